This design comes from an exercise in tuning for a short achievable clock period and few clock cycles on the open sky130 flow, not from production work. At most, simulation tests tie the RTL to the original design; equivalence was not proved. The runs stand in the order in which they began. Some may have run side by side, so a run need not build on the results above it, and the first need not be the original design. The series may have gaps, and a smaller design here may also do less where the tests do not look. Only the layout flow was run in runs 1 to 3; the RTL was not checked for function there. Power is estimated from default activity; no workload was simulated.

$ cat flow/config.mk
export PLATFORM = sky130hd
export DESIGN_NAME = rv_core
export DESIGN_NICKNAME = rv_core
export VERILOG_FILES = /design/flow/design.v
export SDC_FILE = /design/flow/constraint.sdc
export NUM_CORES = 4
export LEC_CHECK = 0
export CAP_MARGIN = 20
export CORE_MARGIN = 2
export CORE_UTILIZATION = 40
export SLEW_MARGIN = 20
$ cat flow/constraint.sdc
create_clock -name core_clock -period 7.0 [get_ports {clk}]
set_input_delay 1.4000 -clock core_clock [delete_from_list [all_inputs] [get_ports {clk}]]
set_output_delay 1.4000 -clock core_clock [all_outputs]
set_load 0.01 [all_outputs]
$ cat flow/design.v
package rv_pkg;
	typedef logic [32-1:0]   word_t;     
	typedef logic [31:0]           insn_t;     
	typedef logic [4:0]            reg_idx_t;  
	typedef logic [2:0]            funct3_t;   
	typedef logic [32/8-1:0] strb_t;     
	typedef enum logic [3:0] {
		CLS_NONE,    
		CLS_LOAD,
		CLS_OP_IMM,
		CLS_AUIPC,
		CLS_STORE,
		CLS_OP,
		CLS_LUI,
		CLS_BRANCH,
		CLS_JALR,
		CLS_JAL
	} insn_class_e;
	typedef struct packed {
		insn_class_e cls;
		insn_t       insn;
		word_t       pc;
		word_t       pc4;   
	} fd_pkt_t;
	typedef struct packed {
		insn_class_e cls;
		insn_t       insn;  
		word_t       pc;
		word_t       pc4;
		reg_idx_t    rd;    
		funct3_t     funct3;
		word_t       op1;
		word_t       op2;   
	} de_pkt_t;
	typedef struct packed {
		insn_class_e cls;
		reg_idx_t    rd;
		funct3_t     funct3;
		word_t       result;   
		word_t       ls_adrs;  
	} em_pkt_t;
	typedef struct packed {
		logic  taken;
		word_t target;
	} redirect_t;
endpackage
`timescale 1ns/1ps
module rv_core (
	input  logic          clk,
	input  logic          rstn,
	output rv_pkg::word_t insn_adrs,   
	input  rv_pkg::insn_t insn_rdata,  
	output rv_pkg::word_t data_adrs,
	output rv_pkg::word_t data_wdata,
	output logic          data_load,
	output logic          data_store,
	output rv_pkg::strb_t data_wstrb,
	input  rv_pkg::word_t data_rdata   
);
	logic [31:0] pc;           
	logic [31:0] shadow_x1;    
	logic        d_valid;
	logic [31:0] d_insn;
	logic [31:0] d_pc;
	logic [31:0] d_pc4;
	logic [31:0] d_upc;        
	logic        d_bpred;      
	logic        d_jpred;      
	logic [31:0] d_jbase;
	logic        e_valid;
	logic [4:0]  e_rd;         
	logic        e_fwd1;       
	logic        e_fwd2;
	logic [31:0] e_a;
	logic [31:0] e_b;
	logic [31:0] e_imm;        
	logic [10:0] e_op;         
	logic        e_sub;
	logic        e_is_load;
	logic        e_is_store;
	logic        e_is_br;
	logic        e_is_jalr;
	logic [2:0]  e_f3;
	logic        e_bpred;
	logic [31:0] e_alt;        
	logic        e_jpred;
	logic [31:0] e_jbase;
	logic [31:0] e_link;
	logic [31:0] e_pc;
	logic [4:0]  m_rd;
	logic [31:0] m_res;
	logic        m_load;
	logic        m_store;
	logic [31:0] m_adrs;
	logic [31:0] m_wdata;
	logic [3:0]  m_wstrb;
	logic [2:0]  m_f3;
	logic [31:0] regs [1:31];
	function automatic logic [31:0] imm_i(input logic [31:0] in);
		imm_i = {{20{in[31]}}, in[31:20]};
	endfunction
	function automatic logic [31:0] imm_s(input logic [31:0] in);
		imm_s = {{20{in[31]}}, in[31:25], in[11:7]};
	endfunction
	function automatic logic [31:0] imm_b(input logic [31:0] in);
		imm_b = {{19{in[31]}}, in[31], in[7], in[30:25], in[11:8], 1'b0};
	endfunction
	function automatic logic [31:0] imm_j(input logic [31:0] in);
		imm_j = {{11{in[31]}}, in[31], in[19:12], in[20], in[30:21], 1'b0};
	endfunction
	function automatic logic [31:0] imm_u(input logic [31:0] in);
		imm_u = {in[31:12], 12'h000};
	endfunction
	function automatic logic bguess(input logic [31:0] in);
		if (in[19:15] == in[24:20])
			bguess = (in[14:12] == 3'b000) || (in[14:12] == 3'b101) || (in[14:12] == 3'b111);
		else if (in[31])
			bguess = 1'b1;
		else
			bguess = (in[14:12] == 3'b001);
	endfunction
	logic        mispredict;
	logic [31:0] fix_pc;
	logic        stall;
	logic [31:0] fi;
	logic        f_is_jal;
	logic        f_is_br;
	logic        f_is_jalr;
	logic        f_bpred;
	logic        f_jr_au;
	logic        f_jr_x1;
	logic [31:0] f_pc4;
	logic [31:0] f_tgt_b;
	logic [31:0] f_tgt_j;
	logic [31:0] f_tgt_a;
	logic [31:0] f_tgt_r;
	logic [31:0] f_upc;
	logic [31:0] f_next;
	assign insn_adrs = pc;
	assign fi        = insn_rdata;
	assign f_is_jal  = fi[6:0] == 7'b1101111;
	assign f_is_br   = fi[6:0] == 7'b1100011;
	assign f_is_jalr = fi[6:0] == 7'b1100111;
	localparam int BHT_BITS = 8;
	logic [(1<<BHT_BITS)-1:0] bht_seen;
	logic [1:0]               bht_cnt [(1<<BHT_BITS)];
	logic [BHT_BITS-1:0]      f_bidx;
	assign f_bidx  = pc[BHT_BITS+1:2];
	assign f_bpred = bht_seen[f_bidx] ? bht_cnt[f_bidx][1] : bguess(fi);
	assign f_jr_au   = f_is_jalr && d_valid && d_insn[6:0] == 7'b0010111
		&& d_insn[11:7] == fi[19:15] && fi[19:15] != 5'd0;
	assign f_jr_x1   = f_is_jalr && fi[19:15] == 5'd1;
	assign f_pc4   = pc + 32'd4;
	assign f_tgt_b = pc + imm_b(fi);
	assign f_tgt_j = pc + imm_j(fi);
	assign f_tgt_a = (d_upc + imm_i(fi)) & ~32'd1;
	assign f_tgt_r = (shadow_x1 + imm_i(fi)) & ~32'd1;
	assign f_upc   = pc + imm_u(fi);
	always_comb begin
		if (f_is_jal)
			f_next = f_tgt_j;
		else if (f_is_br && f_bpred)
			f_next = f_tgt_b;
		else if (f_jr_au)
			f_next = f_tgt_a;
		else if (f_jr_x1)
			f_next = f_tgt_r;
		else
			f_next = f_pc4;
	end
	always_ff @(posedge clk) begin
		if (!rstn) begin
			pc      <= 32'h0000_0000;
			d_valid <= 1'b0;
		end else if (mispredict) begin
			pc      <= fix_pc;
			d_valid <= 1'b0;
		end else if (!stall) begin
			pc      <= f_next;
			d_valid <= 1'b1;
		end
	end
	always_ff @(posedge clk) begin
		if (!stall) begin
			d_insn  <= fi;
			d_pc    <= pc;
			d_pc4   <= f_pc4;
			d_upc   <= f_upc;
			d_bpred <= f_bpred;
			d_jpred <= f_jr_au || f_jr_x1;
			d_jbase <= f_jr_au ? d_upc : shadow_x1;
		end
	end
	logic [6:0]  d_opc;
	logic [2:0]  d_f3;
	logic [4:0]  d_rs1;
	logic [4:0]  d_rs2;
	logic        is_lui, is_auipc, is_jal, is_jalr, is_br, is_load, is_store, is_op, is_opimm;
	logic        use1, use2, wen;
	logic [31:0] rv1, rv2;
	logic [31:0] m_wbval;
	logic [31:0] d_a, d_b, d_imm;
	logic [10:0] d_op;
	logic        d_sub;
	assign d_opc = d_insn[6:0];
	assign d_f3  = d_insn[14:12];
	assign d_rs1 = d_insn[19:15];
	assign d_rs2 = d_insn[24:20];
	assign is_lui   = d_opc == 7'b0110111;
	assign is_auipc = d_opc == 7'b0010111;
	assign is_jal   = d_opc == 7'b1101111;
	assign is_jalr  = d_opc == 7'b1100111;
	assign is_br    = d_opc == 7'b1100011;
	assign is_load  = d_opc == 7'b0000011;
	assign is_store = d_opc == 7'b0100011;
	assign is_op    = d_opc == 7'b0110011;
	assign is_opimm = d_opc == 7'b0010011;
	assign use1 = is_jalr || is_br || is_load || is_store || is_op || is_opimm;
	assign use2 = is_br || is_store || is_op;
	assign wen  = (is_lui || is_auipc || is_jal || is_jalr || is_load || is_op || is_opimm)
		&& d_insn[11:7] != 5'd0;
	assign rv1 = (d_rs1 == 5'd0) ? 32'd0 : (d_rs1 == m_rd) ? m_wbval : regs[d_rs1];
	assign rv2 = (d_rs2 == 5'd0) ? 32'd0 : (d_rs2 == m_rd) ? m_wbval : regs[d_rs2];
	assign stall = d_valid && e_is_load && e_rd != 5'd0
		&& ((use1 && d_rs1 == e_rd) || (use2 && d_rs2 == e_rd));
	always_comb begin
		d_a = rv1;
		if (is_lui)
			d_a = imm_u(d_insn);
		else if (is_auipc)
			d_a = d_upc;
		else if (is_jal)
			d_a = d_pc4;
	end
	assign d_b   = (is_opimm) ? imm_i(d_insn) : (is_op || is_br || is_store) ? rv2 : 32'd0;
	assign d_imm = is_store ? imm_s(d_insn) : imm_i(d_insn);
	always_comb begin
		d_op  = 11'd0;
		d_sub = 1'b0;
		if (is_op || is_opimm) begin
			case (d_f3)
				3'b000: if (is_op && d_insn[30]) d_op[1] = 1'b1; else d_op[0] = 1'b1;
				3'b001: d_op[2] = 1'b1;
				3'b010: d_op[3] = 1'b1;
				3'b011: d_op[4] = 1'b1;
				3'b100: d_op[5] = 1'b1;
				3'b101: if (d_insn[30]) d_op[7] = 1'b1; else d_op[6] = 1'b1;
				3'b110: d_op[8] = 1'b1;
				default: d_op[9] = 1'b1;
			endcase
		end else if (is_jalr) begin
			d_op[10] = 1'b1;
		end else begin
			d_op[0] = 1'b1;
		end
	end
	always_ff @(posedge clk) begin
		if (!rstn || mispredict || stall || !d_valid) begin
			e_valid    <= 1'b0;
			e_rd       <= 5'd0;
			e_is_load  <= 1'b0;
			e_is_store <= 1'b0;
			e_is_br    <= 1'b0;
			e_is_jalr  <= 1'b0;
		end else begin
			e_valid    <= 1'b1;
			e_rd       <= wen ? d_insn[11:7] : 5'd0;
			e_is_load  <= is_load;
			e_is_store <= is_store;
			e_is_br    <= is_br;
			e_is_jalr  <= is_jalr;
		end
		e_fwd1  <= use1 && d_rs1 != 5'd0 && d_rs1 == e_rd;
		e_fwd2  <= (is_op || is_br || is_store) && d_rs2 != 5'd0 && d_rs2 == e_rd;
		e_a     <= d_a;
		e_b     <= d_b;
		e_imm   <= d_imm;
		e_op    <= d_op;
		e_f3    <= d_f3;
		e_bpred <= d_bpred;
		e_alt   <= d_bpred ? d_pc4 : d_pc + imm_b(d_insn);
		e_jpred <= d_jpred;
		e_jbase <= d_jbase;
		e_link  <= d_pc4;
		e_pc    <= d_pc;
	end
	logic [31:0] a, b;
	logic [31:0] sum, dif, adr, res, st_data;
	logic        eq, lt_s, lt_u, cond;
	logic [3:0]  smask;
	assign a    = e_fwd1 ? m_res : e_a;
	assign b    = e_fwd2 ? m_res : e_b;
	assign sum  = a + b;
	assign dif  = a - b;
	assign adr  = a + e_imm;
	assign eq   = a == b;
	assign lt_s = $signed(a) < $signed(b);
	assign lt_u = a < b;
	assign res = ({32{e_op[0]}} & sum)
		| ({32{e_op[1]}} & dif)
		| ({32{e_op[2]}} & (a << b[4:0]))
		| ({32{e_op[3]}} & {31'd0, lt_s})
		| ({32{e_op[4]}} & {31'd0, lt_u})
		| ({32{e_op[5]}} & (a ^ b))
		| ({32{e_op[6]}} & (a >> b[4:0]))
		| ({32{e_op[7]}} & 32'($signed(a) >>> b[4:0]))
		| ({32{e_op[8]}} & (a | b))
		| ({32{e_op[9]}} & (a & b))
		| ({32{e_op[10]}} & e_link);
	always_comb begin
		case (e_f3)
			3'b000:  cond = eq;
			3'b001:  cond = !eq;
			3'b100:  cond = lt_s;
			3'b101:  cond = !lt_s;
			3'b110:  cond = lt_u;
			default: cond = !lt_u;
		endcase
	end
	assign mispredict = (e_is_br && (cond != e_bpred))
		|| (e_is_jalr && !(e_jpred && a == e_jbase));
	assign fix_pc = e_is_jalr ? {adr[31:1], 1'b0} : e_alt;
	always_comb begin
		case (e_f3[1:0])
			2'b00: begin
				st_data = {4{b[7:0]}};
				smask   = 4'b0001;
			end
			2'b01: begin
				st_data = {2{b[15:0]}};
				smask   = 4'b0011;
			end
			default: begin
				st_data = b;
				smask   = 4'b1111;
			end
		endcase
	end
	always_ff @(posedge clk) begin
		if (!rstn) begin
			m_rd    <= 5'd0;
			m_load  <= 1'b0;
			m_store <= 1'b0;
		end else begin
			m_rd    <= e_rd;
			m_load  <= e_is_load;
			m_store <= e_is_store;
		end
		m_res   <= res;
		m_adrs  <= adr;
		m_wdata <= st_data;
		m_wstrb <= smask << adr[1:0];
		m_f3    <= e_f3;
	end
	logic [BHT_BITS-1:0] e_bidx;
	assign e_bidx = e_pc[BHT_BITS+1:2];
	always_ff @(posedge clk) begin
		if (!rstn)
			bht_seen <= '0;
		else if (e_is_br)
			bht_seen[e_bidx] <= 1'b1;
	end
	always_ff @(posedge clk) begin
		if (e_is_br) begin
			if (!bht_seen[e_bidx])
				bht_cnt[e_bidx] <= cond ? 2'b10 : 2'b01;
			else if (cond && bht_cnt[e_bidx] != 2'b11)
				bht_cnt[e_bidx] <= bht_cnt[e_bidx] + 2'd1;
			else if (!cond && bht_cnt[e_bidx] != 2'b00)
				bht_cnt[e_bidx] <= bht_cnt[e_bidx] - 2'd1;
		end
	end
	always_ff @(posedge clk) begin
		if (e_rd == 5'd1 && !e_is_load)
			shadow_x1 <= res;
		else if (m_rd == 5'd1 && m_load)
			shadow_x1 <= m_wbval;
	end
	logic [31:0] ld_sh;
	logic [31:0] ld_val;
	assign data_load  = m_load;
	assign data_store = m_store;
	assign data_adrs  = m_adrs;
	assign data_wdata = m_wdata;
	assign data_wstrb = m_wstrb;
	assign ld_sh = data_rdata >> {m_adrs[1:0], 3'b000};
	always_comb begin
		case (m_f3)
			3'b000:  ld_val = {{24{ld_sh[7]}}, ld_sh[7:0]};
			3'b100:  ld_val = {24'd0, ld_sh[7:0]};
			3'b001:  ld_val = {{16{ld_sh[15]}}, ld_sh[15:0]};
			3'b101:  ld_val = {16'd0, ld_sh[15:0]};
			default: ld_val = ld_sh;
		endcase
	end
	assign m_wbval = m_load ? ld_val : m_res;
	always_ff @(posedge clk) begin
		if (m_rd != 5'd0)
			regs[m_rd] <= m_wbval;
	end
endmodule
$ cat flow/run.sh
#!/bin/bash
# synth_recipe.tcl (not shown) runs the flow's synth.tcl, then flattens the netlist and writes it again
# the make line also repeats each setting of config.mk as NAME=value (left out here)
make -C /OpenROAD-flow-scripts/flow DESIGN_CONFIG=/design/flow/config.mk WORK_HOME=/design/flow/orfs CLKGATE_MAP_FILE= SYNTH_SCRIPT=/design/flow/synth_recipe.tcl finish
==> out/results.tsv, run 1 <==
stage	metric	value	unit
setup_path	cp_top_family	simple AND/OR/NAND/NOR gates	
global_routing	grt_max_degree	212	
floorplan	core	300000	um^2
pwr	vdd_drop_max	0.254	mV
placed_design	placed_cells	13300	
timing	worstMarginPinSlew	1.25	ns
setup_path	path_max_fanout	17	
cells_and_area	post-route-util	0.452	
cells_and_area	n_fill_cell	26700	
synth	ys.flop_type	edfxtp_1	
placed_design	place_hpwl	296000	um
global_routing	grt_pass1_wl	622000	um
setup_path	crit_required	7.53	ns
status	outcome	timing/DRC/antenna clean	
timing	finClkSkew	0.118	ns
floorplan	die_height	554	um
synth	synth-edff-count	1684	
pwr	powerDensity	256	nW/um^2
synth	syn_area_per_cell	12.7	um^2
global_routing	grt_pass1_vias	84900	
synth	netlist_area	121000	um^2
timing	max_slew_margin	0.170	
clock_tree	cts-htree-levels	4	
clock_tree	clock_sinks	2307	
floorplan	rows	201	
min_path	worstHoldPathType	register to register	
placed_design	port_buffers	167	
timing	final-max-slew-violation-count	0	
route	drt_wl_total	441000	um
setup_path	worstSetupPathType	register to register	
clock_tree	postCtsSetupRepairBufs	0	
clock_tree	cts_tree	done	
clock_tree	tritoncts.num_buffers	245	
floorplan	start_util	0.403	
clock_tree	cts_root_buffer	clkbuf_16	
synth	synth-seq-cells	2307	
route	dr.pass1.iters	6	
timing	rsz0062_at_grt	no	
setup_path	start_kind	register	
flow_run	cap_violations	0	
cells_and_area	drive_gt1_frac	0.188	
setup_path	crit_slowest_cell	dfxtp_2	
clock_tree	cts_buffer_depth	4	
route	drt_iter0_drc	12100	
synth	synth.most_common_cell	edfxtp_1	
setup_path	worstPathArrival	6.84	ns
floorplan	die_area	307000	um^2
placed_design	place_area	127000	um^2
global_routing	grt_antenna_before_repair	38	
cells_and_area	largestRegisters	regs: 992 flops, bht_cnt: 512 flops, bht_seen: 256 flops	
setup_path	cp-end-kind	register	
setup_path	path_buf_inv	1	
setup_path	path_cells	buf_12 -> mux2i_1 -> ha_1 -> or3_1 -> nor2_1 -> and3_1 -> a31oi_1 -> o21ai_1 -> o31ai_4 -> nor3_4 -> mux2i_1 -> o21a_1 -> nand3_2 -> nor4_1	
cells_and_area	largest_reg_flops	992	
timing	fmax	158	MHz
route	vias_per_cell	6.35	
clock_tree	cts-hold-fix-buffers	0	
timing	finalSetupViolCount	0	
timing	hold_violations	0	
synth	synth_common_cells	edfxtp_1, nor2_1, mux4_2, nand2_1, dfxtp_1	
cells_and_area	instances_no_fill	13700	
synth	synthDistinctLibCells	113	
synth	synth.top_cell.area_share	0.418	
cells_and_area	area_growth	12.2	%
synth	yosysWarnings	1	
clock_tree	clk_pin_slew	0.06	ns
synth	syn_inst	9517	
timing	period_share	0.902	
cells_and_area	largest-register	regs	
cells_and_area	final_nets	9910	
route	vias	87300	
pwr	finalPower	0.0347	W
floorplan	io_pins	168	
setup_path	max_stage_delay	0.75	ns
pwr	leakage	46.0	nW
floorplan	die_w	554	um
synth	synth_largest_area_cell	edfxtp_1	
clock_tree	cts_resized	0	
clock_tree	insertion_delay	0.97	ns
timing	finalCriticalPeriod	6.31	ns
synth	ys_seq_area_frac	0.521	
synth	ys_top_cells_by_area	edfxtp_1, mux4_2, dfxtp_1	
timing	final.setup.tns	0	ns
synth	async_reset_ff_frac	0	
route	antenna_left	0	
setup_path	crit_path_frequent_cell	mux2i_1	
route	wire_per_inst	32.1	um
route	drc_errors	0	
global_routing	grt_usage	0.279	
global_routing	grt_overflow	0	
placed_design	place.gp.congestion	1.03	
cells_and_area	final_area	136000	um^2
[routing by layer]
metal	part of all wire	up-vias	GRT usage
met5	0.000020	-	0
met1	0.39	44600	0.376
li1	-	36600	-
met3	0.10	1007	0.0597
met4	0.057	2	0.146
met2	0.45	5043	0.424
[area by class of cell]
class                           instances  area [um^2]  share of cell area
Sequential cell                      2307        63100               0.465
Multi-Input combinational cell       6396        54900               0.405
Clock buffer                          303         6480              0.0478
Tap cell                             3958         4950              0.0365
Timing Repair Buffer                  426         3890              0.0286
Clock inverter                        148         1620              0.0120
Inverter                              176          678             0.00500
Antenna cell                           26         65.1            0.000480
[path summary, 6_finish.rpt]
path	start	endpoint	slack [ns]	cells after the start
max	e_fwd1	bht_cnt[16][1]	0.69	14
min	d_jbase[19]	e_jbase[19]	0.31	0
max reg2reg	e_fwd1	bht_cnt[16][1]	0.69	14
min reg2reg	d_jbase[19]	e_jbase[19]	0.31	0
[kinds of logic after synthesis]
group	synth area share
AND/OR/NAND/NOR	0.0979
flip-flops	0.521
AO/OA/AOI/OAI	0.0912
multiplexers	0.211
buffers and inverters	0.0289
adder cells (fa/ha/maj)	0.0308
XOR/XNOR	0.0184
[through the flow]
step,setup WS (ns),hold slack [ns]
after CTS,0.846,0.323
after global routing,0.571,0.340
final,0.685,0.313
after global placement,0.872,0.327
after floorplan,-0.656,0.323
after detailed placement,0.851,0.327
[worst reg2reg max path: stages, from the launching register on]
cell and delay [ns]:
dfxtp_2 0.75, buf_12 0.30, mux2i_1 0.68, ha_1 0.48, or3_1 0.52, nor2_1 0.29, and3_1 0.25, a31oi_1 0.11
o21ai_1 0.24, o31ai_4 0.18, nor3_4 0.44, mux2i_1 0.24, o21a_1 0.31, nand3_2 0.53, nor4_1 0.60
[cells in the final DEF, fill, tap and decap left out, types with 28 or more instances in the layout]
master | Yosys | layout
nand3_1 | 101 | 98
nand2_1 | 658 | 655
mux2_2 | 87 | 87
nor2b_1 | 55 | 51
xor2_1 | 98 | 98
and3_1 | 36 | 35
o21a_1 | 45 | 42
o21bai_1 | 41 | 41
a31oi_1 | 51 | 51
dfxtp_1 | 623 | 601
a21oi_1 | 466 | 464
and2_1 | 40 | 39
a221oi_1 | 62 | 62
clkbuf_16 | 0 | 247
nor3_1 | 110 | 109
a22oi_1 | 83 | 83
bufinv_16 | 0 | 28
clkinv_1 | 2 | 34
nor2_1 | 1494 | 1452
mux4_2 | 918 | 918
o211ai_1 | 57 | 57
o21ai_0 | 367 | 366
ha_1 | 283 | 281
mux2i_1 | 371 | 367
a211oi_1 | 101 | 100
edfxtp_1 | 1684 | 1684
a21o_1 | 101 | 101
clkbuf_1 | 398 | 47
nor4_1 | 38 | 37
nand2b_1 | 58 | 58
nand4_1 | 40 | 40
buf_4 | 35 | 235
o22ai_1 | 43 | 43
or3_1 | 36 | 36
clkdlybuf4s50_1 | 0 | 165
nor2_4 | 1 | 32
inv_1 | 171 | 168
xnor2_1 | 156 | 155
clkinv_2 | 0 | 55
[power by group]
group	leakage (nW)	internal (W)	switching, W
Sequential	20.6	0.0154	0.000475
Clock	3.96	0.00761	0.00572
Combinational	21.5	0.00194	0.00353
==> run 2: changes to the inputs <==
--- a/flow/design.v
+++ b/flow/design.v
@@ -353,20 +353,29 @@
 		m_f3    <= e_f3;
 	end
-	logic [BHT_BITS-1:0] e_bidx;
-	assign e_bidx = e_pc[BHT_BITS+1:2];
+	logic                u_br;
+	logic                u_taken;
+	logic [BHT_BITS-1:0] u_bidx;
+	always_ff @(posedge clk) begin
+		if (!rstn)
+			u_br <= 1'b0;
+		else
+			u_br <= e_is_br;
+		u_taken <= cond;
+		u_bidx  <= e_pc[BHT_BITS+1:2];
+	end
 	always_ff @(posedge clk) begin
 		if (!rstn)
 			bht_seen <= '0;
-		else if (e_is_br)
-			bht_seen[e_bidx] <= 1'b1;
+		else if (u_br)
+			bht_seen[u_bidx] <= 1'b1;
 	end
 	always_ff @(posedge clk) begin
-		if (e_is_br) begin
-			if (!bht_seen[e_bidx])
-				bht_cnt[e_bidx] <= cond ? 2'b10 : 2'b01;
-			else if (cond && bht_cnt[e_bidx] != 2'b11)
-				bht_cnt[e_bidx] <= bht_cnt[e_bidx] + 2'd1;
-			else if (!cond && bht_cnt[e_bidx] != 2'b00)
-				bht_cnt[e_bidx] <= bht_cnt[e_bidx] - 2'd1;
+		if (u_br) begin
+			if (!bht_seen[u_bidx])
+				bht_cnt[u_bidx] <= u_taken ? 2'b10 : 2'b01;
+			else if (u_taken && bht_cnt[u_bidx] != 2'b11)
+				bht_cnt[u_bidx] <= bht_cnt[u_bidx] + 2'd1;
+			else if (!u_taken && bht_cnt[u_bidx] != 2'b00)
+				bht_cnt[u_bidx] <= bht_cnt[u_bidx] - 2'd1;
 		end
 	end
--- a/flow/config.mk
+++ b/flow/config.mk
@@ -9,3 +9,5 @@
 export CORE_MARGIN = 2
 export CORE_UTILIZATION = 40
+export SETUP_SLACK_MARGIN = 4.0
 export SLEW_MARGIN = 20
+export TNS_END_PERCENT = 5
==> run 2 against run 1 <==
Net effect: count of clock-buffer cells in the layout unchanged; still clean on timing, DRC and antenna; worst hold slack got worse by 0.040 ns; routed wire length increased by 5.1%; cell count increased by 0.15%; total power increased by 2.5%; worst setup slack improved by 1.4 ns.
==> out/results.tsv, run 2 <==
stage	metric	value	unit	change
min_path	worstHoldPathType	register to register		unchanged
setup_path	crit_slowest_cell	dfxtp_4		was dfxtp_2
setup_path	reg2reg_from	e_fwd1		unchanged
clock_tree	cts_root_buffer	clkbuf_16		unchanged
floorplan	core	299000	um^2	was 300000 um^2
cells_and_area	largestRegisters	regs: 992 flops, bht_cnt: 512 flops, bht_seen: 256 flops		unchanged
setup_path	max_stage_delay	0.44	ns	was 0.75 ns
global_routing	grt_overflow	0		unchanged
setup_path	crit_required	7.78	ns	was 7.53 ns
pwr	seqPwrFrac	0.446		was 0.458
global_routing	grt_pass1_vias	85300		was 84900
synth	synth-edff-count	1684		unchanged
synth	synthDistinctLibCells	94		was 113
pwr	clock_power_share	0.381		was 0.384
synth	synth.top_cell.area_share	0.421		was 0.418
min_path	min_path_cells	0		unchanged
clock_tree	clk_pin_slew	0.07	ns	was 0.06 ns
timing	max_slew_margin	0.213		was 0.170
timing	hold_violations	0		unchanged
pwr	switching_share	0.279		was 0.280
route	wire_per_inst	33.7	um	was 32.1 um
synth	syn_area_per_cell	12.9	um^2	was 12.7 um^2
route	drt_iter0_drc	12100		about the same
timing	finClkSkew	0.0857	ns	was 0.118 ns
setup_path	path_buf_inv	7		was 1
floorplan	die_height	552	um	was 554 um
pwr	p_int	0.0256	W	was 0.0250 W
synth	synth.most_common_cell	edfxtp_1		unchanged
synth	ys.flop_type	edfxtp_1		unchanged
flow_run	cap_violations	0		unchanged
route	antenna_left	0		unchanged
setup_path	worstPathArrival	5.74	ns	was 6.84 ns
setup_path	start_kind	register		unchanged
timing	final-max-slew-violation-count	0		unchanged
placed_design	place.gp.congestion	1.00		was 1.03
synth	synth_common_cells	edfxtp_1, nor2_1, mux4_2, dfxtp_1, nand2_1		was edfxtp_1, nor2_1, mux4_2, nand2_1, dfxtp_1
synth	yosysWarnings	1		unchanged
clock_tree	cts-htree-levels	4		unchanged
timing	finalCriticalPeriod	4.95	ns	was 6.31 ns
synth	netlist_area	120000	um^2	was 121000 um^2
pwr	switchingPower	0.00993	W	was 0.00973 W
pwr	powerDensity	253	nW/um^2	was 256 nW/um^2
floorplan	io_pins	168		unchanged
route	vias	89200		was 87300
cells_and_area	largest_reg_flops	992		unchanged
route	drc_errors	0		unchanged
cells_and_area	mostFrequentLayoutCell	edfxtp_1		unchanged
synth	syn_inst	9315		was 9517
setup_path	crit_path_frequent_cell	buf_12		was mux2i_1
global_routing	grt_usage	0.295		was 0.279
setup_path	cp_top_family	compound AO/OA/AOI/OAI gates		was simple AND/OR/NAND/NOR gates
pwr	comb_power_share	0.173		was 0.158
clock_tree	cts_buffer_depth	4		unchanged
cells_and_area	area_growth	17.2	%	was 12.2%
floorplan	rows	201		unchanged
synth	ys_seq_area_frac	0.527		was 0.521
floorplan	die_w	552	um	was 554 um
timing	fmax	202	MHz	was 158 MHz
synth	ys_top_cells_by_area	edfxtp_1, mux4_2, dfxtp_1		unchanged
setup_path	path_cells	buf_12 -> mux2i_2 -> buf_6 -> clkinvlp_4 -> ha_4 -> nor2b_4 -> o211ai_1 -> a211oi_2 -> o41ai_2 -> buf_4 -> o2111ai_4 -> o2111a_2 -> a2111oi_4 -> mux2_4 -> nor2_4 -> buf_12 -> buf_12 -> buf_16 -> o211ai_1 -> o22ai_1		was buf_12 -> mux2i_1 -> ha_1 -> or3_1 -> nor2_1 -> and3_1 -> a31oi_1 -> o21ai_1 -> o31ai_4 -> nor3_4 -> mux2i_1 -> o21a_1 -> nand3_2 -> nor4_1
timing	worstMarginPinSlew	1.17	ns	was 1.25 ns
synth	async_reset_ff_frac	0		unchanged
placed_design	placed_cells	13100		was 13300
setup_path	regToRegEndpoint	pc[2]		was bht_cnt[16][1]
placed_design	port_buffers	167		unchanged
global_routing	grt_antenna_before_repair	32		was 38
synth	synth-seq-cells	2317		was 2307
status	outcome	timing/DRC/antenna clean		unchanged
min_path	hold_end	u_bidx[7]		was e_jbase[19]
clock_tree	clock_sinks	2317		was 2307
clock_tree	insertion_delay	0.93	ns	was 0.97 ns
synth	synth_largest_area_cell	edfxtp_1		unchanged
timing	rsz0062_at_grt	yes		was no
clock_tree	cts_tree	done		unchanged
global_routing	grt_max_degree	140		was 212
cells_and_area	final_nets	9933		was 9910
setup_path	ff2ff_path_depth	20		was 14
setup_path	worstSetupPathType	register to register		unchanged
floorplan	die_area	305000	um^2	was 307000 um^2
cells_and_area	instances_no_fill	13800		was 13700
setup_path	path_max_fanout	7		was 17
cells_and_area	largest-register	regs		unchanged
global_routing	grt_pass1_wl	644000	um	was 622000 um
cells_and_area	final_cell_mix	edfxtp_1, nor2_1, mux4_2		unchanged
pwr	vdd_drop_max	0.217	mV	was 0.254 mV
route	dr.pass1.iters	6		unchanged
floorplan	start_util	0.401		was 0.403
cells_and_area	n_fill_cell	26100		was 26700
clock_tree	tritoncts.num_buffers	247		was 245
setup_path	ff2ff_setup_slack	2.05	ns	was 0.69 ns
timing	period_share	0.708		was 0.902
route	vias_per_cell	6.49		was 6.35
cells_and_area	drive_gt1_frac	0.241		was 0.188
route	drt_wl_total	464000	um	was 441000 um
placed_design	place_hpwl	300000	um	was 296000 um
min_path	min_from	e_pc[9]		was d_jbase[19]
timing	final.setup.tns	0	ns	unchanged
setup_path	cp-end-kind	register		unchanged
pwr	leakage	48.4	nW	was 46.0 nW
timing	finalSetupViolCount	0		unchanged
==> run 2: changes by cell type in the layout (fill, tap and decap cells not counted), sizes merged, moves of 19 or more <==
cell and change:
o21ai +44, nor2b +32, buf +259, nor2 -462, a22oi -20, nor3 -19, a31oi +168, nand2b +22
nand2 -54, a21oi +115, mux2i -64
==> run 2: routing by layer <==
metal / vias to the layer above / track usage / share of wire / wire length [um]
met5: - / 0 / 0.000032 / 15
met4: 4 / 0.157 / 0.063 / 29100
met3: 1105 / 0.0568 / 0.11 / 48800
met2: 5631 / 0.445 / 0.44 / 205000
met1: 45700 / 0.404 / 0.39 / 181000
li1: 36800 / - / - / -
==> run 2: final cells by class <==
| type | count | area (um^2) | area share |
|---|---|---|---|
| Sequential cell | 2317 | 63300 | 0.450 |
| Multi-Input combinational cell | 6114 | 55700 | 0.396 |
| Timing Repair Buffer | 704 | 7750 | 0.0551 |
| Clock buffer | 303 | 6630 | 0.0471 |
| Tap cell | 3958 | 4950 | 0.0352 |
| Clock inverter | 149 | 1600 | 0.0114 |
| Inverter | 191 | 761 | 0.00540 |
| Antenna cell | 24 | 60.1 | 0.000427 |
==> run 2: timing repair <==
| action | CTS | global route |
|---|---|---|
| gates cloned | 26 | 22 |
| endpoints found under the setup margin | 2511 | 2511 |
| resized for setup | 389 | 201 |
| hold buffers | 0 | 0 |
| setup buffers | 122 | 63 |
| pin swaps | 53 | 47 |
==> run 2: metrics by stage <==
stage / area, um^2 / utilization / setup slack, ns / hold slack, ns / power (W)
2_1_floorplan: 120000 / - / 0.688 / 0.310 / 0.0192
3_3_place_gp: 127000 / 0.425 / 0.805 / 0.311 / 0.0215
3_5_place_dp: 127000 / 0.425 / 0.933 / 0.312 / 0.0215
4_1_cts: 139000 / 0.464 / 2.20 / 0.277 / 0.0353
5_1_grt: 141000 / 0.470 / 1.99 / 0.288 / 0.0365
6_report: 141000 / 0.470 / 2.05 / 0.274 / 0.0356
==> run 2: cell families after synthesis <==
logic type               count (synthesis)  synth area share
XOR/XNOR                               253            0.0185
buffers and inverters                  884            0.0294
AND/OR/NAND/NOR                       2259            0.0825
AO/OA/AOI/OAI                         1987             0.105
flip-flops                            2317             0.527
adder cells (fa/ha/maj)                292            0.0310
multiplexers                          1323             0.207
==> run 2: how the worst max path moves through the flow <==
stage | from | endpoint | slack, ns | cells after the start
after floorplan | u_bidx[0] | bht_cnt[0][1] | 0.69 | 13
after global placement | insn_rdata[8] | pc[27] | 0.81 | 16
after detailed placement | insn_rdata[8] | pc[27] | 0.93 | 16
after CTS | e_fwd1 | pc[4] | 2.20 | 20
after global routing | e_fwd1 | pc[17] | 1.99 | 21
final | e_fwd1 | pc[2] | 2.05 | 20
==> run 2: power by group through the flow <==
stage,Combinational [W],Clock (W),Sequential (W)
2_1_floorplan,0.00324,0,0.0159
6_report,0.00615,0.0135,0.0159
4_1_cts,0.00572,0.0137,0.0158
3_5_place_dp,0.00537,0,0.0162
5_1_grt,0.00643,0.0142,0.0159
3_3_place_gp,0.00532,0,0.0162
==> run 3: changes to the inputs <==
--- a/flow/design.v
+++ b/flow/design.v
@@ -112,4 +112,33 @@
 		imm_u = {in[31:12], 12'h000};
 	endfunction
+	function automatic logic [31:0] add32(input logic [31:0] x, input logic [31:0] y,
+		input logic cin);
+		logic [31:0] g, p, gg, pp, c;
+		g  = x & y;
+		p  = x | y;
+		gg = g;
+		pp = p;
+		gg[0] = g[0] | (p[0] & cin);
+		for (int k = 1; k < 32; k = k * 2) begin
+			for (int i = 31; i >= k; i--) begin
+				gg[i] = gg[i] | (pp[i] & gg[i-k]);
+				pp[i] = pp[i] & pp[i-k];
+			end
+		end
+		c = {gg[30:0], cin};
+		add32 = x ^ y ^ c;
+	endfunction
+	function automatic logic ltu32(input logic [31:0] x, input logic [31:0] y);
+		logic [31:0] lt, eq;
+		lt = ~x & y;
+		eq = ~(x ^ y);
+		for (int k = 1; k < 32; k = k * 2) begin
+			for (int i = 31; i >= k; i--) begin
+				lt[i] = lt[i] | (eq[i] & lt[i-k]);
+				eq[i] = eq[i] & eq[i-k];
+			end
+		end
+		ltu32 = lt[31];
+	endfunction
 	function automatic logic bguess(input logic [31:0] in);
 		if (in[19:15] == in[24:20])
@@ -151,10 +180,10 @@
 		&& d_insn[11:7] == fi[19:15] && fi[19:15] != 5'd0;
 	assign f_jr_x1   = f_is_jalr && fi[19:15] == 5'd1;
-	assign f_pc4   = pc + 32'd4;
-	assign f_tgt_b = pc + imm_b(fi);
-	assign f_tgt_j = pc + imm_j(fi);
-	assign f_tgt_a = (d_upc + imm_i(fi)) & ~32'd1;
-	assign f_tgt_r = (shadow_x1 + imm_i(fi)) & ~32'd1;
-	assign f_upc   = pc + imm_u(fi);
+	assign f_pc4   = add32(pc, 32'd4, 1'b0);
+	assign f_tgt_b = add32(pc, imm_b(fi), 1'b0);
+	assign f_tgt_j = add32(pc, imm_j(fi), 1'b0);
+	assign f_tgt_a = add32(d_upc, imm_i(fi), 1'b0) & ~32'd1;
+	assign f_tgt_r = add32(shadow_x1, imm_i(fi), 1'b0) & ~32'd1;
+	assign f_upc   = add32(pc, imm_u(fi), 1'b0);
 	always_comb begin
 		if (f_is_jal)
@@ -279,5 +308,5 @@
 		e_f3    <= d_f3;
 		e_bpred <= d_bpred;
-		e_alt   <= d_bpred ? d_pc4 : d_pc + imm_b(d_insn);
+		e_alt   <= d_bpred ? d_pc4 : add32(d_pc, imm_b(d_insn), 1'b0);
 		e_jpred <= d_jpred;
 		e_jbase <= d_jbase;
@@ -291,10 +320,10 @@
 	assign a    = e_fwd1 ? m_res : e_a;
 	assign b    = e_fwd2 ? m_res : e_b;
-	assign sum  = a + b;
-	assign dif  = a - b;
-	assign adr  = a + e_imm;
+	assign sum  = add32(a, b, 1'b0);
+	assign dif  = add32(a, ~b, 1'b1);
+	assign adr  = add32(a, e_imm, 1'b0);
 	assign eq   = a == b;
-	assign lt_s = $signed(a) < $signed(b);
-	assign lt_u = a < b;
+	assign lt_s = ltu32({~a[31], a[30:0]}, {~b[31], b[30:0]});
+	assign lt_u = ltu32(a, b);
 	assign res = ({32{e_op[0]}} & sum)
 		| ({32{e_op[1]}} & dif)
--- a/flow/config.mk
+++ b/flow/config.mk
@@ -11,3 +11,2 @@
 export SETUP_SLACK_MARGIN = 4.0
 export SLEW_MARGIN = 20
-export TNS_END_PERCENT = 5
==> run 3 against run 2 <==
Net effect: clock power is essentially flat; first-iteration DRC count grew 19%; cell area grew 15%; non-clock buffer count grew 664; fmax grew 3.2%; synthesized cell count grew 5.8%; die area grew 3.2%; combinational power grew 44%; critical path depth is the same.
==> out/results.tsv, run 3 <==
stage	metric	value	unit	change
status	outcome	timing/DRC/antenna clean		unchanged
timing	period_share	0.686		was 0.708
floorplan	core	309000	um^2	was 299000 um^2
setup_path	worstSetupPathType	register to register		unchanged
timing	fmax	208	MHz	was 202 MHz
cells_and_area	final_area	161000	um^2	was 141000 um^2
setup_path	path_max_fanout	9		was 7
timing	hold_slack	0.270	ns	was 0.274 ns
setup_path	crit_slowest_cell	mux4_2		was dfxtp_4
clock_tree	insertion_delay	0.98	ns	was 0.93 ns
synth	netlist_area	124000	um^2	was 120000 um^2
clock_tree	cts_tree	done		unchanged
setup_path	worstPathArrival	5.38	ns	was 5.74 ns
synth	synthMuxAreaShare	0.203		was 0.207
pwr	powerDensity	235	nW/um^2	was 253 nW/um^2
synth	ys.flop_type	edfxtp_1		unchanged
timing	finClkSkew	0.121	ns	was 0.0857 ns
timing	finalSetupViolCount	0		unchanged
timing	max_slew_margin	0.0861		was 0.213
route	vias_per_cell	6.48		was 6.49
pwr	vdd_drop_max	0.271	mV	was 0.217 mV
synth	synth.most_common_cell	edfxtp_1		unchanged
cells_and_area	final_nets	11400		was 9933
cells_and_area	drive_gt1_frac	0.357		was 0.241
synth	ys_seq_area_frac	0.510		was 0.527
synth	synth-edff-count	1684		unchanged
route	vias	98500		was 89200
timing	final.setup.tns	0	ns	unchanged
route	dr.pass1.iters	10		was 6
floorplan	rows	204		was 201
setup_path	crit_path_frequent_cell	buf_12		unchanged
placed_design	place_area	132000	um^2	was 127000 um^2
synth	syn_inst	9853		was 9315
floorplan	io_pins	168		unchanged
setup_path	cp-end-kind	register		unchanged
timing	rsz0062_at_grt	yes		unchanged
global_routing	grt_pass1_wl	737000	um	was 644000 um
pwr	switchingPower	0.0114	W	was 0.00993 W
setup_path	crit_required	7.58	ns	was 7.78 ns
global_routing	grt_usage	0.330		was 0.295
synth	synth_xor_area_frac	0.0187		was 0.0185
timing	finalCriticalPeriod	4.80	ns	was 4.95 ns
clock_tree	cts-htree-levels	4		unchanged
cells_and_area	largestRegisters	regs: 992 flops, bht_cnt: 512 flops, bht_seen: 256 flops		unchanged
synth	synth_comb_area_leader	multiplexers		unchanged
setup_path	path_buf_inv	7		unchanged
floorplan	die_w	561	um	was 552 um
synth	synthSimpleGateAreaFrac	0.0892		was 0.0825
synth	synth_common_cells	edfxtp_1, nor2_1, mux4_2, dfxtp_1, a21oi_1		was edfxtp_1, nor2_1, mux4_2, dfxtp_1, nand2_1
synth	synth-seq-cells	2317		unchanged
route	drt_wl_total	545000	um	was 464000 um
synth	yosysWarnings	1		unchanged
cells_and_area	final_cell_mix	edfxtp_1, nor2_1, mux4_2		unchanged
global_routing	grt_max_degree	108		was 140
cells_and_area	multi_input_area	65600	um^2	was 55700 um^2
global_routing	grt_pass1_vias	94700		was 85300
floorplan	die_area	314000	um^2	was 305000 um^2
clock_tree	clk_pin_slew	0.07	ns	about the same
synth	syn_area_per_cell	12.6	um^2	was 12.9 um^2
synth	synth.top_cell.area_share	0.408		was 0.421
cells_and_area	area_growth	30.2	%	was 17.2%
clock_tree	cts_buffer_depth	4		unchanged
timing	hold_violations	0		unchanged
pwr	p_int	0.0266	W	was 0.0256 W
floorplan	start_util	0.402		was 0.401
pwr	seqPwrFrac	0.418		was 0.446
global_routing	grt_overflow	0		unchanged
min_path	worstHoldPathType	register to register		unchanged
placed_design	port_buffers	167		unchanged
pwr	switching_share	0.299		was 0.279
placed_design	place.gp.congestion	1.04		was 1.00
synth	synth_compound_area_frac	0.0939		was 0.105
synth	synth_largest_area_cell	edfxtp_1		unchanged
synth	async_reset_ff_frac	0		unchanged
setup_path	max_stage_delay	0.53	ns	was 0.44 ns
cells_and_area	n_fill_cell	25300		was 26100
timing	setup_ws	2.20	ns	was 2.05 ns
setup_path	path_cells	buf_12 -> buf_12 -> buf_16 -> buf_4 -> mux4_2 -> mux4_2 -> nor2b_1 -> a311oi_1 -> nand4_1 -> a21oi_1 -> and2_4 -> inv_4 -> ha_4 -> mux2i_1 -> o21a_2 -> and2_4 -> buf_12 -> nand3b_4 -> buf_12 -> nor2_4		was buf_12 -> mux2i_2 -> buf_6 -> clkinvlp_4 -> ha_4 -> nor2b_4 -> o211ai_1 -> a211oi_2 -> o41ai_2 -> buf_4 -> o2111ai_4 -> o2111a_2 -> a2111oi_4 -> mux2_4 -> nor2_4 -> buf_12 -> buf_12 -> buf_16 -> o211ai_1 -> o22ai_1
route	antenna_left	0		unchanged
synth	synthAdderAreaFrac	0.0505		was 0.0310
clock_tree	clock_sinks	2317		unchanged
clock_tree	cts-hold-fix-buffers	0		unchanged
timing	final-max-slew-violation-count	0		unchanged
placed_design	preCtsSetupSlack	0.918	ns	was 0.933 ns
timing	worstMarginPinSlew	1.37	ns	was 1.17 ns
placed_design	place_hpwl	332000	um	was 300000 um
route	wire_per_inst	35.8	um	was 33.7 um
route	drc_errors	0		unchanged
synth	synthDistinctLibCells	98		was 94
route	drt_iter0_drc	14400		was 12100
pwr	comb_power_share	0.234		was 0.173
clock_tree	cts_root_buffer	clkbuf_16		unchanged
cells_and_area	mostFrequentLayoutCell	edfxtp_1		unchanged
setup_path	start_kind	register		unchanged
global_routing	grt_antenna_before_repair	42		was 32
clock_tree	tritoncts.num_buffers	249		was 247
pwr	clock_power_share	0.348		was 0.381
pwr	leakage	56.2	nW	was 48.4 nW
cells_and_area	largest_reg_flops	992		unchanged
flow_run	cap_violations	0		unchanged
floorplan	die_height	561	um	was 552 um
setup_path	cp_top_family	multiplexers		was compound AO/OA/AOI/OAI gates
cells_and_area	largest-register	regs		unchanged
cells_and_area	regArea	63400	um^2	was 63300 um^2
synth	ys_top_cells_by_area	edfxtp_1, mux4_2, dfxtp_1		unchanged
[run 3: layout make-up]
| class | count | share of cell area |
|---|---|---|
| clock buffers | 311 | 0.0410 |
| repair buffers | 1368 | 0.107 |
| well taps | 4120 | 0.0319 |
| clock inverters | 144 | 0.00820 |
| multi-input cells | 6484 | 0.407 |
| inverters | 442 | 0.0114 |
| diodes | 24 | 0.000372 |
| flip-flops and latches | 2317 | 0.393 |
| repair inverters | 3 | 0.000140 |
[run 3: kinds of logic (layout without fill, tap and decap cells)]
family | Yosys count | in the layout
simple gates | 2534 | 2540
xor+xnor | 264 | 264
flops | 2317 | 2317
fa+ha+maj | 495 | 495
buf+inv | 1072 | 2268
mux | 1366 | 1369
compound gates | 1805 | 1816
other cells | 0 | 24
[run 3: power by group through the flow]
stage               Combinational, W  Clock (W)  Sequential, W
floorplan                    0.00338          0         0.0159
global placement             0.00570          0         0.0162
detailed placement           0.00574          0         0.0162
CTS                          0.00792     0.0133         0.0158
global route                 0.00908     0.0138         0.0159
finish                       0.00888     0.0132         0.0159
[run 3: path summary, 6_finish.rpt]
kind | from | slack, ns | cells after the start | endpoint
min reg2reg | e_pc[9] | 0.27 | 0 | u_bidx[7]
min | e_pc[9] | 0.27 | 0 | u_bidx[7]
max reg2reg | u_bidx[0] | 2.20 | 20 | bht_cnt[154][1]
max | u_bidx[0] | 2.20 | 20 | bht_cnt[154][1]
[run 3: what timing repair did]
item,CTS,global route
resized for setup,2193,647
cloned,149,24
endpoints found under the setup margin,2472,1669
pin swaps,277,291
setup buffers,529,203
[run 3: per-stage QoR]
| step | utilization | std cells | power, W |
|---|---|---|---|
| finish | 0.523 | 15200 | 0.0380 |
| global route | 0.523 | 15200 | 0.0387 |
| CTS | 0.506 | 15000 | 0.0370 |
| detailed placement | 0.427 | 13800 | 0.0219 |
| global placement | 0.427 | 13800 | 0.0219 |
| floorplan | - | 9853 | 0.0193 |
[run 3: metal layers]
layer / track usage / wire [um] / vias up
met4: 0.194 / 41100 / 16
met5: 0 / 110 / -
met2: 0.502 / 241000 / 6988
met1: 0.427 / 199000 / 50100
li1: - / - / 39700
met3: 0.0820 / 63400 / 1707
==> run 4: changes to the inputs <==
--- a/flow/design.v
+++ b/flow/design.v
@@ -70,6 +70,4 @@
 	logic        e_valid;
 	logic [4:0]  e_rd;         
-	logic        e_fwd1;       
-	logic        e_fwd2;
 	logic [31:0] e_a;
 	logic [31:0] e_b;
@@ -83,4 +81,5 @@
 	logic [2:0]  e_f3;
 	logic        e_bpred;
+	logic [7:0]  e_mp;         
 	logic [31:0] e_alt;        
 	logic        e_jpred;
@@ -129,4 +128,25 @@
 		add32 = x ^ y ^ c;
 	endfunction
+	function automatic logic [31:0] add_off(input logic [31:0] base, input logic [31:0] off,
+		input int w);
+		logic [31:0] bl, ol, lo, hi_p, hi_m, hi;
+		bl = 32'd0;
+		ol = 32'd0;
+		for (int i = 0; i < w; i++) begin
+			bl[i] = base[i];
+			ol[i] = off[i];
+		end
+		lo   = add32(bl, ol, 1'b0);
+		hi_p = add32(base, 32'd1 << w, 1'b0);
+		hi_m = add32(base, ~32'd0 << w, 1'b0);
+		if (lo[w] == off[w-1])
+			hi = base;
+		else if (lo[w])
+			hi = hi_p;
+		else
+			hi = hi_m;
+		for (int i = 0; i < 32; i++)
+			add_off[i] = (i < w) ? lo[i] : hi[i];
+	endfunction
 	function automatic logic ltu32(input logic [31:0] x, input logic [31:0] y);
 		logic [31:0] lt, eq;
@@ -181,8 +201,8 @@
 	assign f_jr_x1   = f_is_jalr && fi[19:15] == 5'd1;
 	assign f_pc4   = add32(pc, 32'd4, 1'b0);
-	assign f_tgt_b = add32(pc, imm_b(fi), 1'b0);
-	assign f_tgt_j = add32(pc, imm_j(fi), 1'b0);
-	assign f_tgt_a = add32(d_upc, imm_i(fi), 1'b0) & ~32'd1;
-	assign f_tgt_r = add32(shadow_x1, imm_i(fi), 1'b0) & ~32'd1;
+	assign f_tgt_b = add_off(pc, imm_b(fi), 13);
+	assign f_tgt_j = add_off(pc, imm_j(fi), 21);
+	assign f_tgt_a = add_off(d_upc, imm_i(fi), 12) & ~32'd1;
+	assign f_tgt_r = add_off(shadow_x1, imm_i(fi), 12) & ~32'd1;
 	assign f_upc   = add32(pc, imm_u(fi), 1'b0);
 	always_comb begin
@@ -284,4 +304,28 @@
 		end
 	end
+	logic fwd1, fwd2;
+	logic [31:0] res;
+	assign fwd1 = use1 && d_rs1 != 5'd0 && d_rs1 == e_rd;
+	assign fwd2 = (is_op || is_br || is_store) && d_rs2 != 5'd0 && d_rs2 == e_rd;
+	logic [7:0] d_mp;
+	always_comb begin
+		d_mp = 8'd0;
+		if (is_br) begin
+			case (d_f3)
+				3'b000: if (d_bpred) d_mp[1] = 1'b1; else d_mp[0] = 1'b1;  
+				3'b001: if (d_bpred) d_mp[0] = 1'b1; else d_mp[1] = 1'b1;  
+				3'b100: if (d_bpred) d_mp[3] = 1'b1; else d_mp[2] = 1'b1;  
+				3'b101: if (d_bpred) d_mp[2] = 1'b1; else d_mp[3] = 1'b1;  
+				3'b110: if (d_bpred) d_mp[5] = 1'b1; else d_mp[4] = 1'b1;  
+				default: if (d_bpred) d_mp[4] = 1'b1; else d_mp[5] = 1'b1;  
+			endcase
+		end
+		if (is_jalr) begin
+			if (d_jpred)
+				d_mp[7] = 1'b1;
+			else
+				d_mp[6] = 1'b1;
+		end
+	end
 	always_ff @(posedge clk) begin
 		if (!rstn || mispredict || stall || !d_valid) begin
@@ -292,5 +336,7 @@
 			e_is_br    <= 1'b0;
 			e_is_jalr  <= 1'b0;
+			e_mp       <= 8'd0;
 		end else begin
+			e_mp       <= d_mp;
 			e_valid    <= 1'b1;
 			e_rd       <= wen ? d_insn[11:7] : 5'd0;
@@ -300,8 +346,6 @@
 			e_is_jalr  <= is_jalr;
 		end
-		e_fwd1  <= use1 && d_rs1 != 5'd0 && d_rs1 == e_rd;
-		e_fwd2  <= (is_op || is_br || is_store) && d_rs2 != 5'd0 && d_rs2 == e_rd;
-		e_a     <= d_a;
-		e_b     <= d_b;
+		e_a     <= fwd1 ? res : d_a;
+		e_b     <= fwd2 ? res : d_b;
 		e_imm   <= d_imm;
 		e_op    <= d_op;
@@ -315,9 +359,9 @@
 	end
 	logic [31:0] a, b;
-	logic [31:0] sum, dif, adr, res, st_data;
+	logic [31:0] sum, dif, adr, st_data;
 	logic        eq, lt_s, lt_u, cond;
 	logic [3:0]  smask;
-	assign a    = e_fwd1 ? m_res : e_a;
-	assign b    = e_fwd2 ? m_res : e_b;
+	assign a    = e_a;
+	assign b    = e_b;
 	assign sum  = add32(a, b, 1'b0);
 	assign dif  = add32(a, ~b, 1'b1);
@@ -337,16 +381,16 @@
 		| ({32{e_op[9]}} & (a & b))
 		| ({32{e_op[10]}} & e_link);
-	always_comb begin
-		case (e_f3)
-			3'b000:  cond = eq;
-			3'b001:  cond = !eq;
-			3'b100:  cond = lt_s;
-			3'b101:  cond = !lt_s;
-			3'b110:  cond = lt_u;
-			default: cond = !lt_u;
-		endcase
-	end
-	assign mispredict = (e_is_br && (cond != e_bpred))
-		|| (e_is_jalr && !(e_jpred && a == e_jbase));
+	function automatic logic mpv(input logic [7:0] m, input logic [31:0] x,
+		input logic [31:0] y, input logic [31:0] jb);
+		logic ceq, clts, cltu, cjeq;
+		ceq  = x == y;
+		clts = ltu32({~x[31], x[30:0]}, {~y[31], y[30:0]});
+		cltu = ltu32(x, y);
+		cjeq = x == jb;
+		mpv = (m[0] & ceq) | (m[1] & !ceq) | (m[2] & clts) | (m[3] & !clts)
+			| (m[4] & cltu) | (m[5] & !cltu) | m[6] | (m[7] & !cjeq);
+	endfunction
+	assign mispredict = mpv(e_mp, a, b, e_jbase);
+	assign cond = e_bpred ^ mispredict;
 	assign fix_pc = e_is_jalr ? {adr[31:1], 1'b0} : e_alt;
 	always_comb begin
@@ -399,12 +443,14 @@
 			bht_seen[u_bidx] <= 1'b1;
 	end
-	always_ff @(posedge clk) begin
-		if (u_br) begin
-			if (!bht_seen[u_bidx])
-				bht_cnt[u_bidx] <= u_taken ? 2'b10 : 2'b01;
-			else if (u_taken && bht_cnt[u_bidx] != 2'b11)
-				bht_cnt[u_bidx] <= bht_cnt[u_bidx] + 2'd1;
-			else if (!u_taken && bht_cnt[u_bidx] != 2'b00)
-				bht_cnt[u_bidx] <= bht_cnt[u_bidx] - 2'd1;
+	for (genvar gi = 0; gi < (1<<BHT_BITS); gi++) begin : g_bht
+		always_ff @(posedge clk) begin
+			if (u_br && u_bidx == gi) begin
+				if (!bht_seen[gi])
+					bht_cnt[gi] <= u_taken ? 2'b10 : 2'b01;
+				else if (u_taken && bht_cnt[gi] != 2'b11)
+					bht_cnt[gi] <= bht_cnt[gi] + 2'd1;
+				else if (!u_taken && bht_cnt[gi] != 2'b00)
+					bht_cnt[gi] <= bht_cnt[gi] - 2'd1;
+			end
 		end
 	end
==> run 4 against run 3 <==
Net effect: global-route usage is 0.63 points higher; critical path depth fell by 2; worst hold slack gained 0.049 ns; cell area up 2.9%; clock skew shrank 0.042 ns; combinational power up 5.1%; worst setup slack improved by 0.19 ns; sequential share of layout area decreased by 1.1 points; still clean on timing, DRC and antenna; synthesized cell count grew 25%; non-clock buffer count decreased by 106; fmax rose by 4.2%.
==> out/results.tsv, run 4 <==
stage	metric	value	unit	change
clock_tree	cts-htree-levels	5		was 4
pwr	leakage	59.2	nW	was 56.2 nW
synth	syn_inst	12400		was 9853
floorplan	die_height	584	um	was 561 um
timing	finClkSkew	0.0798	ns	was 0.121 ns
setup_path	worstSetupPathType	register to register		unchanged
setup_path	cp-end-kind	register		unchanged
floorplan	rows	212		was 204
min_path	worstHoldPathType	register to register		unchanged
synth	syn_area_per_cell	10.9	um^2	was 12.6 um^2
clock_tree	tritoncts.num_buffers	271		was 249
clock_tree	clock_sinks	2314		was 2317
flow_run	cap_violations	0		unchanged
timing	period_share	0.658		was 0.686
pwr	powerDensity	240	nW/um^2	was 235 nW/um^2
setup_path	path_max_fanout	14		was 9
route	drc_errors	0		unchanged
placed_design	port_buffers	167		unchanged
timing	worstMarginPinSlew	1.24	ns	was 1.37 ns
clock_tree	clk_pin_slew	0.06	ns	was 0.07 ns
timing	finalCriticalPeriod	4.60	ns	was 4.80 ns
floorplan	io_pins	168		unchanged
cells_and_area	final_nets	13500		was 11400
synth	ys.flop_type	edfxtp_1		unchanged
synth	synth_common_cells	edfxtp_1, a21oi_1, nand2_1, nor2_1, mux2i_1		was edfxtp_1, nor2_1, mux4_2, dfxtp_1, a21oi_1
cells_and_area	drive_gt1_frac	0.253		was 0.357
global_routing	grt_antenna_before_repair	56		was 42
clock_tree	cts_buffer_depth	4		unchanged
cells_and_area	mostFrequentLayoutCell	edfxtp_1		unchanged
clock_tree	cts-hold-fix-buffers	0		unchanged
timing	final-max-slew-violation-count	0		unchanged
synth	synth-seq-cells	2314		was 2317
timing	max_slew_margin	0.172		was 0.0861
timing	hold_violations	0		unchanged
route	vias	116000		was 98500
global_routing	grt_max_degree	218		was 108
placed_design	place.gp.congestion	1.06		was 1.04
setup_path	crit_required	7.83	ns	was 7.58 ns
synth	synth-edff-count	1684		unchanged
floorplan	start_util	0.403		was 0.402
setup_path	start_kind	register		unchanged
pwr	finalPower	0.0399	W	was 0.0380 W
setup_path	ff2ff_setup_slack	2.40	ns	was 2.20 ns
timing	fmax	217	MHz	was 208 MHz
floorplan	die_w	584	um	was 561 um
synth	ys_seq_area_frac	0.470		was 0.510
synth	synth.top_cell.area_share	0.376		was 0.408
timing	final.setup.tns	0	ns	unchanged
synth	synth_largest_area_cell	edfxtp_1		unchanged
cells_and_area	largestRegisters	regs: 992 flops, bht_cnt: 512 flops, bht_seen: 256 flops		unchanged
cells_and_area	largest_reg_flops	992		unchanged
floorplan	die_area	341000	um^2	was 314000 um^2
route	vias_per_cell	6.56		was 6.48
cells_and_area	n_fill_cell	29100		was 25300
pwr	vdd_drop_max	0.219	mV	was 0.271 mV
synth	synthDistinctLibCells	98		unchanged
cells_and_area	instances_no_fill	17700		was 15200
cells_and_area	multi_input_area	72100	um^2	was 65600 um^2
cells_and_area	final_cell_mix	edfxtp_1, nand2_1, a21oi_1		was edfxtp_1, nor2_1, mux4_2
synth	async_reset_ff_frac	0		unchanged
synth	yosysWarnings	2		was 1
clock_tree	cts_root_buffer	clkbuf_16		unchanged
timing	finalSetupViolCount	0		unchanged
synth	ys_top_cells_by_area	edfxtp_1, mux4_2, dfxtp_1		unchanged
route	wire_per_inst	34.0	um	was 35.8 um
floorplan	core	334000	um^2	was 309000 um^2
global_routing	grt_usage	0.336		was 0.330
global_routing	grt_pass1_vias	105000		was 94700
route	dr.pass1.iters	8		was 10
status	outcome	timing/DRC/antenna clean		unchanged
route	antenna_left	0		unchanged
global_routing	grt_pass1_wl	817000	um	was 737000 um
synth	netlist_area	134000	um^2	was 124000 um^2
cells_and_area	regArea	63500	um^2	was 63400 um^2
clock_tree	cts_tree	done		unchanged
synth	synth.most_common_cell	edfxtp_1		unchanged
cells_and_area	area_growth	23.5	%	was 30.2%
placed_design	place_hpwl	374000	um	was 332000 um
clock_tree	insertion_delay	0.97	ns	was 0.98 ns
route	drt_wl_total	601000	um	was 545000 um
route	drt_iter0_drc	18900		was 14400
placed_design	placed_cells	16300		was 13800
timing	rsz0062_at_grt	yes		unchanged
setup_path	worstPathArrival	5.43	ns	was 5.38 ns
global_routing	grt_overflow	0		unchanged
cells_and_area	largest-register	regs		unchanged
## run 4: power breakdown
group	internal [W]	total [W]	switching [W]
logic	0.00342	0.00933	0.00591
clock network	0.00855	0.0146	0.00607
registers	0.0155	0.0159	0.000397
total	0.0275	0.0399	0.0124
## run 4: final timing paths
path / end / startpoint / depth (start not counted)
max: pc[29] / pc[2] / 18
min: u_bidx[7] / e_pc[9] / 0
max reg2reg: pc[29] / pc[2] / 18
min reg2reg: u_bidx[7] / e_pc[9] / 0
## run 4: repair_timing
action / 4_1_cts / 5_1_grt
endpoints found under the hold margin: 0 / 0
gates cloned: 53 / 18
gates resized for setup: 1457 / 421
setup endpoints to repair: 1480 / 633
pin swaps: 274 / 225
setup buffers: 565 / 174
## run 4: area by class of cell
type	instances	share of cell area
inverter	630	0.0155
sequential	2314	0.382
multi-input combinational	8555	0.434
clock buffer	371	0.0452
clock inverter	122	0.00862
antenna	16	0.000241
tap	4387	0.0331
timing repair buffer	1262	0.0811
timing repair inverter	1	0.0000301
## run 4: stage by stage
stage               utilization  setup WS [ns]  instance area (um^2)  hold WS [ns]
floorplan                     -           2.45                136000         0.310
global placement          0.426           1.06                142000         0.312
detailed placement        0.427          0.996                142000         0.316
CTS                       0.487           2.65                163000         0.318
global route              0.497           2.43                166000         0.324
finish                    0.497           2.40                166000         0.320
## run 4: routing by layer
layer,vias to the layer above,routed length [um],global-route usage
met4,38,39200,0.176
met1,57400,229000,0.457
met3,1879,86500,0.111
li1,48000,-,-
met2,8524,246000,0.473
met5,-,244,0
## run 4: cell families (layout without fill, tap and decap cells)
family	count (synthesis)	in the layout	synth area share
compound gates	2751	2759	0.128
xor+xnor	283	283	0.0184
fa+ha+maj	393	393	0.0371
buf+inv	1510	2386	0.0434
flops	2314	2314	0.470
mux	1503	1510	0.174
other cells	0	16	0
simple gates	3597	3610	0.129
## run 4: critical path, stage by stage (launching register included)
cell	delay, ns
dfxtp_4	0.37
buf_4	0.16
ha_4	0.17
buf_12	0.14
nand3b_1	0.10
buf_6	0.24
nor2_1	0.13
a2111oi_1	0.51
nand4_1	0.17
or4_4	0.47
nor4_4	0.49
o311ai_4	0.24
o21ai_4	0.19
buf_12	0.17
buf_12	0.14
nand2_8	0.08
or3_1	0.35
a32o_1	0.22
o22ai_1	0.15
Testbench counts for the RTL of run 4, summed over its fixed seeds: cycles 109,917.
==> run 5: changes to the inputs <==
--- a/flow/design.v
+++ b/flow/design.v
@@ -46,4 +46,50 @@
 endpackage
 `timescale 1ns/1ps
+module rv_add #(
+	parameter int W = 32
+) (
+	input  logic [W-1:0] a,
+	input  logic [W-1:0] b,
+	input  logic         cin,
+	output logic [W:0]   s     
+);
+	logic [W+1:0] t;
+	assign t = {1'b0, a, cin} + {1'b0, b, cin};
+	assign s = t[W+1:1];
+endmodule
+module rv_cmp (
+	input  logic [31:0] a,
+	input  logic [31:0] b,
+	output logic        eq,
+	output logic        lts,
+	output logic        ltu
+);
+	assign eq  = a == b;
+	assign ltu = a < b;
+	assign lts = $signed(a) < $signed(b);
+endmodule
+module rv_add_off #(
+	parameter int W = 12
+) (
+	input  logic [31:0]  base,
+	input  logic [W-1:0] off,
+	output logic [31:0]  s
+);
+	logic [W:0]    lo;
+	logic [31-W:0] hi_p;
+	logic [31-W:0] hi_m;
+	rv_add #(.W(W)) u_lo (.a(base[W-1:0]), .b(off), .cin(1'b0), .s(lo));
+	assign hi_p = base[31:W] + 1'b1;
+	assign hi_m = base[31:W] - 1'b1;
+	always_comb begin
+		if (lo[W] == off[W-1])
+			s = {base[31:W], lo[W-1:0]};
+		else if (lo[W])
+			s = {hi_p, lo[W-1:0]};
+		else
+			s = {hi_m, lo[W-1:0]};
+	end
+endmodule
+`timescale 1ns/1ps
 module rv_core (
 	input  logic          clk,
@@ -86,5 +132,4 @@
 	logic [31:0] e_jbase;
 	logic [31:0] e_link;
-	logic [31:0] e_pc;
 	logic [4:0]  m_rd;
 	logic [31:0] m_res;
@@ -195,38 +240,61 @@
 	logic [1:0]               bht_cnt [(1<<BHT_BITS)];
 	logic [BHT_BITS-1:0]      f_bidx;
-	assign f_bidx  = pc[BHT_BITS+1:2];
-	assign f_bpred = bht_seen[f_bidx] ? bht_cnt[f_bidx][1] : bguess(fi);
+	logic                     f_seen;
+	logic                     f_cnt;
+	logic [BHT_BITS-1:0]      d_bidx;
+	logic [BHT_BITS-1:0]      e_bidx;
+	always_ff @(posedge clk) begin
+		if (!rstn) begin
+			f_bidx <= '0;
+			f_seen <= 1'b0;
+			f_cnt  <= 1'b0;
+		end else if (mispredict || !stall) begin
+			f_bidx <= pc[BHT_BITS+1:2];
+			f_seen <= bht_seen[pc[BHT_BITS+1:2]];
+			f_cnt  <= bht_cnt[pc[BHT_BITS+1:2]][1];
+		end
+	end
+	assign f_bpred = f_seen ? f_cnt : bguess(fi);
 	assign f_jr_au   = f_is_jalr && d_valid && d_insn[6:0] == 7'b0010111
 		&& d_insn[11:7] == fi[19:15] && fi[19:15] != 5'd0;
 	assign f_jr_x1   = f_is_jalr && fi[19:15] == 5'd1;
 	assign f_pc4   = add32(pc, 32'd4, 1'b0);
-	assign f_tgt_b = add_off(pc, imm_b(fi), 13);
-	assign f_tgt_j = add_off(pc, imm_j(fi), 21);
-	assign f_tgt_a = add_off(d_upc, imm_i(fi), 12) & ~32'd1;
-	assign f_tgt_r = add_off(shadow_x1, imm_i(fi), 12) & ~32'd1;
+	logic [31:0] f_ib, f_ij, f_ii, f_tgt_a0, f_tgt_r0;
+	assign f_ib = imm_b(fi);
+	assign f_ij = imm_j(fi);
+	assign f_ii = imm_i(fi);
+	rv_add_off #(.W(13)) u_tgt_b (.base(pc), .off(f_ib[12:0]), .s(f_tgt_b));
+	rv_add_off #(.W(21)) u_tgt_j (.base(pc), .off(f_ij[20:0]), .s(f_tgt_j));
+	rv_add_off #(.W(12)) u_tgt_a (.base(d_upc), .off(f_ii[11:0]), .s(f_tgt_a0));
+	rv_add_off #(.W(12)) u_tgt_r (.base(shadow_x1), .off(f_ii[11:0]), .s(f_tgt_r0));
+	assign f_tgt_a = f_tgt_a0 & ~32'd1;
+	assign f_tgt_r = f_tgt_r0 & ~32'd1;
 	assign f_upc   = add32(pc, imm_u(fi), 1'b0);
-	always_comb begin
-		if (f_is_jal)
-			f_next = f_tgt_j;
-		else if (f_is_br && f_bpred)
-			f_next = f_tgt_b;
-		else if (f_jr_au)
-			f_next = f_tgt_a;
-		else if (f_jr_x1)
-			f_next = f_tgt_r;
+	logic        s_fix, s_hold, s_new, s_j, s_b, s_a, s_r, s_4;
+	assign s_fix  = mispredict;
+	assign s_hold = !mispredict && stall;
+	assign s_new  = !mispredict && !stall;
+	assign s_j    = f_is_jal;
+	assign s_b    = f_is_br && f_bpred;
+	assign s_a    = f_jr_au;
+	assign s_r    = f_jr_x1 && !f_jr_au;
+	assign s_4    = !s_j && !s_b && !s_a && !s_r;
+	assign f_next = ({32{s_j}} & f_tgt_j) | ({32{s_b}} & f_tgt_b) | ({32{s_a}} & f_tgt_a)
+		| ({32{s_r}} & f_tgt_r) | ({32{s_4}} & f_pc4);
+	logic [31:0] pc_norm;
+	assign pc_norm = ({32{stall}} & pc) | ({32{!stall}} & f_next);
+	always_ff @(posedge clk) begin
+		if (!rstn)
+			pc <= 32'h0000_0000;
 		else
-			f_next = f_pc4;
+			pc <= s_fix ? fix_pc : pc_norm;
 	end
 	always_ff @(posedge clk) begin
-		if (!rstn) begin
-			pc      <= 32'h0000_0000;
+		if (!rstn)
 			d_valid <= 1'b0;
-		end else if (mispredict) begin
-			pc      <= fix_pc;
+		else if (mispredict)
 			d_valid <= 1'b0;
-		end else if (!stall) begin
-			pc      <= f_next;
+		else if (!stall)
 			d_valid <= 1'b1;
-		end
 	end
 	always_ff @(posedge clk) begin
@@ -237,4 +305,5 @@
 			d_upc   <= f_upc;
 			d_bpred <= f_bpred;
+			d_bidx  <= f_bidx;
 			d_jpred <= f_jr_au || f_jr_x1;
 			d_jbase <= f_jr_au ? d_upc : shadow_x1;
@@ -298,5 +367,5 @@
 				default: d_op[9] = 1'b1;
 			endcase
-		end else if (is_jalr) begin
+		end else if (is_jalr || is_jal) begin
 			d_op[10] = 1'b1;
 		end else begin
@@ -346,6 +415,8 @@
 			e_is_jalr  <= is_jalr;
 		end
-		e_a     <= fwd1 ? res : d_a;
-		e_b     <= fwd2 ? res : d_b;
+		e_a     <= ({32{fwd1 & e_op[0]}} & sum) | ({32{fwd1 & e_op[1]}} & dif)
+			| ({32{fwd1 & !e_op[0] & !e_op[1]}} & slow) | ({32{!fwd1}} & d_a);
+		e_b     <= ({32{fwd2 & e_op[0]}} & sum) | ({32{fwd2 & e_op[1]}} & dif)
+			| ({32{fwd2 & !e_op[0] & !e_op[1]}} & slow) | ({32{!fwd2}} & d_b);
 		e_imm   <= d_imm;
 		e_op    <= d_op;
@@ -356,21 +427,22 @@
 		e_jbase <= d_jbase;
 		e_link  <= d_pc4;
-		e_pc    <= d_pc;
+		e_bidx  <= d_bidx;
 	end
 	logic [31:0] a, b;
 	logic [31:0] sum, dif, adr, st_data;
+	logic [31:0] slow;
 	logic        eq, lt_s, lt_u, cond;
 	logic [3:0]  smask;
 	assign a    = e_a;
 	assign b    = e_b;
-	assign sum  = add32(a, b, 1'b0);
-	assign dif  = add32(a, ~b, 1'b1);
-	assign adr  = add32(a, e_imm, 1'b0);
-	assign eq   = a == b;
-	assign lt_s = ltu32({~a[31], a[30:0]}, {~b[31], b[30:0]});
-	assign lt_u = ltu32(a, b);
-	assign res = ({32{e_op[0]}} & sum)
-		| ({32{e_op[1]}} & dif)
-		| ({32{e_op[2]}} & (a << b[4:0]))
+	logic [32:0] sum_c, dif_c, adr_c;
+	rv_add u_sum (.a(a), .b(b), .cin(1'b0), .s(sum_c));
+	rv_add u_dif (.a(a), .b(~b), .cin(1'b1), .s(dif_c));
+	rv_add u_adr (.a(a), .b(e_imm), .cin(1'b0), .s(adr_c));
+	assign sum  = sum_c[31:0];
+	assign dif  = dif_c[31:0];
+	assign adr  = adr_c[31:0];
+	rv_cmp u_cmp (.a(a), .b(b), .eq(eq), .lts(lt_s), .ltu(lt_u));
+	assign slow = ({32{e_op[2]}} & (a << b[4:0]))
 		| ({32{e_op[3]}} & {31'd0, lt_s})
 		| ({32{e_op[4]}} & {31'd0, lt_u})
@@ -381,17 +453,20 @@
 		| ({32{e_op[9]}} & (a & b))
 		| ({32{e_op[10]}} & e_link);
-	function automatic logic mpv(input logic [7:0] m, input logic [31:0] x,
-		input logic [31:0] y, input logic [31:0] jb);
-		logic ceq, clts, cltu, cjeq;
-		ceq  = x == y;
-		clts = ltu32({~x[31], x[30:0]}, {~y[31], y[30:0]});
-		cltu = ltu32(x, y);
-		cjeq = x == jb;
-		mpv = (m[0] & ceq) | (m[1] & !ceq) | (m[2] & clts) | (m[3] & !clts)
-			| (m[4] & cltu) | (m[5] & !cltu) | m[6] | (m[7] & !cjeq);
-	endfunction
-	assign mispredict = mpv(e_mp, a, b, e_jbase);
+	assign res = e_op[0] ? sum : e_op[1] ? dif : slow;
+	logic jr_miss;
+	logic jr_pend;
+	logic [31:0] jr_tgt;
+	assign jr_miss = e_mp[6] | (e_mp[7] & (a != e_jbase));
+	always_ff @(posedge clk) begin
+		if (!rstn)
+			jr_pend <= 1'b0;
+		else
+			jr_pend <= jr_miss;
+		jr_tgt <= {adr[31:1], 1'b0};
+	end
+	assign mispredict = (e_mp[0] & eq) | (e_mp[1] & !eq) | (e_mp[2] & lt_s) | (e_mp[3] & !lt_s)
+		| (e_mp[4] & lt_u) | (e_mp[5] & !lt_u) | jr_miss | jr_pend;
 	assign cond = e_bpred ^ mispredict;
-	assign fix_pc = e_is_jalr ? {adr[31:1], 1'b0} : e_alt;
+	assign fix_pc = jr_pend ? jr_tgt : e_alt;
 	always_comb begin
 		case (e_f3[1:0])
@@ -435,5 +510,5 @@
 			u_br <= e_is_br;
 		u_taken <= cond;
-		u_bidx  <= e_pc[BHT_BITS+1:2];
+		u_bidx  <= e_bidx;
 	end
 	always_ff @(posedge clk) begin
@@ -456,7 +531,7 @@
 	end
 	always_ff @(posedge clk) begin
-		if (e_rd == 5'd1 && !e_is_load)
-			shadow_x1 <= res;
-		else if (m_rd == 5'd1 && m_load)
+		if (e_rd == 5'd1 && e_op[10])
+			shadow_x1 <= e_link;
+		else if (m_rd == 5'd1)
 			shadow_x1 <= m_wbval;
 	end
--- a/flow/config.mk
+++ b/flow/config.mk
@@ -11,2 +11,4 @@
 export SETUP_SLACK_MARGIN = 4.0
 export SLEW_MARGIN = 20
+export SYNTH_HIERARCHICAL = 1
+export SYNTH_MINIMUM_KEEP_SIZE = 0
==> run 5 against run 4 <==
Net effect: now fails the layout checks on max-capacitance violations, max-slew violations; sequential power about the same; cell count is 2.8% higher; cell area grew 2.9%; worst setup slack gained 0.087 ns; global-route usage down 0.46 points; sequential cell count grew 18.
==> out/results.tsv, run 5 <==
stage	metric	value	unit	change
setup_path	cp-end-kind	register		unchanged
clock_tree	clk_pin_slew	0.06	ns	about the same
min_path	worstHoldPathType	register to register		unchanged
clock_tree	cts_root_buffer	clkbuf_16		unchanged
global_routing	use_met2	0.464		was 0.473
synth	netlist_area	138000	um^2	was 134000 um^2
timing	final-max-slew-violation-count	3		was 0
pwr	leakage	59.8	nW	was 59.2 nW
flow_run	cap_violations	1		was 0
setup_path	crit_path_frequent_cell	buf_6		was buf_12
setup_path	max_stage_delay	0.44	ns	was 0.51 ns
clock_tree	clock_sinks	2332		was 2314
cells_and_area	largest_reg_flops	992		unchanged
route	vias	120000		was 116000
setup_path	worstSetupPathType	input port to register		was register to register
route	dr.pass1.iters	12		was 8
timing	fmax	221	MHz	was 217 MHz
cells_and_area	final_nets	13800		was 13500
clock_tree	cts_tree	done		unchanged
timing	finClkSkew	0.102	ns	was 0.0798 ns
status	outcome	complete, but fails checks		was timing/DRC/antenna clean
status	violations	max-capacitance violations, max-slew violations		
synth	yosysWarnings	11		was 2
floorplan	core	343000	um^2	was 334000 um^2
setup_path	start_kind	input port		was register
setup_path	crit_required	7.77	ns	was 7.83 ns
synth	syn_area_per_cell	10.9	um^2	about the same
setup_path	path_cells	buf_4 -> ha_1 -> a21o_1 -> nand4_1 -> a21oi_2 -> nor2_4 -> o21ai_4 -> buf_12 -> inv_12 -> buf_6 -> ha_4 -> nand2_4 -> nor3b_4 -> buf_6 -> o211a_4 -> o2111ai_2 -> a31oi_2 -> o31ai_2 -> a222oi_1 -> a31oi_1 -> o21ai_1 -> nand2_1		was buf_4 -> ha_4 -> buf_12 -> nand3b_1 -> buf_6 -> nor2_1 -> a2111oi_1 -> nand4_1 -> or4_4 -> nor4_4 -> o311ai_4 -> o21ai_4 -> buf_12 -> buf_12 -> nand2_8 -> or3_1 -> a32o_1 -> o22ai_1
route	drt_wl_total	605000	um	was 601000 um
floorplan	die_w	592	um	was 584 um
clock_tree	cts-htree-levels	5		unchanged
timing	final.setup.tns	0	ns	unchanged
global_routing	use_met3	0.127		was 0.111
cells_and_area	final_cell_mix	edfxtp_1, a21oi_1, nor2_1		was edfxtp_1, nand2_1, a21oi_1
global_routing	grt_pass1_wl	828000	um	was 817000 um
synth	syn_inst	12700		was 12400
setup_path	cp_top_family	compound AO/OA/AOI/OAI gates		was simple AND/OR/NAND/NOR gates
clock_tree	insertion_delay	0.97	ns	about the same
clock_tree	tritoncts.num_buffers	275		was 271
cells_and_area	n_fill_cell	30000		was 29100
setup_path	crit_slowest_cell	a222oi_1		was a2111oi_1
floorplan	die_area	350000	um^2	was 341000 um^2
timing	period_share	0.645		was 0.658
cells_and_area	final_area	171000	um^2	was 166000 um^2
global_routing	met1_usage	0.441		was 0.457
setup_path	path_buf_inv	5		unchanged
timing	setup_ws	2.48	ns	was 2.40 ns
floorplan	die_height	592	um	was 584 um
global_routing	grt_pass1_vias	108000		was 105000
route	wire_per_inst	33.3	um	was 34.0 um
global_routing	grt_overflow	0		unchanged
placed_design	preCtsSetupSlack	0.608	ns	was 0.996 ns
placed_design	port_buffers	167		unchanged
cells_and_area	area_growth	23.7	%	was 23.5%
floorplan	rows	215		was 212
timing	max_slew_margin	-0.205		was 0.172
pwr	powerDensity	220	nW/um^2	was 240 nW/um^2
timing	hold_violations	0		unchanged
cells_and_area	largestRegisters	regs: 992 flops, bht_cnt: 512 flops, bht_seen: 256 flops		unchanged
global_routing	grt_usage	0.332		was 0.336
placed_design	place_area	146000	um^2	was 142000 um^2
cells_and_area	mostFrequentLayoutCell	edfxtp_1		unchanged
clock_tree	cts_buffer_depth	4		unchanged
cells_and_area	largest-register	regs		unchanged
placed_design	place.gp.congestion	1.08		was 1.06
route	drc_errors	0		unchanged
global_routing	grt_max_degree	273		was 218
timing	finalCriticalPeriod	4.52	ns	was 4.60 ns
timing	finalSetupViolCount	0		unchanged
global_routing	grt_busiest_layer	met2		unchanged
timing	rsz0062_at_grt	yes		unchanged
setup_path	path_max_fanout	7		was 14
placed_design	place_hpwl	378000	um	was 374000 um
route	vias_per_cell	6.60		was 6.56
route	drt_iter0_drc	19900		was 18900
floorplan	io_pins	168		unchanged
timing	worstMarginPinSlew	1.79	ns	was 1.24 ns
cells_and_area	drive_gt1_frac	0.264		was 0.253
global_routing	grt_antenna_before_repair	60		was 56
pwr	vdd_drop_max	0.194	mV	was 0.219 mV
floorplan	start_util	0.402		was 0.403
setup_path	worstPathArrival	5.29	ns	was 5.43 ns
route	antenna_left	0		unchanged
## run 5: final cells by class
type | instances | area (um^2) | area share
inverters | 288 | 1230 | 0.00721
multi-input cells | 9232 | 77600 | 0.454
repair inverters | 5 | 55.1 | 0.000322
clock buffers | 373 | 7740 | 0.0453
flip-flops and latches | 2332 | 64000 | 0.375
diodes | 19 | 47.5 | 0.000278
repair buffers | 1213 | 13100 | 0.0766
clock inverters | 126 | 1340 | 0.00785
well taps | 4557 | 5700 | 0.0334
## run 5: worst paths after layout
kind,to,slack (ns),start,cells past startpoint
setup / recovery,register,2.48,insn_rdata[20],22
setup reg to reg,register,2.70,shadow_x1[3],20
hold / removal,e_jbase[24],0.28,d_jbase[24],0
hold reg to reg,e_jbase[24],0.28,d_jbase[24],0
## run 5: routing by layer
layer	vias up	wire length (um)	share of wire
met5	-	318	0.00053
met4	46	40000	0.066
met3	2115	92600	0.15
met2	8866	245000	0.40
met1	59100	227000	0.38
li1	49600	-	-
## run 5: power by group
group	internal [W]	switching, W	leakage (nW)	total (W)
combinational	0.00284	0.00431	34.4	0.00714
clock	0.00846	0.00627	4.43	0.0147
sequential	0.0153	0.000462	21.0	0.0158
total	0.0266	0.0110	59.8	0.0377
## run 5: timing repair
item,CTS,global route
setup buffers,524,170
cloned,73,6
pin swaps,363,309
endpoints found under the hold margin,0,0
resized for setup,1735,520
hold buffers,0,0
endpoints found under the setup margin,914,790
## run 5: worst register-to-register path, stage by stage (launching register included)
cell	delay [ns]
edfxtp_1	0.51
ha_4	0.35
nand4_1	0.14
a21oi_2	0.26
nor2_4	0.08
o21ai_4	0.17
buf_12	0.19
inv_12	0.07
buf_6	0.12
ha_4	0.29
nand2_4	0.07
nor3b_4	0.29
buf_6	0.15
o211a_4	0.19
o2111ai_2	0.13
a31oi_2	0.21
o31ai_2	0.12
a222oi_1	0.44
a31oi_1	0.17
o21ai_1	0.18
nand2_1	0.08
## run 5: per-stage QoR
step	power, W	std cells	utilization	hold WS, ns
5_1_grt	0.0384	18100	0.498	0.292
2_1_floorplan	0.0192	12700	-	0.310
3_3_place_gp	0.0213	16900	0.427	0.312
4_1_cts	0.0370	18000	0.487	0.274
3_5_place_dp	0.0213	16900	0.427	0.312
6_report	0.0377	18100	0.498	0.283
Testbench counts for the RTL of run 5, summed over its fixed seeds: cycles 109,997.
==> run 6: changes to the inputs <==
--- a/flow/design.v
+++ b/flow/design.v
@@ -80,6 +80,5 @@
 	logic [31-W:0] hi_m;
 	rv_add #(.W(W)) u_lo (.a(base[W-1:0]), .b(off), .cin(1'b0), .s(lo));
-	assign hi_p = base[31:W] + 1'b1;
-	assign hi_m = base[31:W] - 1'b1;
+	rv_incdec #(.W(32-W)) u_hi (.a(base[31:W]), .p(hi_p), .m(hi_m));
 	always_comb begin
 		if (lo[W] == off[W-1])
@@ -91,4 +90,14 @@
 	end
 endmodule
+module rv_incdec #(
+	parameter int W = 20
+) (
+	input  logic [W-1:0] a,
+	output logic [W-1:0] p,
+	output logic [W-1:0] m
+);
+	assign p = a + 1'b1;
+	assign m = a - 1'b1;
+endmodule
 `timescale 1ns/1ps
 module rv_core (
@@ -106,4 +115,5 @@
 	logic [31:0] pc;           
 	logic [31:0] shadow_x1;    
+	logic [7:0]  pc_bht;       
 	logic        d_valid;
 	logic [31:0] d_insn;
@@ -115,5 +125,11 @@
 	logic [31:0] d_jbase;
 	logic        e_valid;
+	logic        e_dead;       
+	logic [4:0]  e_rd_r;
 	logic [4:0]  e_rd;         
+	logic        e_is_load_r;
+	logic        e_is_store_r;
+	logic        e_is_br_r;
+	logic [7:0]  e_mp_r;
 	logic [31:0] e_a;
 	logic [31:0] e_b;
@@ -215,4 +231,15 @@
 	endfunction
 	logic        mispredict;
+	assign e_rd       = e_dead ? 5'd0 : e_rd_r;
+	assign e_is_load  = e_is_load_r & !e_dead;
+	assign e_is_store = e_is_store_r & !e_dead;
+	assign e_is_br    = e_is_br_r & !e_dead;
+	assign e_mp       = e_dead ? 8'd0 : e_mp_r;
+	always_ff @(posedge clk) begin
+		if (!rstn)
+			e_dead <= 1'b0;
+		else
+			e_dead <= mispredict;
+	end
 	logic [31:0] fix_pc;
 	logic        stall;
@@ -249,8 +276,8 @@
 			f_seen <= 1'b0;
 			f_cnt  <= 1'b0;
-		end else if (mispredict || !stall) begin
+		end else if (!stall) begin
 			f_bidx <= pc[BHT_BITS+1:2];
-			f_seen <= bht_seen[pc[BHT_BITS+1:2]];
-			f_cnt  <= bht_cnt[pc[BHT_BITS+1:2]][1];
+			f_seen <= bht_seen[pc_bht];
+			f_cnt  <= bht_cnt[pc_bht][1];
 		end
 	end
@@ -285,4 +312,7 @@
 	assign pc_norm = ({32{stall}} & pc) | ({32{!stall}} & f_next);
 	always_ff @(posedge clk) begin
+		pc_bht <= s_fix ? fix_pc[BHT_BITS+1:2] : pc_norm[BHT_BITS+1:2];
+	end
+	always_ff @(posedge clk) begin
 		if (!rstn)
 			pc <= 32'h0000_0000;
@@ -398,19 +428,19 @@
 	end
 	always_ff @(posedge clk) begin
-		if (!rstn || mispredict || stall || !d_valid) begin
+		if (!rstn || stall || !d_valid) begin
 			e_valid    <= 1'b0;
-			e_rd       <= 5'd0;
-			e_is_load  <= 1'b0;
-			e_is_store <= 1'b0;
-			e_is_br    <= 1'b0;
+			e_rd_r     <= 5'd0;
+			e_is_load_r  <= 1'b0;
+			e_is_store_r <= 1'b0;
+			e_is_br_r    <= 1'b0;
 			e_is_jalr  <= 1'b0;
-			e_mp       <= 8'd0;
+			e_mp_r     <= 8'd0;
 		end else begin
-			e_mp       <= d_mp;
+			e_mp_r     <= d_mp;
 			e_valid    <= 1'b1;
-			e_rd       <= wen ? d_insn[11:7] : 5'd0;
-			e_is_load  <= is_load;
-			e_is_store <= is_store;
-			e_is_br    <= is_br;
+			e_rd_r     <= wen ? d_insn[11:7] : 5'd0;
+			e_is_load_r  <= is_load;
+			e_is_store_r <= is_store;
+			e_is_br_r    <= is_br;
 			e_is_jalr  <= is_jalr;
 		end
==> run 6 against run 5 <==
Net effect: the run now finishes clean; first-iteration DRC count fell by 13%; cell count fell by 2.5%; routed wire length fell by 3.3%.
==> out/results.tsv, run 6 <==
stage	metric	value	unit	change
route	drt_wl_total	585000	um	was 605000 um
setup_path	ff2ff_path_depth	14		was 20
clock_tree	cts_tree	done		unchanged
setup_path	worstPathArrival	4.46	ns	was 5.29 ns
setup_path	path_cells	buf_8 -> ha_1 -> and4_1 -> a221o_1 -> and2_4 -> nor4_4 -> mux2i_1 -> a41o_2 -> buf_6 -> nand3_4 -> buf_12 -> buf_12 -> a211oi_4 -> nor4_1		was buf_4 -> ha_1 -> a21o_1 -> nand4_1 -> a21oi_2 -> nor2_4 -> o21ai_4 -> buf_12 -> inv_12 -> buf_6 -> ha_4 -> nand2_4 -> nor3b_4 -> buf_6 -> o211a_4 -> o2111ai_2 -> a31oi_2 -> o31ai_2 -> a222oi_1 -> a31oi_1 -> o21ai_1 -> nand2_1
min_path	min_path_cells	0		unchanged
setup_path	crit_path_frequent_cell	buf_12		was buf_6
cells_and_area	n_fill_cell	30400		was 30000
setup_path	ff2ff_setup_slack	3.30	ns	was 2.70 ns
setup_path	path_buf_inv	4		was 5
setup_path	worstSetupPathType	register to register		was input port to register
timing	period_share	0.529		was 0.645
synth	syn_area_per_cell	11.2	um^2	was 10.9 um^2
cells_and_area	largest-register	regs		unchanged
global_routing	grt_max_degree	227		was 273
setup_path	path_max_fanout	17		was 7
timing	rsz0062_at_grt	yes		unchanged
global_routing	grt_pass1_wl	800000	um	was 828000 um
global_routing	grt_antenna_before_repair	50		was 60
floorplan	rows	215		unchanged
clock_tree	insertion_delay	0.95	ns	was 0.97 ns
setup_path	crit_slowest_cell	a221o_1		was a222oi_1
pwr	vdd_drop_max	0.298	mV	was 0.194 mV
setup_path	crit_required	7.75	ns	was 7.77 ns
synth	netlist_area	138000	um^2	about the same
global_routing	grt_usage	0.320		was 0.332
synth	syn_inst	12300		was 12700
timing	worstMarginPinSlew	1.35	ns	was 1.79 ns
flow_run	cap_violations	0		was 1
route	vias	115000		was 120000
setup_path	max_stage_delay	0.41	ns	was 0.44 ns
pwr	leakage	59.6	nW	was 59.8 nW
route	vias_per_cell	6.48		was 6.60
clock_tree	cts-htree-levels	5		unchanged
clock_tree	cts_buffer_depth	4		unchanged
synth	yosysWarnings	11		unchanged
timing	fmax	270	MHz	was 221 MHz
route	dr.pass1.iters	13		was 12
pwr	powerDensity	226	nW/um^2	was 220 nW/um^2
clock_tree	tritoncts.num_buffers	275		unchanged
cells_and_area	area_growth	21.0	%	was 23.7%
min_path	hold_end	u_bidx[2]		was e_jbase[24]
status	outcome	timing/DRC/antenna clean		was complete, but fails checks
setup_path	cp_top_family	compound AO/OA/AOI/OAI gates		unchanged
cells_and_area	final_nets	13300		was 13800
timing	finalCriticalPeriod	3.70	ns	was 4.52 ns
clock_tree	cts_root_buffer	clkbuf_16		unchanged
setup_path	regToRegEndpoint	pc[7]		
cells_and_area	drive_gt1_frac	0.242		was 0.264
floorplan	core	343000	um^2	about the same
floorplan	die_height	591	um	was 592 um
cells_and_area	instances_no_fill	17700		was 18100
floorplan	die_w	591	um	was 592 um
timing	hold_violations	0		unchanged
timing	final-max-slew-violation-count	0		was 3
timing	finalSetupViolCount	0		unchanged
setup_path	cp-end-kind	register		unchanged
route	drt_iter0_drc	17300		was 19900
route	drc_errors	0		unchanged
route	antenna_left	0		unchanged
route	wire_per_inst	33.0	um	was 33.3 um
setup_path	crit_start	e_a[28]		was insn_rdata[20]
cells_and_area	mostFrequentLayoutCell	edfxtp_1		unchanged
placed_design	port_buffers	167		unchanged
cells_and_area	largestRegisters	regs: 992 flops, bht_cnt: 512 flops, bht_seen: 256 flops		unchanged
timing	finClkSkew	0.0994	ns	was 0.102 ns
setup_path	reg2reg_from	e_a[28]		was shadow_x1[3]
placed_design	place.gp.congestion	1.02		was 1.08
min_path	min_from	e_bidx[2]		was d_jbase[24]
global_routing	grt_overflow	0		unchanged
placed_design	place_hpwl	364000	um	was 378000 um
cells_and_area	largest_reg_flops	992		unchanged
clock_tree	clk_pin_slew	0.06	ns	about the same
setup_path	start_kind	register		was input port
floorplan	start_util	0.402		about the same
global_routing	grt_pass1_vias	104000		was 108000
clock_tree	clock_sinks	2341		was 2332
timing	final.setup.tns	0	ns	unchanged
timing	max_slew_margin	0.101		was -0.205
cells_and_area	final_cell_mix	edfxtp_1, a21oi_1, nand2_1		was edfxtp_1, a21oi_1, nor2_1
placed_design	placed_cells	16500		was 16900
floorplan	io_pins	168		unchanged
min_path	worstHoldPathType	register to register		unchanged
floorplan	die_area	349000	um^2	was 350000 um^2
[run 6: cell count changes in the layout (fill, tap and decap cells not counted), sizes merged, moves of 58 or more]
cell	previous run	this run
mux2i	525	864
nand2b	574	381
inv	288	477
nand3b	266	80
nor2	998	851
nor2b	181	65
buf	1060	947
a21oi	1173	1064
o21ai	491	385
o21a	196	92
nand2	897	955
[run 6: final cells by class]
type	count	area, um^2	share of cell area
repair buffers	1095	12000	0.0718
clock buffers	387	7820	0.0469
clock inverters	112	1130	0.00679
repair inverters	6	43.8	0.000263
well taps	4557	5700	0.0342
inverters	476	1900	0.0114
flip-flops and latches	2341	64100	0.385
diodes	37	92.6	0.000556
multi-input cells	8687	73900	0.443
[run 6: repair_timing]
item | in CTS | in global routing
pin swaps | 185 | 187
hold buffers | 0 | 0
endpoints found under the setup margin | 1644 | 696
setup buffers | 420 | 146
gates resized for setup | 1349 | 354
gates cloned | 56 | 15
[run 6: report_power, final]
part | internal [W] | switching [W] | total, W
Sequential | 0.0154 | 0.000443 | 0.0158
Combinational | 0.00276 | 0.00439 | 0.00715
Clock | 0.00840 | 0.00622 | 0.0146
[run 6: metal layers]
metal | up-vias | global-route usage | share of wire
met5 | - | 0.000135 | 0.00051
met4 | 28 | 0.194 | 0.076
met1 | 56900 | 0.420 | 0.37
met2 | 8059 | 0.461 | 0.42
li1 | 47900 | - | -
met3 | 1843 | 0.0992 | 0.13
[run 6: worst max-delay path by stage]
stage,endpoint,cells after the start
global route,pc[7],15
finish,pc[7],14
CTS,pc[7],15
global placement,register,15
detailed placement,register,15
floorplan,d_bidx[0],7
[run 6: metrics by stage]
step                utilization  worst slack [ns]  area (um^2)  hold WS, ns  total power (W)
floorplan                     -              2.79       139000        0.310           0.0193
global placement          0.425              1.24       146000        0.312           0.0216
detailed placement        0.425              1.23       146000        0.314           0.0216
CTS                       0.477              3.48       164000        0.327           0.0370
global route              0.486              3.30       167000        0.330           0.0384
finish                    0.486              3.30       167000        0.324           0.0376
Testbench counts for the RTL of run 6, summed over its fixed seeds: cycles 109,997.
==> run 7: changes to the inputs <==
--- a/flow/design.v
+++ b/flow/design.v
@@ -100,4 +100,21 @@
 	assign m = a - 1'b1;
 endmodule
+module rv_bru (
+	input  logic [31:0] a,
+	input  logic [31:0] b,
+	input  logic [31:0] jbase,
+	input  logic [7:0]  mp,       
+	input  logic        pend,     
+	output logic        jr_miss,
+	output logic        mispredict
+);
+	logic eq, lts, ltu;
+	assign eq      = a == b;
+	assign ltu     = a < b;
+	assign lts     = $signed(a) < $signed(b);
+	assign jr_miss = mp[6] | (mp[7] & (a != jbase));
+	assign mispredict = (mp[0] & eq) | (mp[1] & !eq) | (mp[2] & lts) | (mp[3] & !lts)
+		| (mp[4] & ltu) | (mp[5] & !ltu) | jr_miss | pend;
+endmodule
 `timescale 1ns/1ps
 module rv_core (
@@ -487,5 +504,4 @@
 	logic jr_pend;
 	logic [31:0] jr_tgt;
-	assign jr_miss = e_mp[6] | (e_mp[7] & (a != e_jbase));
 	always_ff @(posedge clk) begin
 		if (!rstn)
@@ -495,6 +511,6 @@
 		jr_tgt <= {adr[31:1], 1'b0};
 	end
-	assign mispredict = (e_mp[0] & eq) | (e_mp[1] & !eq) | (e_mp[2] & lt_s) | (e_mp[3] & !lt_s)
-		| (e_mp[4] & lt_u) | (e_mp[5] & !lt_u) | jr_miss | jr_pend;
+	rv_bru u_bru (.a(a), .b(b), .jbase(e_jbase), .mp(e_mp), .pend(jr_pend),
+		.jr_miss(jr_miss), .mispredict(mispredict));
 	assign cond = e_bpred ^ mispredict;
 	assign fix_pc = jr_pend ? jr_tgt : e_alt;
--- a/flow/config.mk
+++ b/flow/config.mk
@@ -9,4 +9,5 @@
 export CORE_MARGIN = 2
 export CORE_UTILIZATION = 40
+export PLACE_DENSITY = 0.7
 export SETUP_SLACK_MARGIN = 4.0
 export SLEW_MARGIN = 20
==> run 7 against run 6 <==
Net effect: still clean on timing, DRC and antenna; cell count rose by 0.51%; sequential share of layout area about the same; cell area barely moved; global-route usage is 0.20 points lower; sequential cell count did not move; critical path depth rose by 4; worst setup slack improved by 0.088 ns; critical endpoint is now pc[8]; largest cell class unchanged.
==> out/results.tsv, run 7 <==
stage	metric	value	unit	change
status	outcome	timing/DRC/antenna clean		unchanged
cells_and_area	final_nets	13500		was 13300
min_path	worstHoldPathType	register to register		unchanged
cells_and_area	post-route-util	0.487		was 0.486
global_routing	use_met2	0.464		was 0.461
floorplan	die_w	590	um	was 591 um
synth	netlist_area	137000	um^2	was 138000 um^2
timing	rsz0062_at_grt	yes		unchanged
global_routing	grt_overflow	0		unchanged
route	drt_wl_total	589000	um	was 585000 um
timing	fmax	277	MHz	was 270 MHz
setup_path	path_buf_inv	6		was 4
global_routing	grt_usage	0.318		was 0.320
timing	hold_slack	0.318	ns	was 0.324 ns
clock_tree	cts_root_buffer	clkbuf_16		unchanged
timing	final-max-slew-violation-count	0		unchanged
timing	setup_ws	3.39	ns	was 3.30 ns
cells_and_area	final_cell_mix	edfxtp_1, a21oi_1, nand2_1		unchanged
clock_tree	cts_buffer_depth	4		unchanged
route	wire_per_inst	33.1	um	was 33.0 um
clock_tree	clk_pin_slew	0.07	ns	was 0.06 ns
timing	period_share	0.516		was 0.529
timing	finalCriticalPeriod	3.61	ns	was 3.70 ns
route	vias_per_cell	6.68		was 6.48
placed_design	place_hpwl	349000	um	was 364000 um
setup_path	max_stage_delay	0.39	ns	was 0.41 ns
route	drc_errors	0		unchanged
route	drt_iter0_drc	19700		was 17300
floorplan	die_area	348000	um^2	was 349000 um^2
floorplan	start_util	0.401		was 0.402
timing	finClkSkew	0.134	ns	was 0.0994 ns
setup_path	cp_top_family	simple AND/OR/NAND/NOR gates		was compound AO/OA/AOI/OAI gates
clock_tree	cts_tree	done		unchanged
timing	max_slew_margin	0.131		was 0.101
setup_path	worstSetupPathType	register to register		unchanged
setup_path	path_cells	buf_4 -> inv_1 -> ha_1 -> and2_1 -> nand4_4 -> nor2_4 -> o31a_1 -> a211oi_2 -> nor2_1 -> nand4_1 -> buf_6 -> buf_6 -> nor2_4 -> buf_6 -> buf_6 -> nand4_1 -> o311a_1 -> and2_1		was buf_8 -> ha_1 -> and4_1 -> a221o_1 -> and2_4 -> nor4_4 -> mux2i_1 -> a41o_2 -> buf_6 -> nand3_4 -> buf_12 -> buf_12 -> a211oi_4 -> nor4_1
synth	syn_inst	12400		was 12300
clock_tree	tritoncts.num_buffers	266		was 275
cells_and_area	mostFrequentLayoutCell	edfxtp_1		unchanged
pwr	vdd_drop_max	0.229	mV	was 0.298 mV
cells_and_area	final_area	167000	um^2	about the same
setup_path	crit_slowest_cell	o31a_1		was a221o_1
synth	yosysWarnings	11		unchanged
global_routing	grt_pass1_vias	108000		was 104000
route	dr.pass1.iters	11		was 13
clock_tree	cts-htree-levels	5		unchanged
cells_and_area	n_fill_cell	29500		was 30400
global_routing	grt_busiest_layer	met2		unchanged
setup_path	cp-end-kind	register		unchanged
flow_run	cap_violations	0		unchanged
placed_design	place_area	145000	um^2	was 146000 um^2
clock_tree	insertion_delay	1.00	ns	was 0.95 ns
timing	finalSetupViolCount	0		unchanged
floorplan	io_pins	168		unchanged
setup_path	path_max_fanout	6		was 17
global_routing	grt_pass1_wl	800000	um	about the same
placed_design	place.gp.congestion	1.04		was 1.02
cells_and_area	largestRegisters	regs: 992 flops, bht_cnt: 512 flops, bht_seen: 256 flops		unchanged
cells_and_area	largest-register	regs		unchanged
global_routing	grt_max_degree	235		was 227
floorplan	core	342000	um^2	was 343000 um^2
clock_tree	clock_sinks	2341		unchanged
route	antenna_left	0		unchanged
placed_design	preCtsSetupSlack	1.41	ns	was 1.23 ns
setup_path	start_kind	register		unchanged
setup_path	ff2ff_setup_slack	3.39	ns	was 3.30 ns
timing	worstMarginPinSlew	1.30	ns	was 1.35 ns
setup_path	crit_required	7.81	ns	was 7.75 ns
pwr	powerDensity	226	nW/um^2	about the same
cells_and_area	largest_reg_flops	992		unchanged
global_routing	met1_usage	0.385		was 0.420
setup_path	worstPathArrival	4.42	ns	was 4.46 ns
route	vias	119000		was 115000
floorplan	rows	215		unchanged
global_routing	use_met3	0.115		was 0.0992
floorplan	die_height	590	um	was 591 um
timing	hold_violations	0		unchanged
cells_and_area	drive_gt1_frac	0.249		was 0.242
placed_design	port_buffers	167		unchanged
cells_and_area	area_growth	21.3	%	was 21.0%
timing	final.setup.tns	0	ns	unchanged
global_routing	grt_antenna_before_repair	82		was 50
synth	syn_area_per_cell	11.1	um^2	was 11.2 um^2
clock_tree	cts-hold-fix-buffers	0		unchanged
pwr	leakage	58.7	nW	was 59.6 nW
setup_path	crit_path_frequent_cell	buf_6		was buf_12
## run 7: final cells by class
cell class                 count  area (um^2)  share of cell area
antenna                       34         85.1            0.000511
clock buffer                 363         7420              0.0446
clock inverter               119         1150             0.00688
inverter                     579         2270              0.0136
multi-input combinational   8682        73400               0.441
sequential                  2341        64200               0.385
tap                         4557         5700              0.0342
timing repair buffer        1113        12400              0.0746
timing repair inverter         1         7.51           0.0000450
## run 7: what timing repair did
action	CTS	global route
pin swaps	211	236
gates cloned	64	27
hold endpoints to repair	0	0
gates resized for setup	1331	504
setup buffers	418	198
setup endpoints to repair	1528	815
## run 7: worst paths after layout
path               start          end  cells after the start
min reg2reg  d_jbase[30]  e_jbase[30]                      0
max              e_b[26]        pc[8]                     18
min          d_jbase[30]  e_jbase[30]                      0
max reg2reg      e_b[26]        pc[8]                     18
## run 7: per-stage QoR
stage	instances	power, W
finish	17800	0.0377
CTS	17500	0.0367
global placement	16600	0.0218
detailed placement	16600	0.0219
global route	17800	0.0383
floorplan	12400	0.0194
## run 7: layer usage
| layer | routed length, um | share of wire | vias to the layer above |
|---|---|---|---|
| met1 | 196000 | 0.33 | 57500 |
| li1 | - | - | 48300 |
| met2 | 247000 | 0.42 | 10200 |
| met5 | 465 | 0.00079 | - |
| met4 | 55600 | 0.094 | 64 |
| met3 | 90400 | 0.15 | 2809 |
## run 7: report_power, final
group,internal [W],switching (W)
combinational,0.00288,0.00475
clock,0.00803,0.00618
sequential,0.0154,0.000467
total,0.0263,0.0114
Testbench counts for the RTL of run 7, summed over its fixed seeds: cycles 109,997.
==> run 8: changes to the inputs <==
--- a/flow/design.v
+++ b/flow/design.v
@@ -100,21 +100,4 @@
 	assign m = a - 1'b1;
 endmodule
-module rv_bru (
-	input  logic [31:0] a,
-	input  logic [31:0] b,
-	input  logic [31:0] jbase,
-	input  logic [7:0]  mp,       
-	input  logic        pend,     
-	output logic        jr_miss,
-	output logic        mispredict
-);
-	logic eq, lts, ltu;
-	assign eq      = a == b;
-	assign ltu     = a < b;
-	assign lts     = $signed(a) < $signed(b);
-	assign jr_miss = mp[6] | (mp[7] & (a != jbase));
-	assign mispredict = (mp[0] & eq) | (mp[1] & !eq) | (mp[2] & lts) | (mp[3] & !lts)
-		| (mp[4] & ltu) | (mp[5] & !ltu) | jr_miss | pend;
-endmodule
 `timescale 1ns/1ps
 module rv_core (
@@ -504,4 +487,5 @@
 	logic jr_pend;
 	logic [31:0] jr_tgt;
+	assign jr_miss = e_mp[6] | (e_mp[7] & (a != e_jbase));
 	always_ff @(posedge clk) begin
 		if (!rstn)
@@ -511,6 +495,6 @@
 		jr_tgt <= {adr[31:1], 1'b0};
 	end
-	rv_bru u_bru (.a(a), .b(b), .jbase(e_jbase), .mp(e_mp), .pend(jr_pend),
-		.jr_miss(jr_miss), .mispredict(mispredict));
+	assign mispredict = (e_mp[0] & eq) | (e_mp[1] & !eq) | (e_mp[2] & lt_s) | (e_mp[3] & !lt_s)
+		| (e_mp[4] & lt_u) | (e_mp[5] & !lt_u) | jr_miss | jr_pend;
 	assign cond = e_bpred ^ mispredict;
 	assign fix_pc = jr_pend ? jr_tgt : e_alt;
--- a/flow/config.mk
+++ b/flow/config.mk
@@ -6,10 +6,9 @@
 export NUM_CORES = 4
 export LEC_CHECK = 0
-export CAP_MARGIN = 20
+export CAP_MARGIN = 40
 export CORE_MARGIN = 2
 export CORE_UTILIZATION = 40
-export PLACE_DENSITY = 0.7
 export SETUP_SLACK_MARGIN = 4.0
-export SLEW_MARGIN = 20
+export SLEW_MARGIN = 40
 export SYNTH_HIERARCHICAL = 1
 export SYNTH_MINIMUM_KEEP_SIZE = 0
==> run 8 against run 7 <==
Net effect: sequential power is essentially flat; synthesized cell count fell by 0.26%; combinational power shrank 6.9%; cell count is 0.58% lower; critical path type unchanged; highest routed layer unchanged.
==> out/results.tsv, run 8 <==
stage	metric	value	unit	change
timing	rsz0062_at_grt	yes		unchanged
route	drt_wl_total	579000	um	was 589000 um
route	dr.max_layer_used	met5		unchanged
route	vias	115000		was 119000
route	wl_met3	73900	um	was 90400 um
timing	finalSetupViolCount	0		unchanged
pwr	leakage	59.6	nW	was 58.7 nW
timing	setup_ws	3.29	ns	was 3.39 ns
cells_and_area	final_cell_mix	edfxtp_1, a21oi_1, nand2_1		unchanged
placed_design	placed_cells	16600		about the same
pwr	switching_share	0.295		was 0.302
cells_and_area	largest_reg_flops	992		unchanged
clock_tree	cts-htree-levels	5		unchanged
cells_and_area	n_fill_cell	30300		was 29500
placed_design	place_hpwl	366000	um	was 349000 um
cells_and_area	largest-register	regs		unchanged
timing	period_share	0.530		was 0.516
setup_path	path_max_fanout	15		was 6
timing	hold_slack	0.323	ns	was 0.318 ns
synth	netlist_area	138000	um^2	was 137000 um^2
global_routing	grt_max_degree	227		was 235
route	met1_length	219000	um	was 196000 um
status	outcome	timing/DRC/antenna clean		unchanged
placed_design	place.gp.congestion	1.02		was 1.04
setup_path	start_kind	register		unchanged
floorplan	rows	215		unchanged
clock_tree	clk_pin_slew	0.07	ns	about the same
synth	syn_area_per_cell	11.2	um^2	was 11.1 um^2
route	vias_per_cell	6.48		was 6.68
timing	worstMarginPinSlew	1.00	ns	was 1.30 ns
pwr	p_int	0.0266	W	was 0.0263 W
clock_tree	cts-hold-fix-buffers	0		unchanged
clock_tree	cts_root_buffer	clkbuf_16		unchanged
cells_and_area	final_nets	13300		was 13500
setup_path	crit_start	e_a[18]		was e_b[26]
placed_design	port_buffers	167		unchanged
route	dr_wl_met2	243000	um	was 247000 um
route	antenna_left	0		unchanged
timing	final-max-slew-violation-count	0		unchanged
global_routing	grt_pass1_wl	799000	um	was 800000 um
setup_path	worstSetupPathType	register to register		unchanged
pwr	clock_power_share	0.394		was 0.377
route	wire_per_inst	32.8	um	was 33.1 um
floorplan	die_height	591	um	was 590 um
timing	fmax	269	MHz	was 277 MHz
timing	finalCriticalPeriod	3.71	ns	was 3.61 ns
cells_and_area	area_growth	21.1	%	was 21.3%
floorplan	die_w	591	um	was 590 um
synth	syn_inst	12300		was 12400
floorplan	core	343000	um^2	was 342000 um^2
timing	hold_violations	0		unchanged
cells_and_area	instances_no_fill	17700		was 17800
cells_and_area	post-route-util	0.487		about the same
timing	max_slew_margin	0.330		was 0.131
clock_tree	cts_buffer_depth	4		unchanged
min_path	worstHoldPathType	register to register		unchanged
setup_path	reg2reg_from	e_a[18]		was e_b[26]
pwr	vdd_drop_max	0.227	mV	was 0.229 mV
pwr	switchingPower	0.0111	W	was 0.0114 W
global_routing	grt_overflow	0		unchanged
min_path	min_from	e_bidx[6]		was d_jbase[30]
flow_run	cap_violations	0		unchanged
pwr	comb_power_share	0.188		was 0.202
floorplan	die_area	349000	um^2	was 348000 um^2
global_routing	grt_antenna_before_repair	37		was 82
route	drt_iter0_drc	17300		was 19700
route	dr.pass1.iters	10		was 11
cells_and_area	mostFrequentLayoutCell	edfxtp_1		unchanged
setup_path	worstPathArrival	4.55	ns	was 4.42 ns
pwr	seqPwrFrac	0.419		was 0.421
global_routing	grt_pass1_vias	105000		was 108000
cells_and_area	drive_gt1_frac	0.241		was 0.249
setup_path	crit_required	7.84	ns	was 7.81 ns
clock_tree	insertion_delay	0.96	ns	was 1.00 ns
setup_path	cp-end-kind	register		unchanged
clock_tree	tritoncts.num_buffers	278		was 266
floorplan	start_util	0.402		was 0.401
global_routing	grt_usage	0.318		about the same
floorplan	io_pins	168		unchanged
timing	finClkSkew	0.122	ns	was 0.134 ns
clock_tree	cts_tree	done		unchanged
cells_and_area	largestRegisters	regs: 992 flops, bht_cnt: 512 flops, bht_seen: 256 flops		unchanged
synth	yosysWarnings	11		unchanged
placed_design	preCtsSetupSlack	1.31	ns	was 1.41 ns
pwr	powerDensity	226	nW/um^2	about the same
route	drc_errors	0		unchanged
timing	final.setup.tns	0	ns	unchanged
clock_tree	clock_sinks	2341		unchanged
run 8: power by group through the flow:
stage	clock, W	sequential [W]	combinational, W
2_1_floorplan	0	0.0158	0.00348
3_3_place_gp	0	0.0161	0.00551
3_5_place_dp	0	0.0161	0.00557
4_1_cts	0.0150	0.0158	0.00653
5_1_grt	0.0155	0.0158	0.00732
6_report	0.0149	0.0158	0.00710
run 8: final timing paths:
path / to / slack, ns / depth (start not counted)
setup / recovery: register / 3.29 / 15
hold / removal: u_bidx[6] / 0.32 / 0
setup reg to reg: register / 3.29 / 15
hold reg to reg: u_bidx[6] / 0.32 / 0
run 8: layout make-up:
class / count / area [um^2] / area share
sequential: 2341 / 64200 / 0.385
tap: 4557 / 5700 / 0.0342
antenna: 34 / 85.1 / 0.000510
clock buffer: 375 / 7720 / 0.0463
clock inverter: 127 / 1410 / 0.00844
timing repair buffer: 1089 / 12000 / 0.0721
multi-input combinational: 8685 / 73800 / 0.442
inverter: 476 / 1900 / 0.0114
timing repair inverter: 2 / 15.0 / 0.0000900
run 8: metal layers:
metal  vias up  track usage
met1     57200        0.421
li1      48000            -
met4        22        0.190
met2      7610        0.460
met5         -      0.00271
met3      1778       0.0950
run 8: worst max-delay path, cell delays in order (launching register included):
cell and delay [ns]:
dfxtp_1 0.32, buf_6 0.30, ha_1 0.30, nand2_1 0.06
o21ai_0 0.11, a221oi_2 0.33, nor2_2 0.14, nor4_4 0.50
mux2i_1 0.25, a41o_2 0.33, buf_12 0.14, buf_4 0.13
and2_4 0.22, buf_6 0.14, o221ai_2 0.08, o211a_1 0.24
run 8: metrics by stage:
stage | power (W) | area, um^2
final | 0.0378 | 167000
after global routing | 0.0386 | 167000
after CTS | 0.0373 | 164000
after detailed placement | 0.0217 | 146000
after global placement | 0.0216 | 146000
after floorplan | 0.0193 | 139000
run 8: timing repair:
| item | in CTS | in global routing |
|---|---|---|
| setup endpoints to repair | 1446 | 583 |
| gates cloned | 56 | 12 |
| pin swaps | 183 | 143 |
| setup buffers | 400 | 122 |
| resized for setup | 1287 | 366 |
Testbench counts for the RTL of run 8, summed over its fixed seeds: cycles 109,997.

## static timing again, ports no longer ideal
The results above use ideal ports. As a check the final layouts listed here were re-extracted and re-timed, cells and wires unchanged.
Step 1 sets driving cells, clkbuf_16 on the clock port and buf_2 on the other inputs (assumed; they add their load-dependent delay and slew).
Step 2 moves the port delays by t, midway between the first and last clock arrival at a register: inputs arrive t later, outputs are due t later. That takes back most of the time a late clock gives input paths.
a / b / c = no drivers / after step 1 / after step 2; a / b = the first two.
run	t, ns	setup WS [ns]	hold slack, ns	worst setup path at the end	slew at the worst register clock pin (ns)
run 1	1.008	0.685 / 0.685 / 0.563	0.313 / 0.313 / 0.313	input to register	0.08 / 0.08
run 2	0.991	2.047 / 2.047 / 1.289	0.274 / 0.274 / 0.274	input to register	0.07 / 0.07
run 3	1.025	2.201 / 2.201 / 1.387	0.270 / 0.270 / 0.270	input to register	0.07 / 0.07
run 4	1.017	2.396 / 2.396 / 1.479	0.320 / 0.320 / 0.320	input to register	0.08 / 0.08
run 5	1.021	2.483 / 2.549 / 1.528	0.283 / 0.283 / 0.283	input to register	0.07 / 0.07
run 6	0.996	3.298 / 3.298 / 2.478	0.324 / 0.324 / 0.324	input to register	0.07 / 0.07
run 7	1.042	3.386 / 3.386 / 2.557	0.318 / 0.318 / 0.318	input to register	0.08 / 0.08
run 8	1.000	3.289 / 3.289 / 2.422	0.323 / 0.323 / 0.323	input to register	0.07 / 0.07
The setup slack of run 5, which loses most, moves by +0.066 ns with the drivers and by -0.955 ns with both steps.
